From an optimization exercise on the open Yosys and OpenROAD flow, aimed at a short achievable clock period and few clock cycles per item; shortcuts taken in it are not production practice.
Only simulation tests tie the RTL to the original design; equivalence was not proved.
The runs stand in the order in which they began. Some may have run side by side, so a run need not build on the results above it, and the first need not be the original design.
The series may have gaps, and a smaller design here may also do less where the tests do not look.
In runs 3 to 10 the design's own scripts or RTL, not TritonCTS, make the clock network.
The clock input has no modelled driver; a real chip could not lean on it and would need a root buffer or a full tree.

File: run.sh
#!/bin/bash
# synth_recipe.tcl (not shown) runs the flow's synth.tcl, then flattens the netlist and writes it again
# the make line also repeats each setting of config.mk as NAME=value (left out here)
make -C /OpenROAD-flow-scripts/flow DESIGN_CONFIG=/design/flow/config.mk WORK_HOME=/design/flow/orfs CLKGATE_MAP_FILE= SYNTH_SCRIPT=/design/flow/synth_recipe.tcl finish
File: config.mk
export PLATFORM = sky130hd
export DESIGN_NAME = rv_core
export DESIGN_NICKNAME = rv_core
export VERILOG_FILES = /design/flow/design.v
export SDC_FILE = /design/flow/constraint.sdc
export NUM_CORES = 4
export LEC_CHECK = 0
export CAP_MARGIN = 20
export CORE_MARGIN = 2
export CORE_UTILIZATION = 30
export PLACE_DENSITY = 0.45
export SETUP_SLACK_MARGIN = 0.4
export SLEW_MARGIN = 20
File: constraint.sdc
create_clock -name core_clock -period 8.0 [get_ports {clock}]
set_input_delay 1.6000 -clock core_clock [delete_from_list [all_inputs] [get_ports {clock}]]
set_output_delay 1.6000 -clock core_clock [all_outputs]
set_load 0.01 [all_outputs]
File: design.v
package rv_core_pkg;
    typedef logic [31:0] xlen_t;      
    typedef logic [31:0] inst_t;      
    typedef logic [4:0]  reg_idx_t;   
    typedef logic [3:0]  alu_op_t;    
    typedef logic [2:0]  credit_t;    
    localparam int IQ_DEPTH = 4;      
    localparam int NUM_REGS = 32;
    localparam reg_idx_t ZERO_REG = 5'd0;
    localparam logic [6:0] OPC_OP     = 7'b0110011;   
    localparam logic [6:0] OPC_OP_IMM = 7'b0010011;   
    localparam logic [6:0] OPC_LUI    = 7'b0110111;
    localparam logic [2:0] F3_ADD_SUB = 3'b000;
    localparam logic [2:0] F3_SLL     = 3'b001;
    localparam logic [2:0] F3_SLT     = 3'b010;
    localparam logic [2:0] F3_SLTU    = 3'b011;
    localparam logic [2:0] F3_XOR     = 3'b100;
    localparam logic [2:0] F3_SRL_SRA = 3'b101;
    localparam logic [2:0] F3_OR      = 3'b110;
    localparam logic [2:0] F3_AND     = 3'b111;
    localparam alu_op_t ALU_ADD    = 4'd0;
    localparam alu_op_t ALU_SUB    = 4'd1;
    localparam alu_op_t ALU_AND    = 4'd2;
    localparam alu_op_t ALU_OR     = 4'd3;
    localparam alu_op_t ALU_XOR    = 4'd4;
    localparam alu_op_t ALU_SLL    = 4'd5;
    localparam alu_op_t ALU_SRL    = 4'd6;
    localparam alu_op_t ALU_SRA    = 4'd7;
    localparam alu_op_t ALU_SLT    = 4'd8;
    localparam alu_op_t ALU_SLTU   = 4'd9;
    localparam alu_op_t ALU_PASS_B = 4'd10;   
endpackage
`timescale 1ns/1ns
module rv_decode (
    input  logic               clock,
    input  logic               arst_n,
    input  logic               inst_valid,
    input  rv_core_pkg::inst_t inst,
    input  rv_core_pkg::xlen_t pc,
    output logic               credit_return,
    output logic               issue_valid,     
    output rv_core_pkg::alu_op_t  issue_alu_op,
    output rv_core_pkg::xlen_t    issue_opnd_a,
    output rv_core_pkg::xlen_t    issue_opnd_b,    
    output rv_core_pkg::reg_idx_t issue_rd,        
    output rv_core_pkg::xlen_t    issue_pc,
    output logic               issue_illegal,
    output rv_core_pkg::reg_idx_t wb_rs1_idx,
    output rv_core_pkg::reg_idx_t wb_rs2_idx,
    input  rv_core_pkg::xlen_t    wb_rs1_data,
    input  rv_core_pkg::xlen_t    wb_rs2_data,
    input  logic               wb_wb_valid,     
    input  rv_core_pkg::reg_idx_t wb_wb_idx
);
    localparam int PTR_W = $clog2(rv_core_pkg::IQ_DEPTH);
    rv_core_pkg::inst_t             iq_inst [0:rv_core_pkg::IQ_DEPTH-1];
    rv_core_pkg::xlen_t             iq_pc   [0:rv_core_pkg::IQ_DEPTH-1];
    logic [PTR_W-1:0]  head_ptr;
    logic [PTR_W-1:0]  tail_ptr;
    rv_core_pkg::credit_t           iq_count;
    logic              issue_fire;
    always_ff @(posedge clock) begin
        if (inst_valid) begin
            iq_inst[tail_ptr] <= inst;
            iq_pc[tail_ptr]   <= pc;
        end
    end
    always_ff @(posedge clock or negedge arst_n) begin
        if (!arst_n) begin
            head_ptr <= '0;
            tail_ptr <= '0;
            iq_count <= '0;
        end else begin
            if (inst_valid)
                tail_ptr <= tail_ptr + 1'b1;   
            if (issue_fire)
                head_ptr <= head_ptr + 1'b1;
            iq_count <= iq_count + rv_core_pkg::credit_t'(inst_valid) - rv_core_pkg::credit_t'(issue_fire);
        end
    end
    rv_core_pkg::inst_t    head_inst;
    rv_core_pkg::reg_idx_t head_rs1;
    rv_core_pkg::reg_idx_t head_rs2;
    rv_core_pkg::reg_idx_t dest_rd;
    rv_core_pkg::alu_op_t  dec_op;
    rv_core_pkg::xlen_t    dec_imm;
    logic     use_rs1;
    logic     use_rs2;
    logic     use_imm;
    logic     dec_illegal;
    function automatic logic [3:0] alu_sel(input logic [2:0] funct3, input logic alt,
                                        input logic is_reg);
        rv_core_pkg::alu_op_t op;
        case (funct3)
            rv_core_pkg::F3_ADD_SUB: op = (alt && is_reg) ? rv_core_pkg::ALU_SUB : rv_core_pkg::ALU_ADD;
            rv_core_pkg::F3_SLL:     op = rv_core_pkg::ALU_SLL;
            rv_core_pkg::F3_SLT:     op = rv_core_pkg::ALU_SLT;
            rv_core_pkg::F3_SLTU:    op = rv_core_pkg::ALU_SLTU;
            rv_core_pkg::F3_XOR:     op = rv_core_pkg::ALU_XOR;
            rv_core_pkg::F3_SRL_SRA: op = alt ? rv_core_pkg::ALU_SRA : rv_core_pkg::ALU_SRL;
            rv_core_pkg::F3_OR:      op = rv_core_pkg::ALU_OR;
            default:    op = rv_core_pkg::ALU_AND;
        endcase
        alu_sel = op;
    endfunction
    assign head_inst = iq_inst[head_ptr];
    assign head_rs1  = head_inst[19:15];
    assign head_rs2  = head_inst[24:20];
    always_comb begin
        dec_op      = rv_core_pkg::ALU_ADD;
        dec_imm     = '0;
        use_rs1     = 1'b0;
        use_rs2     = 1'b0;
        use_imm     = 1'b0;
        dec_illegal = 1'b0;
        case (head_inst[6:0])
            rv_core_pkg::OPC_OP: begin
                use_rs1 = 1'b1;
                use_rs2 = 1'b1;
                dec_op  = alu_sel(head_inst[14:12], head_inst[30], 1'b1);
            end
            rv_core_pkg::OPC_OP_IMM: begin
                use_rs1 = 1'b1;
                use_imm = 1'b1;
                dec_imm = {{20{head_inst[31]}}, head_inst[31:20]};   
                dec_op  = alu_sel(head_inst[14:12], head_inst[30], 1'b0);
            end
            rv_core_pkg::OPC_LUI: begin
                use_imm = 1'b1;
                dec_imm = {head_inst[31:12], 12'b0};
                dec_op  = rv_core_pkg::ALU_PASS_B;
            end
            default: dec_illegal = 1'b1;
        endcase
    end
    assign dest_rd = dec_illegal ? rv_core_pkg::ZERO_REG : head_inst[11:7];
    logic [rv_core_pkg::NUM_REGS-1:0] busy;
    logic                src_busy;
    assign src_busy   = (use_rs1 && busy[head_rs1]) || (use_rs2 && busy[head_rs2]);
    assign issue_fire = (iq_count != '0) && !src_busy;
    always_ff @(posedge clock or negedge arst_n) begin
        if (!arst_n) begin
            busy <= '0;
        end else begin
            if (wb_wb_valid)
                busy[wb_wb_idx] <= 1'b0;
            if (issue_fire && dest_rd != rv_core_pkg::ZERO_REG)
                busy[dest_rd] <= 1'b1;
        end
    end
    assign wb_rs1_idx    = head_rs1;
    assign wb_rs2_idx    = head_rs2;
    assign issue_valid   = issue_fire;
    assign issue_alu_op  = dec_op;
    assign issue_opnd_a  = use_rs1 ? wb_rs1_data : '0;
    assign issue_opnd_b  = use_imm ? dec_imm : wb_rs2_data;
    assign issue_rd      = dest_rd;
    assign issue_pc      = iq_pc[head_ptr];
    assign issue_illegal = dec_illegal;
    assign credit_return = issue_fire;   
endmodule
`timescale 1ns/1ns
module rv_execute (
    input  logic        clock,
    input  logic        arst_n,
    input  logic                  issue_valid,
    input  rv_core_pkg::alu_op_t  issue_alu_op,
    input  rv_core_pkg::xlen_t    issue_opnd_a,
    input  rv_core_pkg::xlen_t    issue_opnd_b,
    input  rv_core_pkg::reg_idx_t issue_rd,
    input  rv_core_pkg::xlen_t    issue_pc,
    input  logic                  issue_illegal,
    output logic                  exec_valid,
    output rv_core_pkg::xlen_t    exec_result,
    output rv_core_pkg::reg_idx_t exec_rd,
    output rv_core_pkg::xlen_t    exec_pc,       
    output logic                  exec_illegal
);
    rv_core_pkg::xlen_t      alu_out;
    logic [4:0] shamt;
    assign shamt = issue_opnd_b[4:0];   
    always_comb begin
        case (issue_alu_op)
            rv_core_pkg::ALU_ADD:    alu_out = issue_opnd_a + issue_opnd_b;
            rv_core_pkg::ALU_SUB:    alu_out = issue_opnd_a - issue_opnd_b;
            rv_core_pkg::ALU_AND:    alu_out = issue_opnd_a & issue_opnd_b;
            rv_core_pkg::ALU_OR:     alu_out = issue_opnd_a | issue_opnd_b;
            rv_core_pkg::ALU_XOR:    alu_out = issue_opnd_a ^ issue_opnd_b;
            rv_core_pkg::ALU_SLL:    alu_out = issue_opnd_a << shamt;
            rv_core_pkg::ALU_SRL:    alu_out = issue_opnd_a >> shamt;
            rv_core_pkg::ALU_SRA:    alu_out = rv_core_pkg::xlen_t'($signed(issue_opnd_a) >>> shamt);
            rv_core_pkg::ALU_SLT: begin
                alu_out = {31'b0, $signed(issue_opnd_a) < $signed(issue_opnd_b)};
            end
            rv_core_pkg::ALU_SLTU:   alu_out = {31'b0, issue_opnd_a < issue_opnd_b};
            rv_core_pkg::ALU_PASS_B: alu_out = issue_opnd_b;
            default:    alu_out = '0;
        endcase
    end
    always_ff @(posedge clock or negedge arst_n) begin
        if (!arst_n)
            exec_valid <= 1'b0;
        else
            exec_valid <= issue_valid;
    end
    always_ff @(posedge clock) begin
        if (issue_valid) begin
            exec_result  <= alu_out;
            exec_rd      <= issue_rd;
            exec_pc      <= issue_pc;
            exec_illegal <= issue_illegal;
        end
    end
endmodule
`timescale 1ns/1ns
module rv_result (
    input  logic                  clock,
    input  logic                  arst_n,
    input  logic                  exec_valid,
    input  rv_core_pkg::xlen_t    exec_result,
    input  rv_core_pkg::reg_idx_t exec_rd,
    input  rv_core_pkg::xlen_t    exec_pc,
    input  logic                  exec_illegal,
    input  rv_core_pkg::reg_idx_t wb_rs1_idx,
    input  rv_core_pkg::reg_idx_t wb_rs2_idx,
    output rv_core_pkg::xlen_t    wb_rs1_data,
    output rv_core_pkg::xlen_t    wb_rs2_data,
    output logic                  wb_wb_valid,
    output rv_core_pkg::reg_idx_t wb_wb_idx,
    output rv_core_pkg::xlen_t    wb_wb_data,
    output logic                  commit_valid,
    output rv_core_pkg::reg_idx_t commit_reg_idx,
    output rv_core_pkg::xlen_t    commit_data,
    output rv_core_pkg::xlen_t    commit_npc,
    output logic                  commit_illegal
);
    rv_core_pkg::xlen_t rf [0:rv_core_pkg::NUM_REGS-1];
    logic  wb_en;
    assign wb_en = exec_valid && !exec_illegal && (exec_rd != rv_core_pkg::ZERO_REG);
    always_ff @(posedge clock or negedge arst_n) begin
        if (!arst_n) begin
            for (int i = 0; i < rv_core_pkg::NUM_REGS; i++)
                rf[i] <= '0;
        end else if (wb_en) begin
            rf[exec_rd] <= exec_result;
        end
    end
    assign wb_rs1_data = (wb_rs1_idx == rv_core_pkg::ZERO_REG) ? '0 : rf[wb_rs1_idx];
    assign wb_rs2_data = (wb_rs2_idx == rv_core_pkg::ZERO_REG) ? '0 : rf[wb_rs2_idx];
    assign wb_wb_valid = wb_en;
    assign wb_wb_idx   = exec_rd;
    assign wb_wb_data  = exec_result;
    always_ff @(posedge clock or negedge arst_n) begin
        if (!arst_n)
            commit_valid <= 1'b0;
        else
            commit_valid <= exec_valid;
    end
    always_ff @(posedge clock) begin
        if (exec_valid) begin
            commit_reg_idx <= wb_en ? exec_rd : rv_core_pkg::ZERO_REG;
            commit_data    <= wb_en ? exec_result : '0;   
            commit_npc     <= exec_pc + rv_core_pkg::xlen_t'(4);
            commit_illegal <= exec_illegal;
        end
    end
endmodule
`timescale 1ns/1ns
module rv_core (
    input  logic                  clock,
    input  logic                  arst_n,
    input  logic                  inst_valid,
    input  rv_core_pkg::inst_t    inst,
    input  rv_core_pkg::xlen_t    pc,
    output logic                  credit_return,
    output logic                  commit_valid,
    output rv_core_pkg::reg_idx_t commit_reg_idx,
    output rv_core_pkg::xlen_t    commit_data,
    output rv_core_pkg::xlen_t    commit_npc,
    output logic                  commit_illegal
);
    logic                  issue_valid;
    rv_core_pkg::alu_op_t  issue_alu_op;
    rv_core_pkg::xlen_t    issue_opnd_a;
    rv_core_pkg::xlen_t    issue_opnd_b;
    rv_core_pkg::reg_idx_t issue_rd;
    rv_core_pkg::xlen_t    issue_pc;
    logic                  issue_illegal;
    logic                  exec_valid;
    rv_core_pkg::xlen_t    exec_result;
    rv_core_pkg::reg_idx_t exec_rd;
    rv_core_pkg::xlen_t    exec_pc;
    logic                  exec_illegal;
    rv_core_pkg::reg_idx_t wb_rs1_idx;
    rv_core_pkg::reg_idx_t wb_rs2_idx;
    rv_core_pkg::xlen_t    wb_rs1_data;
    rv_core_pkg::xlen_t    wb_rs2_data;
    logic                  wb_wb_valid;
    rv_core_pkg::reg_idx_t wb_wb_idx;
    rv_core_pkg::xlen_t    wb_wb_data;
    rv_decode rv_decode_i (
        .clock         (clock),
        .arst_n        (arst_n),
        .inst_valid    (inst_valid),
        .inst          (inst),
        .pc            (pc),
        .credit_return (credit_return),
        .issue_valid   (issue_valid),
        .issue_alu_op  (issue_alu_op),
        .issue_opnd_a  (issue_opnd_a),
        .issue_opnd_b  (issue_opnd_b),
        .issue_rd      (issue_rd),
        .issue_pc      (issue_pc),
        .issue_illegal (issue_illegal),
        .wb_rs1_idx    (wb_rs1_idx),
        .wb_rs2_idx    (wb_rs2_idx),
        .wb_rs1_data   (wb_rs1_data),
        .wb_rs2_data   (wb_rs2_data),
        .wb_wb_valid   (wb_wb_valid),
        .wb_wb_idx     (wb_wb_idx)
    );
    rv_execute rv_execute_i (
        .clock         (clock),
        .arst_n        (arst_n),
        .issue_valid   (issue_valid),
        .issue_alu_op  (issue_alu_op),
        .issue_opnd_a  (issue_opnd_a),
        .issue_opnd_b  (issue_opnd_b),
        .issue_rd      (issue_rd),
        .issue_pc      (issue_pc),
        .issue_illegal (issue_illegal),
        .exec_valid    (exec_valid),
        .exec_result   (exec_result),
        .exec_rd       (exec_rd),
        .exec_pc       (exec_pc),
        .exec_illegal  (exec_illegal)
    );
    rv_result rv_result_i (
        .clock          (clock),
        .arst_n         (arst_n),
        .exec_valid     (exec_valid),
        .exec_result    (exec_result),
        .exec_rd        (exec_rd),
        .exec_pc        (exec_pc),
        .exec_illegal   (exec_illegal),
        .wb_rs1_idx     (wb_rs1_idx),
        .wb_rs2_idx     (wb_rs2_idx),
        .wb_rs1_data    (wb_rs1_data),
        .wb_rs2_data    (wb_rs2_data),
        .wb_wb_valid    (wb_wb_valid),
        .wb_wb_idx      (wb_wb_idx),
        .wb_wb_data     (wb_wb_data),
        .commit_valid   (commit_valid),
        .commit_reg_idx (commit_reg_idx),
        .commit_data    (commit_data),
        .commit_npc     (commit_npc),
        .commit_illegal (commit_illegal)
    );
endmodule
==> notes.md, run 1 <==
- Final hold violations: 0
- Final setup fails: 0
- Top sig layer: met5
- Global placement routability congestion: slightly above 1
- Layout fillers: 25520
- Global-route wire length before repair: 600600 µm
- Die extent in y: 512.2 µm
- Share of the clock period used by the worst path: 0.9310
- Initial Utilization: 0.3016
- Residual DRC: 0
- Core Rows: around 190
- Worst Path Buf+Inv: 4
- FMAX: between 0.1 and 0.15 GHz
- Finished Cell Area: 92230 µm²
- Vias in the first global route: around 66000
- Worst-Skew Late Latency: 0.88 ns
- H-tree depth: 4
- Post-synth EDFFs: 396
- Die Area: roughly 260000 µm²
- Dpl hpwl: 305700 µm
- P&R area growth vs syn: 19.03%
- CTS tree: built
- CP Depth: 16
- Commonest non-fill, non-tap cell in the layout: dfrtp_1
- Drt pass-1 iters: 7
- Inserted Clock Buffers: 171
- Hold Crit Class: reg -> reg
- Sequence of cells on the critical path: buf_4, mux4_2, or3b_2, nor2_4, buf_4, a22oi_1, o2111ai_1, o31a_2, buf_4, buf_4, nor3_1, nor2_1, nor2_1, a21boi_0, o21ai_1, a2111o_1
- Sink Count: ~1400
- Mapped Area: 77480 µm²
- Critical Path RT: about 8.6 ns
- Outcome: finished clean
- Setup WS pre-CTS: -0.1074 ns
- Overall via count from detail_route: around 68000
- CP Launch Type: flop
- Global route total overflow: 0
- Post-route clock skew: 0.05325 ns
- Setup CP Type: reg -> reg
- Cells on worst reg2reg path: 16
- RSZ-0062 raised after global routing: true
- CP startpoint: rv_decode_i.head_ptr[0]
- Via-per-instance ratio: 6.473
- Crit path to: rv_execute_i.exec_result[17]
- Core Region: 256900 µm²
- Met3 WL: 48320 µm
- Final min period: 7.448 ns
- Number of synthesized register bits: 1429
- Non-Filler Instances: roughly 11000
- Routed WL: approximately 450000 µm
- Crit path arrival time: ~8 ns
- Initial antenna violation count: 53
- Setup slack after layout: approximately 0.55 ns
- Clk buf depth: 3
- Critical path endpoint category: flop
- Max-cap violations: 0
- DRT iter0 DRCs: between 10000 and 15000
- Worst Tran Pin Value: 1.257 ns
- Seq/Total Area, Yosys: 0.4871
- Largest stage delay on the critical path: 0.78 ns
- Share of layout cells above drive strength 1: 0.3052
- Worst r2r src: rv_decode_i.head_ptr[0]
- Cells after Synth: 6707
- Buffers on Ports: 138
- GRT Util Overall: 0.3329
- Drt wl/cell: between 40 and 50 µm
- Synthesized Nets: 6894
- Clk pin slew, worst setup/hold paths: 0.06 ns
- Fin nets: about 7200
- CP Max Fanout: 37
- Placed Cells: 10160
- Met2 wire length: ~180000 µm
- Reg-to-reg setup timing slack: approximately 0.55 ns
- Largest delay contributor family on the critical path: compound AO/OA/AOI/OAI gates
- Commonest non-fill, non-tap cells in the layout: dfrtp_1, mux2_2, a22oi_1
- Ys flop type: dfrtp_1
- Largest net degree at the start of global routing: 174
- Root buffer cell: clkbuf_16
- Netlist cell types: 122
- Die width: ~500 µm
- Met1 Routed Length: around 190000 µm
- Ports: around 140
- Synth warnings: 4
- CP max-delay cell: a21boi_0
- Post-DP Area: 85450 µm²
- Most common cell on crit path: buf_4
- Ys async rst share: 0.7229
- DRT antenna net count: 0
- Slew Viols, Final: 0
- Syn Area/Cell: 11.55 µm²
- RR Endpoint: rv_execute_i.exec_result[17]
- Worst slew margin: 0.1591
## registers in the layout (all words and copies together), names as in the netlist, 2 cells and up
name	flops
rv_decode_i.busy	32
rv_decode_i.head_ptr	2
rv_decode_i.iq_count	3
rv_decode_i.iq_inst	128
rv_decode_i.iq_pc	128
rv_decode_i.tail_ptr	2
rv_execute_i.exec_pc	32
rv_execute_i.exec_rd	5
rv_execute_i.exec_result	32
rv_result_i.commit_data	32
rv_result_i.commit_npc	32
rv_result_i.commit_reg_idx	5
rv_result_i.rf	992
## area by class of cell
type / instances / area [µm²] / area share
inverters: 127 / 484.2 / 0.005250
diodes: 17 / 42.54 / 0.0004612
well taps: 3384 / 4234 / 0.04591
repair buffers: 705 / 6137 / 0.06654
clock buffers: 238 / 4805 / 0.05209
flip-flops and latches: 1429 / 37750 / 0.4093
clock inverters: 80 / 983.4 / 0.01066
multi-input cells: 4580 / 37790 / 0.4098
## worst min path at each step
| stage | to | slack (ns) | from | cells after the start |
|---|---|---|---|---|
| after global routing | rv_result_i.commit_npc[1] | 0.42 | rv_execute_i.exec_pc[1] | 0 |
| after CTS | rv_result_i.commit_npc[1] | 0.42 | rv_execute_i.exec_pc[1] | 0 |
| after detailed placement | rv_result_i.commit_npc[0] | 0.41 | rv_execute_i.exec_pc[0] | 0 |
| after floorplan | rv_result_i.commit_npc[0] | 0.40 | rv_execute_i.exec_pc[0] | 0 |
| after global placement | rv_result_i.commit_npc[1] | 0.40 | rv_execute_i.exec_pc[1] | 0 |
| final | rv_result_i.commit_npc[1] | 0.42 | rv_execute_i.exec_pc[1] | 0 |
## Yosys cell counts (16+ instances only)
library cell	n	area, µm²
dfrtp_1	1033	25850
mux2_2	1004	11310
a22oi_1	560	4204
and3_1	403	2521
edfxtp_1	396	11890
clkbuf_1	381	1430
nand2_1	292	1096
nor2_1	265	994.7
a21oi_1	222	1111
o21ai_0	171	855.8
nand4_1	142	888.4
nor3_1	127	635.6
a2111oi_0	123	1077
inv_1	121	454.2
ha_1	117	1464
nand3_1	108	540.5
buf_2	80	400.4
mux4_2	79	1779
a211oi_1	60	450.4
and2_1	60	375.4
buf_1	59	221.5
mux2i_1	55	550.5
a221oi_1	49	429.2
xnor2_1	45	394.1
nand2b_1	41	256.5
buf_6	33	371.6
o211ai_1	32	240.2
a21o_1	27	202.7
nor2b_1	27	168.9
a222oi_1	25	250.2
a31oi_1	25	156.4
nand3b_1	25	187.7
a22o_1	23	201.4
buf_4	21	157.7
o21a_1	20	150.1
nor4_1	19	118.9
xor2_1	17	148.9
o221ai_1	16	140.1
or4_1	16	120.1
## layer usage
metal  vias to the layer above  global-route usage
li1                      26510                   -
met1                     35840              0.4563
met2                      4776              0.4710
met3                      1200             0.09793
met4                        23              0.1726
met5                         -            0.003105
## logic make-up after synthesis
group	after synthesis	synth area share
muxes	1139	0.1761
AOI/OAI and AO/OA	1585	0.1517
DFF	1429	0.4871
xor gates and xnor gates	62	0.007008
and+or+nand+nor	1670	0.1188
buffers and inverters	702	0.03963
adders and majority gates	120	0.01967
## repair_timing
| action | in CTS | in global routing |
|---|---|---|
| hold buffers | 0 | 0 |
| gates cloned | 2 | 2 |
| resized for setup | 17 | 57 |
| pin swaps | 8 | 17 |
| hold endpoints to repair | 0 | 0 |
| endpoints found under the setup margin | 17 | 15 |
| setup buffers | 28 | 29 |
## stage by stage
| step | util | setup TNS [ns] | hold WS [ns] |
|---|---|---|---|
| after global placement | 0.3317 | -0.5110 | 0.4023 |
| after global routing | 0.3588 | 0 | 0.4231 |
| after CTS | 0.3565 | 0 | 0.4212 |
| after detailed placement | 0.3326 | -0.2402 | 0.4091 |
| final | 0.3590 | 0 | 0.4164 |
| after floorplan | - | 0 | 0.4003 |
Testbench counts, summed over its fixed seeds: cycles 10,947, items 8,000.
Power of run 1 is not shown: the default activity estimate is doubtful for this run.
==> inputs of run 2 (changes only) <==
==> design.v (replaced) <==
package rv_core_pkg;
    typedef logic [31:0] xlen_t;      
    typedef logic [31:0] inst_t;      
    typedef logic [4:0]  reg_idx_t;   
    localparam int NUM_REGS = 32;
    localparam reg_idx_t ZERO_REG = 5'd0;
    localparam logic [6:0] OPC_OP     = 7'b0110011;   
    localparam logic [6:0] OPC_OP_IMM = 7'b0010011;   
    localparam logic [6:0] OPC_LUI    = 7'b0110111;
    localparam logic [2:0] F3_ADD_SUB = 3'b000;
    localparam logic [2:0] F3_SLL     = 3'b001;
    localparam logic [2:0] F3_SLT     = 3'b010;
    localparam logic [2:0] F3_SLTU    = 3'b011;
    localparam logic [2:0] F3_XOR     = 3'b100;
    localparam logic [2:0] F3_SRL_SRA = 3'b101;
    localparam logic [2:0] F3_OR      = 3'b110;
    localparam logic [2:0] F3_AND     = 3'b111;
    localparam int SEL_ADD  = 0;    
    localparam int SEL_SUB  = 1;
    localparam int SEL_SLL  = 2;
    localparam int SEL_SR   = 3;    
    localparam int SEL_SLT  = 4;
    localparam int SEL_SLTU = 5;
    localparam int SEL_XOR  = 6;
    localparam int SEL_OR   = 7;
    localparam int SEL_AND  = 8;
    localparam int NUM_SEL  = 9;
endpackage
`timescale 1ns/1ns
module rv_decode (
    input  rv_core_pkg::inst_t    inst,
    output logic                  illegal,
    output logic                  writes_rd,    
    output rv_core_pkg::reg_idx_t rd,
    output rv_core_pkg::reg_idx_t rs1,
    output rv_core_pkg::reg_idx_t rs2,
    output logic                  use_rs1,
    output logic                  use_rs2,      
    output rv_core_pkg::xlen_t    imm,
    output logic                  sra,          
    output logic [rv_core_pkg::NUM_SEL-1:0] sel
);
    logic       is_op, is_imm, is_lui;
    logic [2:0] f3;
    logic       alt;
    assign is_op  = inst[6:0] == rv_core_pkg::OPC_OP;
    assign is_imm = inst[6:0] == rv_core_pkg::OPC_OP_IMM;
    assign is_lui = inst[6:0] == rv_core_pkg::OPC_LUI;
    assign f3     = inst[14:12];
    assign alt    = inst[30];
    assign illegal   = !(is_op || is_imm || is_lui);
    assign rd        = inst[11:7];
    assign writes_rd = !illegal && (rd != rv_core_pkg::ZERO_REG);
    assign rs1       = inst[19:15];
    assign rs2       = inst[24:20];
    assign use_rs1   = is_op || is_imm;
    assign use_rs2   = is_op;
    assign imm       = is_lui ? {inst[31:12], 12'b0} : {{20{inst[31]}}, inst[31:20]};
    assign sra       = alt;
    always_comb begin
        sel = '0;
        if (is_lui) begin
            sel[rv_core_pkg::SEL_ADD] = 1'b1;            
        end else begin
            case (f3)
                rv_core_pkg::F3_ADD_SUB: begin
                    if (alt && is_op) sel[rv_core_pkg::SEL_SUB] = 1'b1;
                    else              sel[rv_core_pkg::SEL_ADD] = 1'b1;
                end
                rv_core_pkg::F3_SLL:     sel[rv_core_pkg::SEL_SLL]  = 1'b1;
                rv_core_pkg::F3_SLT:     sel[rv_core_pkg::SEL_SLT]  = 1'b1;
                rv_core_pkg::F3_SLTU:    sel[rv_core_pkg::SEL_SLTU] = 1'b1;
                rv_core_pkg::F3_XOR:     sel[rv_core_pkg::SEL_XOR]  = 1'b1;
                rv_core_pkg::F3_SRL_SRA: sel[rv_core_pkg::SEL_SR]   = 1'b1;
                rv_core_pkg::F3_OR:      sel[rv_core_pkg::SEL_OR]   = 1'b1;
                default:                 sel[rv_core_pkg::SEL_AND]  = 1'b1;
            endcase
        end
    end
endmodule
`timescale 1ns/1ns
module rv_execute (
    input  rv_core_pkg::xlen_t a,
    input  rv_core_pkg::xlen_t b,
    input  logic               sra,
    output rv_core_pkg::xlen_t r_add,
    output rv_core_pkg::xlen_t r_sub,
    output rv_core_pkg::xlen_t r_sll,
    output rv_core_pkg::xlen_t r_sr,
    output logic               r_slt,
    output logic               r_sltu,
    output rv_core_pkg::xlen_t r_xor,
    output rv_core_pkg::xlen_t r_or,
    output rv_core_pkg::xlen_t r_and
);
    logic [32:0] sr_full;
    assign r_add  = a + b;
    assign r_sub  = a - b;
    assign r_sll  = a << b[4:0];
    assign sr_full = $signed({sra & a[31], a}) >>> b[4:0];
    assign r_sr   = sr_full[31:0];
    assign r_slt  = $signed(a) < $signed(b);
    assign r_sltu = a < b;
    assign r_xor  = a ^ b;
    assign r_or   = a | b;
    assign r_and  = a & b;
endmodule
module rv_alu_mux (
    input  logic [rv_core_pkg::NUM_SEL-1:0] g,
    input  rv_core_pkg::xlen_t r_add,
    input  rv_core_pkg::xlen_t r_sub,
    input  rv_core_pkg::xlen_t r_sll,
    input  rv_core_pkg::xlen_t r_sr,
    input  logic               r_slt,
    input  logic               r_sltu,
    input  rv_core_pkg::xlen_t r_xor,
    input  rv_core_pkg::xlen_t r_or,
    input  rv_core_pkg::xlen_t r_and,
    output rv_core_pkg::xlen_t y
);
    assign y = ({32{g[rv_core_pkg::SEL_ADD]}} & r_add)
             | ({32{g[rv_core_pkg::SEL_SUB]}} & r_sub)
             | ({32{g[rv_core_pkg::SEL_SLL]}} & r_sll)
             | ({32{g[rv_core_pkg::SEL_SR]}}  & r_sr)
             | ({32{g[rv_core_pkg::SEL_XOR]}} & r_xor)
             | ({32{g[rv_core_pkg::SEL_OR]}}  & r_or)
             | ({32{g[rv_core_pkg::SEL_AND]}} & r_and)
             | {31'b0, (g[rv_core_pkg::SEL_SLT] & r_slt) | (g[rv_core_pkg::SEL_SLTU] & r_sltu)};
endmodule
`timescale 1ns/1ns
module rv_result (
    input  logic                  clock,
    input  logic                  arst_n,
    input  logic                  we,
    input  rv_core_pkg::reg_idx_t wr_idx,
    input  rv_core_pkg::xlen_t    wr_data,
    input  rv_core_pkg::reg_idx_t rs1_idx,
    input  rv_core_pkg::reg_idx_t rs2_idx,
    output rv_core_pkg::xlen_t    rs1_data,
    output rv_core_pkg::xlen_t    rs2_data
);
    rv_core_pkg::xlen_t rf [0:rv_core_pkg::NUM_REGS-1];
    assign rf[0] = '0;
    for (genvar i = 1; i < rv_core_pkg::NUM_REGS; i++) begin : g_reg
        always_ff @(posedge clock or negedge arst_n) begin
            if (!arst_n)
                rf[i] <= '0;
            else if (we && wr_idx == i)
                rf[i] <= wr_data;
        end
    end
    assign rs1_data = rf[rs1_idx];
    assign rs2_data = rf[rs2_idx];
endmodule
`timescale 1ns/1ns
module rv_core (
    input  logic                  clock,
    input  logic                  arst_n,
    input  logic                  inst_valid,
    input  rv_core_pkg::inst_t    inst,
    input  rv_core_pkg::xlen_t    pc,
    output logic                  credit_return,
    output logic                  commit_valid,
    output rv_core_pkg::reg_idx_t commit_reg_idx,
    output rv_core_pkg::xlen_t    commit_data,
    output rv_core_pkg::xlen_t    commit_npc,
    output logic                  commit_illegal
);
    localparam int NS = rv_core_pkg::NUM_SEL;
    logic               f_valid;
    rv_core_pkg::inst_t f_inst;
    rv_core_pkg::xlen_t f_pc;
    always_ff @(posedge clock or negedge arst_n) begin
        if (!arst_n)
            f_valid <= 1'b0;
        else
            f_valid <= inst_valid;
    end
    always_ff @(posedge clock) begin
        f_inst <= inst;
        f_pc   <= pc;
    end
    assign credit_return = f_valid;
    logic                  d_illegal;
    logic                  d_writes;
    rv_core_pkg::reg_idx_t d_rd;
    rv_core_pkg::reg_idx_t d_rs1;
    rv_core_pkg::reg_idx_t d_rs2;
    logic                  d_use_rs1;
    logic                  d_use_rs2;
    rv_core_pkg::xlen_t    d_imm;
    logic                  d_sra;
    logic [NS-1:0]         d_sel;
    rv_decode rv_decode_i (
        .inst      (f_inst),
        .illegal   (d_illegal),
        .writes_rd (d_writes),
        .rd        (d_rd),
        .rs1       (d_rs1),
        .rs2       (d_rs2),
        .use_rs1   (d_use_rs1),
        .use_rs2   (d_use_rs2),
        .imm       (d_imm),
        .sra       (d_sra),
        .sel       (d_sel)
    );
    logic                  x_valid;
    logic                  x_writes;
    rv_core_pkg::reg_idx_t x_rd;
    logic                  x_illegal;
    rv_core_pkg::xlen_t    x_npc;
    rv_core_pkg::xlen_t    x_a;
    rv_core_pkg::xlen_t    x_b;
    logic                  x_sra;
    logic [NS-1:0]         x_sel;
    logic                  c_writes;
    rv_core_pkg::xlen_t    rf_rs1;
    rv_core_pkg::xlen_t    rf_rs2;
    rv_result rv_result_i (
        .clock    (clock),
        .arst_n   (arst_n),
        .we       (c_writes),
        .wr_idx   (commit_reg_idx),
        .wr_data  (commit_data),
        .rs1_idx  (d_rs1),
        .rs2_idx  (d_rs2),
        .rs1_data (rf_rs1),
        .rs2_data (rf_rs2)
    );
    logic               byp1, byp2;
    rv_core_pkg::xlen_t d_a_old;
    rv_core_pkg::xlen_t d_b_old;
    logic               fwd1, fwd2;
    assign byp1 = c_writes && (commit_reg_idx == d_rs1);
    assign byp2 = c_writes && (commit_reg_idx == d_rs2);
    assign d_a_old = !d_use_rs1 ? '0 : (byp1 ? commit_data : rf_rs1);
    assign d_b_old = !d_use_rs2 ? d_imm : (byp2 ? commit_data : rf_rs2);
    assign fwd1 = x_writes && d_use_rs1 && (x_rd == d_rs1);
    assign fwd2 = x_writes && d_use_rs2 && (x_rd == d_rs2);
    rv_core_pkg::xlen_t r_add, r_sub, r_sll, r_sr, r_xor, r_or, r_and;
    logic               r_slt, r_sltu;
    rv_execute rv_execute_i (
        .a      (x_a),
        .b      (x_b),
        .sra    (x_sra),
        .r_add  (r_add),
        .r_sub  (r_sub),
        .r_sll  (r_sll),
        .r_sr   (r_sr),
        .r_slt  (r_slt),
        .r_sltu (r_sltu),
        .r_xor  (r_xor),
        .r_or   (r_or),
        .r_and  (r_and)
    );
    rv_core_pkg::xlen_t fwd_a, fwd_b, res_c;
    rv_alu_mux mux_a (
        .g (x_sel & {NS{fwd1}}),
        .r_add (r_add), .r_sub (r_sub), .r_sll (r_sll), .r_sr (r_sr),
        .r_slt (r_slt), .r_sltu (r_sltu), .r_xor (r_xor), .r_or (r_or), .r_and (r_and),
        .y (fwd_a)
    );
    rv_alu_mux mux_b (
        .g (x_sel & {NS{fwd2}}),
        .r_add (r_add), .r_sub (r_sub), .r_sll (r_sll), .r_sr (r_sr),
        .r_slt (r_slt), .r_sltu (r_sltu), .r_xor (r_xor), .r_or (r_or), .r_and (r_and),
        .y (fwd_b)
    );
    rv_alu_mux mux_c (
        .g (x_sel & {NS{x_writes}}),
        .r_add (r_add), .r_sub (r_sub), .r_sll (r_sll), .r_sr (r_sr),
        .r_slt (r_slt), .r_sltu (r_sltu), .r_xor (r_xor), .r_or (r_or), .r_and (r_and),
        .y (res_c)
    );
    always_ff @(posedge clock or negedge arst_n) begin
        if (!arst_n) begin
            x_valid      <= 1'b0;
            x_writes     <= 1'b0;
            commit_valid <= 1'b0;
            c_writes     <= 1'b0;
        end else begin
            x_valid      <= f_valid;
            x_writes     <= f_valid && d_writes;
            commit_valid <= x_valid;
            c_writes     <= x_writes;
        end
    end
    always_ff @(posedge clock) begin
        x_rd      <= d_rd;
        x_illegal <= d_illegal;
        x_npc     <= f_pc + 32'd4;
        x_a       <= fwd_a | ({32{!fwd1}} & d_a_old);
        x_b       <= fwd_b | ({32{!fwd2}} & d_b_old);
        x_sra     <= d_sra;
        x_sel     <= d_sel;
        commit_reg_idx <= x_writes ? x_rd : rv_core_pkg::ZERO_REG;
        commit_data    <= res_c;
        commit_npc     <= x_npc;
        commit_illegal <= x_illegal;
    end
endmodule
--- a/config.mk
+++ b/config.mk
@@ -6,8 +6,10 @@
 export NUM_CORES = 4
 export LEC_CHECK = 0
+export ABC_CLOCK_PERIOD_IN_PS = 2000
 export CAP_MARGIN = 20
 export CORE_MARGIN = 2
 export CORE_UTILIZATION = 30
 export PLACE_DENSITY = 0.45
-export SETUP_SLACK_MARGIN = 0.4
+export SETUP_SLACK_MARGIN = 5
 export SLEW_MARGIN = 20
+export TNS_END_PERCENT = 100
==> notes.md, run 2 <==
- Max-cap violations: 0
- Clk buf depth: 3
- Worst Path Buf+Inv: 4
- Critical Path RT: ~8.7 ns
- Final hold violations: 0
- CP Max Fanout: 14
- Critical path endpoint category: flop
- Final min period: 3.311 ns
- Outcome: finished clean
- DRT antenna net count: 0
- Share of layout cells above drive strength 1: 0.4083
- Worst Tran Pin Value: between 1 and 1.5 ns
- Drt pass-1 iters: 10
- Yosys top cell area share: 0.3659
- Worst slew margin: 0.1776
- Largest reg by FF count: rv_result_i.rf
- Sink Count: 1243
- Initial antenna violation count: between 40 and 50
- Setup slack after layout: 4.689 ns
- Via-per-instance ratio: 6.798
- Number of synthesized register bits: 1243
- Buffers on Ports: 138
- Met2 wire length: 181800 µm
- Top sig layer: met5
- Largest stage delay on the critical path: 0.50 ns
- Commonest non-fill, non-tap cell in the layout: mux2_2
- Ports: 139
- Clk pin slew, worst setup/hold paths: approximately 0.06 ns
- Worst-Skew Late Latency: about 0.84 ns
- Overall via count from detail_route: 69330
- CP max-delay cell: nor2_4
- Largest net degree at the start of global routing: between 150 and 200
- Core Rows: approximately 180
- Share of the clock period used by the worst path: 0.4139
- Root buffer cell: clkbuf_16
- Slew Viols, Final: 0
- Met3 WL: 59500 µm
- Global route total overflow: 0
- Most common library cells after synthesis: mux2_2, dfrtp_1, a22oi_1, nand2_1, clkbuf_1
- Core Region: 226600 µm²
- Post-route clock skew: roughly 0.055 ns
- Commonest non-fill, non-tap cells in the layout: mux2_2, dfrtp_1, a22oi_1
- CTS tree: built
- DRT iter0 DRCs: 11850
- Post-synth EDFFs: 0
- Netlist cell types: 96
- Die Area: 231100 µm²
- Fin Setup TNS: 0 ns
- CP Launch Type: flop
- Fin nets: 7217
- Die width: ~480 µm
- Residual DRC: 0
- Vias in the first global route: approximately 66000
- Top post-synthesis cells by area: dfrtp_1, mux2_2, a22oi_1
- Routed WL: ~440000 µm
- Most common cell on crit path: buf_12
- Setup CP Type: reg -> reg
- Count leader, synth: mux2_2
- H-tree depth: 4
- Crit path arrival time: 4.02 ns
- Seq/Total Area, Yosys: 0.4381
- GRT Util Overall: 0.3647
- Inserted Clock Buffers: about 150
- Largest delay contributor family on the critical path: simple AND/OR/NAND/NOR gates
- Initial Utilization: 0.3009
- Ys flop type: dfrtp_1
- Global placement routability congestion: approximately 1
- Ys async rst share: 0.8021
- Sequence of cells on the critical path: buf_12, or3b_4, buf_12, nor2_4, buf_8, a22oi_2, and4_1, nand4_1, nor4_4, buf_4, o21ai_1, a221oi_2, o21ai_0
- Final setup fails: 0
- Dpl hpwl: 251400 µm
- FMAX: 0.3020 GHz
- Cells after Synth: 6559
- Synth area leader: dfrtp_1
- Synth warnings: 4
- Hold Crit Class: reg -> reg
- Hold Buf Count CTS: 0
- Max reg flops: 992
- Global-route wire length before repair: 580800 µm
- Setup WS pre-CTS: ~3.0 ns
- Syn Area/Cell: about 10 µm²
- Drt wl/cell: 43.33 µm
- Met1 Routed Length: roughly 160000 µm
- Mapped Area: 68190 µm²
- Synthesized Nets: approximately 6700
- Die extent in y: 480.8 µm
- RSZ-0062 raised after global routing: true
- P&R area growth vs syn: 33.34%
==> run 2: cell count changes in the layout (fill, tap and decap cells not counted), sizes merged, moves of 40 or more <==
cell           delta
edfxtp          -396
and3            -305
a22oi           +255
dfxtp           +246
buf             +244
nand2           +137
a2111oi         -110
clkdlybuf4s50    -72
nor3             -72
mux4             -51
nand3            +44
o21ai            +43
a221oi           +41
nor2             +40
==> run 2: area by class of cell <==
cell class                      count  area (µm²)
Fill cell                       21780      135700
Multi-Input combinational cell   4603       40200
Sequential cell                  1243       30150
Timing Repair Buffer              944       11160
Clock buffer                      214        4427
Tap cell                         3009        3765
Clock inverter                     54       684.4
Inverter                          109       480.5
Antenna cell                       22       55.05
==> run 2: metrics by stage <==
step / instance area (µm²) / std cells / utilization / hold WS (ns)
floorplan: 68350 / 6559 / - / 0.3096
global placement: 73620 / 9333 / 0.3249 / 0.3102
global route: 90880 / 10180 / 0.4010 / 0.3290
CTS: 87060 / 10010 / 0.3841 / 0.3267
detailed placement: 73640 / 9333 / 0.3249 / 0.3121
finish: 90930 / 10200 / 0.4012 / 0.3240
==> run 2: cells by family (layout without fill, tap and decap cells) <==
| logic type | after synthesis | after routing | share of synthesized area |
|---|---|---|---|
| AO/OA/AOI/OAI | 1873 | 1873 | 0.1999 |
| flip-flops | 1243 | 1243 | 0.4381 |
| adder cells (fa/ha/maj) | 100 | 100 | 0.01857 |
| buffers and inverters | 716 | 1321 | 0.04169 |
| multiplexers | 1127 | 1127 | 0.1901 |
| other | 0 | 22 | 0 |
| XOR/XNOR | 90 | 90 | 0.01156 |
| AND/OR/NAND/NOR | 1410 | 1413 | 0.1001 |
==> run 2: final timing paths <==
| check | from | to | slack (ns) | cells after the start |
|---|---|---|---|---|
| max | f_inst[15] | x_a[8] | 4.69 | 13 |
| min | x_npc[24] | commit_npc[24] | 0.32 | 0 |
| max reg2reg | f_inst[15] | x_a[8] | 4.69 | 13 |
| min reg2reg | x_npc[24] | commit_npc[24] | 0.32 | 0 |
| max in group asynchronous | arst_n | rv_result_i.rf[27][23] | 5.28 | 3 |
| min in group asynchronous | arst_n | rv_result_i.rf[16][17] | 0.80 | 1 |
==> run 2: metal layers <==
metal,up-vias,global-route usage
met4,32,0.2696
met5,-,0.003728
li1,26080,-
met2,6036,0.5253
met3,2108,0.1497
met1,35070,0.4334
==> run 2: what timing repair did <==
item / CTS / global route
cloned: 44 / 13
endpoints found under the setup margin: 578 / 184
resized for setup: 1221 / 441
pin swaps: 201 / 236
setup buffers: 363 / 155
Testbench counts for the RTL of run 2, summed over its fixed seeds: cycles 8,024, items 8,000.
Power of run 2 is not shown: the default activity estimate is doubtful for this run.
==> inputs of run 3 (changes only) <==
--- a/design.v
+++ b/design.v
@@ -83,4 +83,6 @@
     input  rv_core_pkg::xlen_t a,
     input  rv_core_pkg::xlen_t b,
+    input  logic [4:0]         shl,     
+    input  logic [4:0]         shr,
     input  logic               sra,
     output rv_core_pkg::xlen_t r_add,
@@ -97,6 +99,6 @@
     assign r_add  = a + b;
     assign r_sub  = a - b;
-    assign r_sll  = a << b[4:0];
-    assign sr_full = $signed({sra & a[31], a}) >>> b[4:0];
+    assign r_sll  = a << shl;
+    assign sr_full = $signed({sra & a[31], a}) >>> shr;
     assign r_sr   = sr_full[31:0];
     assign r_slt  = $signed(a) < $signed(b);
@@ -135,21 +137,38 @@
     input  rv_core_pkg::reg_idx_t wr_idx,
     input  rv_core_pkg::xlen_t    wr_data,
-    input  rv_core_pkg::reg_idx_t rs1_idx,
-    input  rv_core_pkg::reg_idx_t rs2_idx,
+    output logic [rv_core_pkg::NUM_REGS-1:0] ok_next,   
+    input  logic [rv_core_pkg::NUM_REGS-1:0] sel1,      
+    input  logic [rv_core_pkg::NUM_REGS-1:0] sel2,
     output rv_core_pkg::xlen_t    rs1_data,
     output rv_core_pkg::xlen_t    rs2_data
 );
-    rv_core_pkg::xlen_t rf [0:rv_core_pkg::NUM_REGS-1];
-    assign rf[0] = '0;
+    rv_core_pkg::xlen_t                rf [0:rv_core_pkg::NUM_REGS-1];
+    logic [rv_core_pkg::NUM_REGS-1:0]  ok;
+    logic [rv_core_pkg::NUM_REGS-1:0]  wen;
+    assign rf[0]  = '0;
+    assign ok[0]  = 1'b0;
+    assign wen[0] = 1'b0;
     for (genvar i = 1; i < rv_core_pkg::NUM_REGS; i++) begin : g_reg
+        assign wen[i] = we && (wr_idx == i);
         always_ff @(posedge clock or negedge arst_n) begin
             if (!arst_n)
-                rf[i] <= '0;
-            else if (we && wr_idx == i)
+                ok[i] <= 1'b0;
+            else if (wen[i])
+                ok[i] <= 1'b1;
+        end
+        always_ff @(posedge clock) begin
+            if (wen[i])
                 rf[i] <= wr_data;
         end
     end
-    assign rs1_data = rf[rs1_idx];
-    assign rs2_data = rf[rs2_idx];
+    assign ok_next = ok | wen;
+    always_comb begin
+        rs1_data = '0;
+        rs2_data = '0;
+        for (int i = 1; i < rv_core_pkg::NUM_REGS; i++) begin
+            rs1_data = rs1_data | ({32{sel1[i]}} & rf[i]);
+            rs2_data = rs2_data | ({32{sel2[i]}} & rf[i]);
+        end
+    end
 endmodule
 `timescale 1ns/1ns
@@ -168,42 +187,35 @@
 );
     localparam int NS = rv_core_pkg::NUM_SEL;
-    logic               f_valid;
-    rv_core_pkg::inst_t f_inst;
-    rv_core_pkg::xlen_t f_pc;
-    always_ff @(posedge clock or negedge arst_n) begin
-        if (!arst_n)
-            f_valid <= 1'b0;
-        else
-            f_valid <= inst_valid;
-    end
-    always_ff @(posedge clock) begin
-        f_inst <= inst;
-        f_pc   <= pc;
-    end
-    assign credit_return = f_valid;
-    logic                  d_illegal;
-    logic                  d_writes;
-    rv_core_pkg::reg_idx_t d_rd;
-    rv_core_pkg::reg_idx_t d_rs1;
-    rv_core_pkg::reg_idx_t d_rs2;
-    logic                  d_use_rs1;
-    logic                  d_use_rs2;
-    rv_core_pkg::xlen_t    d_imm;
-    logic                  d_sra;
-    logic [NS-1:0]         d_sel;
-    rv_decode rv_decode_i (
-        .inst      (f_inst),
-        .illegal   (d_illegal),
-        .writes_rd (d_writes),
-        .rd        (d_rd),
-        .rs1       (d_rs1),
-        .rs2       (d_rs2),
-        .use_rs1   (d_use_rs1),
-        .use_rs2   (d_use_rs2),
-        .imm       (d_imm),
-        .sra       (d_sra),
-        .sel       (d_sel)
+    localparam int NR = rv_core_pkg::NUM_REGS;
+    logic                  i_illegal, i_writes, i_use_rs1, i_use_rs2, i_sra;
+    rv_core_pkg::reg_idx_t i_rd, i_rs1, i_rs2;
+    rv_core_pkg::xlen_t    i_imm;
+    logic [NS-1:0]         i_sel;
+    rv_decode dec_port (
+        .inst      (inst),
+        .illegal   (i_illegal),
+        .writes_rd (i_writes),
+        .rd        (i_rd),
+        .rs1       (i_rs1),
+        .rs2       (i_rs2),
+        .use_rs1   (i_use_rs1),
+        .use_rs2   (i_use_rs2),
+        .imm       (i_imm),
+        .sra       (i_sra),
+        .sel       (i_sel)
     );
-    logic                  x_valid;
+    logic                  f_valid;
+    logic                  f_writes;      
+    rv_core_pkg::reg_idx_t f_rd;
+    logic                  f_illegal;
+    rv_core_pkg::xlen_t    f_pc;
+    rv_core_pkg::xlen_t    f_imm;         
+    logic                  f_sra;
+    logic [NS-1:0]         f_sel;
+    logic                  f_sh_l, f_sh_r;
+    logic                  f_fwd1, f_fwd2;    
+    logic                  f_byp1, f_byp2;
+    logic [NR-1:0]         f_rf1, f_rf2;
+    logic [NS-1:0]         f_g1, f_g2;    
     logic                  x_writes;
     rv_core_pkg::reg_idx_t x_rd;
@@ -212,30 +224,83 @@
     rv_core_pkg::xlen_t    x_a;
     rv_core_pkg::xlen_t    x_b;
+    logic [4:0]            x_shl;         
+    logic [4:0]            x_shr;
     logic                  x_sra;
-    logic [NS-1:0]         x_sel;
+    logic [NS-1:0]         x_gc;          
+    logic                  x_valid;
     logic                  c_writes;
-    rv_core_pkg::xlen_t    rf_rs1;
-    rv_core_pkg::xlen_t    rf_rs2;
+    rv_core_pkg::reg_idx_t w_idx;
+    rv_core_pkg::xlen_t    w_data;
+    logic [NS-1:0]         x_sel;
+    logic [NR-1:0]         ok_next;
+    logic                  fwd1_n, fwd2_n, byp1_n, byp2_n;
+    logic [NR-1:0]         rs1_oh, rs2_oh;
+    assign fwd1_n = f_writes && (f_rd == i_rs1);
+    assign fwd2_n = f_writes && (f_rd == i_rs2);
+    assign byp1_n = x_writes && (x_rd == i_rs1);
+    assign byp2_n = x_writes && (x_rd == i_rs2);
+    always_comb begin
+        for (int i = 0; i < NR; i++) begin
+            rs1_oh[i] = (i_rs1 == i) && ok_next[i];
+            rs2_oh[i] = (i_rs2 == i) && ok_next[i];
+        end
+    end
+    logic                  f_use1, f_use2, f_lui;
+    logic [19:0]           f_hi;          
+    always_ff @(posedge clock or negedge arst_n) begin
+        if (!arst_n) begin
+            f_valid  <= 1'b0;
+            f_writes <= 1'b0;
+        end else begin
+            f_valid  <= inst_valid;
+            f_writes <= inst_valid && i_writes;
+        end
+    end
+    always_ff @(posedge clock) begin
+        f_rd      <= i_rd;
+        f_illegal <= i_illegal;
+        f_pc      <= pc;
+        f_hi      <= inst[31:12];
+        f_lui     <= inst[6:0] == rv_core_pkg::OPC_LUI;
+        f_use1    <= i_use_rs1;
+        f_use2    <= i_use_rs2;
+        f_sra     <= i_sra;
+        f_sel     <= i_sel;
+        f_sh_l    <= i_sel[rv_core_pkg::SEL_SLL];
+        f_sh_r    <= i_sel[rv_core_pkg::SEL_SR];
+        f_fwd1    <= fwd1_n;
+        f_fwd2    <= fwd2_n;
+        f_byp1    <= byp1_n;
+        f_byp2    <= byp2_n;
+        f_rf1     <= rs1_oh;
+        f_rf2     <= rs2_oh;
+        f_g1      <= f_sel & {NS{fwd1_n}};
+        f_g2      <= f_sel & {NS{fwd2_n}};
+    end
+    logic                  d_byp1, d_byp2;
+    logic                  d_rfen1, d_rfen2;
+    logic [NS-1:0]         d_g1, d_g2;
+    assign d_byp1 = f_use1 && !f_fwd1 && f_byp1;
+    assign d_byp2 = f_use2 && !f_fwd2 && f_byp2;
+    assign d_rfen1 = f_use1 && !f_fwd1 && !f_byp1;
+    assign d_rfen2 = f_use2 && !f_fwd2 && !f_byp2;
+    assign d_g1   = f_g1 & {NS{f_use1}};
+    assign d_g2   = f_g2 & {NS{f_use2}};
+    assign f_imm  = f_use2 ? '0 : (f_lui ? {f_hi, 12'b0} : {{20{f_hi[19]}}, f_hi[19:8]});
+    assign credit_return = f_valid;
+    rv_core_pkg::xlen_t rf_rs1;
+    rv_core_pkg::xlen_t rf_rs2;
     rv_result rv_result_i (
         .clock    (clock),
         .arst_n   (arst_n),
         .we       (c_writes),
-        .wr_idx   (commit_reg_idx),
-        .wr_data  (commit_data),
-        .rs1_idx  (d_rs1),
-        .rs2_idx  (d_rs2),
+        .wr_idx   (w_idx),
+        .wr_data  (w_data),
+        .ok_next  (ok_next),
+        .sel1     (f_rf1),
+        .sel2     (f_rf2),
         .rs1_data (rf_rs1),
         .rs2_data (rf_rs2)
     );
-    logic               byp1, byp2;
-    rv_core_pkg::xlen_t d_a_old;
-    rv_core_pkg::xlen_t d_b_old;
-    logic               fwd1, fwd2;
-    assign byp1 = c_writes && (commit_reg_idx == d_rs1);
-    assign byp2 = c_writes && (commit_reg_idx == d_rs2);
-    assign d_a_old = !d_use_rs1 ? '0 : (byp1 ? commit_data : rf_rs1);
-    assign d_b_old = !d_use_rs2 ? d_imm : (byp2 ? commit_data : rf_rs2);
-    assign fwd1 = x_writes && d_use_rs1 && (x_rd == d_rs1);
-    assign fwd2 = x_writes && d_use_rs2 && (x_rd == d_rs2);
     rv_core_pkg::xlen_t r_add, r_sub, r_sll, r_sr, r_xor, r_or, r_and;
     logic               r_slt, r_sltu;
@@ -243,4 +308,6 @@
         .a      (x_a),
         .b      (x_b),
+        .shl    (x_shl),
+        .shr    (x_shr),
         .sra    (x_sra),
         .r_add  (r_add),
@@ -254,7 +321,7 @@
         .r_and  (r_and)
     );
-    rv_core_pkg::xlen_t fwd_a, fwd_b, res_c;
+    rv_core_pkg::xlen_t fwd_a, fwd_b, res_c, res_w;
     rv_alu_mux mux_a (
-        .g (x_sel & {NS{fwd1}}),
+        .g (d_g1),
         .r_add (r_add), .r_sub (r_sub), .r_sll (r_sll), .r_sr (r_sr),
         .r_slt (r_slt), .r_sltu (r_sltu), .r_xor (r_xor), .r_or (r_or), .r_and (r_and),
@@ -262,5 +329,5 @@
     );
     rv_alu_mux mux_b (
-        .g (x_sel & {NS{fwd2}}),
+        .g (d_g2),
         .r_add (r_add), .r_sub (r_sub), .r_sll (r_sll), .r_sr (r_sr),
         .r_slt (r_slt), .r_sltu (r_sltu), .r_xor (r_xor), .r_or (r_or), .r_and (r_and),
@@ -268,9 +335,18 @@
     );
     rv_alu_mux mux_c (
-        .g (x_sel & {NS{x_writes}}),
+        .g (x_gc),
         .r_add (r_add), .r_sub (r_sub), .r_sll (r_sll), .r_sr (r_sr),
         .r_slt (r_slt), .r_sltu (r_sltu), .r_xor (r_xor), .r_or (r_or), .r_and (r_and),
         .y (res_c)
     );
+    rv_alu_mux mux_w (
+        .g (x_sel),
+        .r_add (r_add), .r_sub (r_sub), .r_sll (r_sll), .r_sr (r_sr),
+        .r_slt (r_slt), .r_sltu (r_sltu), .r_xor (r_xor), .r_or (r_or), .r_and (r_and),
+        .y (res_w)
+    );
+    rv_core_pkg::xlen_t d_a, d_b;
+    assign d_a = fwd_a | ({32{d_byp1}} & w_data) | ({32{d_rfen1}} & rf_rs1);
+    assign d_b = fwd_b | ({32{d_byp2}} & w_data) | ({32{d_rfen2}} & rf_rs2) | f_imm;
     always_ff @(posedge clock or negedge arst_n) begin
         if (!arst_n) begin
@@ -281,5 +357,5 @@
         end else begin
             x_valid      <= f_valid;
-            x_writes     <= f_valid && d_writes;
+            x_writes     <= f_writes;
             commit_valid <= x_valid;
             c_writes     <= x_writes;
@@ -287,13 +363,18 @@
     end
     always_ff @(posedge clock) begin
-        x_rd      <= d_rd;
-        x_illegal <= d_illegal;
+        x_rd      <= f_rd;
+        x_illegal <= f_illegal;
         x_npc     <= f_pc + 32'd4;
-        x_a       <= fwd_a | ({32{!fwd1}} & d_a_old);
-        x_b       <= fwd_b | ({32{!fwd2}} & d_b_old);
-        x_sra     <= d_sra;
-        x_sel     <= d_sel;
+        x_a       <= d_a;
+        x_b       <= d_b;
+        x_shl     <= d_b[4:0] & {5{f_sh_l}};
+        x_shr     <= d_b[4:0] & {5{f_sh_r}};
+        x_sra     <= f_sra;
+        x_gc      <= f_sel & {NS{f_writes}};
+        x_sel     <= f_sel;
         commit_reg_idx <= x_writes ? x_rd : rv_core_pkg::ZERO_REG;
         commit_data    <= res_c;
+        w_idx          <= x_rd;
+        w_data         <= res_w;
         commit_npc     <= x_npc;
         commit_illegal <= x_illegal;
==> flow/run.sh (new file) <==
#!/bin/bash
# Own layout flow: the standard ORFS flow (standard.sh) with these changes
#  - synthesis: the standard flow's synthesis script, but full/half adders are not
#    extracted into adder cells (ADDER_MAP_FILE empty) and ABC maps with a
#    delay-oriented script (flow/abc_delay.script); registers are untouched
#  - clock tree: flow/manual_cts.tcl (the PRE_CTS hook) replaces TritonCTS
#    with a balanced two-level tree: the clock port drives 4 root buffers,
#    each drives a quarter of the leaf buffers, each leaf drives ~18 flops
# Every tool's output goes to ORFS's per-step logs under orfs/logs/, and the
# make output to own_flow.log in this folder.
set -uo pipefail
here=$(pwd)
abc_script=$here/flow/abc_delay.script
{
  echo "proc abc {args} {"
  echo "  set i [lsearch \$args -script]"
  echo "  set args [lreplace \$args \$i [expr {\$i + 1}] -script $abc_script]"
  echo "  set j [lsearch \$args -D]"
  echo "  if {\$j >= 0} { set args [lreplace \$args \$j [expr {\$j + 1}]] }"
  echo "  yosys abc -D 1500 {*}\$args"
  echo "}"
  cat "$here/synth_recipe.tcl"
} > "$here/own_synth.tcl"

export PRE_CTS_TCL=$here/flow/manual_cts.tcl
export MCTS_GROUP=18
export MCTS_ROOT=sky130_fd_sc_hd__buf_16
export MCTS_LEAF=sky130_fd_sc_hd__clkbuf_16

bash "$here/standard.sh" SYNTH_SCRIPT="$here/own_synth.tcl" ADDER_MAP_FILE= \
    SETUP_SLACK_MARGIN=5.5 finish > "$here/own_flow.log" 2>&1
status=$?
exit $status
==> flow/abc_delay.script (new file) <==
strash
balance
map {D}
topo
buffer -c
upsize -c {D}
dnsize -c {D}
==> flow/manual_cts.tcl (new file) <==
# Manual two-level clock tree, used in place of TritonCTS (this file is the
# PRE_CTS hook and replaces the clock_tree_synthesis command).
# The clock port drives 4 root buffers; each root drives a quarter of the
# leaf buffers; each leaf buffer drives a compact group of about MCTS_GROUP
# flip-flop clock pins. Every register sees the same number of buffers, so
# the tree is balanced by construction. CTS's repair and the later steps run
# as usual.
proc mcts_centroid {items} {
  set sx 0
  set sy 0
  foreach s $items {
    set sx [expr {$sx + [lindex $s 0]}]
    set sy [expr {$sy + [lindex $s 1]}]
  }
  set k [llength $items]
  return [list [expr {$sx / $k}] [expr {$sy / $k}]]
}

proc mcts_place {block master name xy} {
  set inst [odb::dbInst_create $block $master $name]
  $inst setLocation [expr {[lindex $xy 0] - [$master getWidth] / 2}] \
    [expr {[lindex $xy 1] - [$master getHeight] / 2}]
  $inst setPlacementStatus PLACED
  return $inst
}

proc clock_tree_synthesis {args} {
  set group_size 28
  if { [info exists ::env(MCTS_GROUP)] } { set group_size $::env(MCTS_GROUP) }
  set db [ord::get_db]
  set block [ord::get_db_block]
  set leaf_master [$db findMaster [expr {[info exists ::env(MCTS_LEAF)] ? $::env(MCTS_LEAF) : "sky130_fd_sc_hd__clkbuf_16"}]]
  set root_master [$db findMaster [expr {[info exists ::env(MCTS_ROOT)] ? $::env(MCTS_ROOT) : "sky130_fd_sc_hd__clkbuf_16"}]]
  set clk_net [[$block findBTerm clock] getNet]
  $clk_net setSigType CLOCK

  # sinks: every instance pin on the clock net, at its cell's center
  set sinks {}
  foreach it [$clk_net getITerms] {
    set inst [$it getInst]
    set loc [$inst getLocation]
    set m [$inst getMaster]
    lappend sinks [list [expr {[lindex $loc 0] + [$m getWidth] / 2}] \
      [expr {[lindex $loc 1] + [$m getHeight] / 2}] $it]
  }
  set n [llength $sinks]
  set ngroups [expr {int(ceil(double($n) / $group_size))}]
  set nstrips [expr {max(1, int(round(sqrt($ngroups))))}]
  puts "manual cts: $n sinks, $ngroups groups in $nstrips strips"

  # vertical strips of equal sink count, then groups by y inside each strip
  set sorted [lsort -integer -index 0 $sinks]
  set per_strip [expr {int(ceil(double($n) / $nstrips))}]
  set groups {}
  for {set s 0} {$s < $nstrips} {incr s} {
    set strip [lrange $sorted [expr {$s * $per_strip}] [expr {($s + 1) * $per_strip - 1}]]
    if { [llength $strip] == 0 } { continue }
    set strip [lsort -integer -index 1 $strip]
    set ng [expr {int(ceil(double([llength $strip]) / $group_size))}]
    set per_group [expr {int(ceil(double([llength $strip]) / $ng))}]
    for {set g 0} {$g < $ng} {incr g} {
      set grp [lrange $strip [expr {$g * $per_group}] [expr {($g + 1) * $per_group - 1}]]
      if { [llength $grp] > 0 } { lappend groups $grp }
    }
  }

  # a leaf buffer at the centroid of each group
  set leaves {}
  set i 0
  foreach grp $groups {
    set xy [mcts_centroid $grp]
    set inst [mcts_place $block $leaf_master "mcts_leaf_$i" $xy]
    set net [odb::dbNet_create $block "mcts_leaf_net_$i"]
    $net setSigType CLOCK
    [$inst findITerm X] connect $net
    foreach s $grp {
      set it [lindex $s 2]
      $it disconnect
      $it connect $net
    }
    lappend leaves [list [lindex $xy 0] [lindex $xy 1] $inst]
    incr i
  }

  # four equal sets of leaves by bisection: halves by x, then each by y
  set byx [lsort -integer -index 0 $leaves]
  set h [expr {[llength $byx] / 2}]
  set quads {}
  foreach half [list [lrange $byx 0 [expr {$h - 1}]] [lrange $byx $h end]] {
    set byy [lsort -integer -index 1 $half]
    set hh [expr {[llength $byy] / 2}]
    lappend quads [lrange $byy 0 [expr {$hh - 1}]] [lrange $byy $hh end]
  }

  # a root buffer at the centroid of each set, all four on the clock port
  set q 0
  foreach members $quads {
    if { [llength $members] == 0 } { continue }
    set rinst [mcts_place $block $root_master "mcts_root_$q" [mcts_centroid $members]]
    set rnet [odb::dbNet_create $block "mcts_root_net_$q"]
    $rnet setSigType CLOCK
    [$rinst findITerm X] connect $rnet
    [$rinst findITerm A] connect $clk_net
    foreach l $members {
      [[lindex $l 2] findITerm A] connect $rnet
    }
    puts "manual cts: root $q drives [llength $members] leaves"
    incr q
  }
  puts "manual cts: [llength $leaves] leaf buffers, $q roots"
  set_propagated_clock [all_clocks]
}
==> standard.sh (new file) <==
#!/bin/bash
# synth_recipe.tcl (not shown) runs the flow's synth.tcl, then flattens the netlist and writes it again
# the make line also repeats each setting of config.mk as NAME=value (left out here)
make -C /OpenROAD-flow-scripts/flow DESIGN_CONFIG=/design/flow/config.mk WORK_HOME=/design/flow/orfs CLKGATE_MAP_FILE= SYNTH_SCRIPT=/design/flow/synth_recipe.tcl "${@:-finish}"
--- a/config.mk
+++ b/config.mk
@@ -6,5 +6,4 @@
 export NUM_CORES = 4
 export LEC_CHECK = 0
-export ABC_CLOCK_PERIOD_IN_PS = 2000
 export CAP_MARGIN = 20
 export CORE_MARGIN = 2
removed: run.sh
==> notes.md, run 3 <==
- Post-DP Area: roughly 74000 µm²
- Ys flop type: edfxtp_1
- Met1 Routed Length: 165900 µm
- Core Region: roughly 220000 µm²
- Global-route wire length before repair: ~550000 µm
- Count leader, synth: inv_1
- Ys async rst share: 0.02604
- Dpl hpwl: approximately 250000 µm
- Mapped Area: ~68000 µm²
- Yosys top cell area share: 0.4385
- Buffers on Ports: approximately 140
- Most common library cells after synthesis: inv_1, o22ai_1, edfxtp_1, nand2_1, dfxtp_1
- RSZ-0062 raised after global routing: true
- Finished Cell Area: 93050 µm²
- GRT Util Overall: 0.3451
- Die width: 479.9 µm
- Outcome: finished clean
- Worst Tran Pin Value: between 1 and 1.5 ns
- Via-per-instance ratio: about 6.3
- Top sig layer: met5
- Largest reg by FF count: rv_result_i.rf
- Worst slew margin: 0.2355
- Met2 wire length: 170500 µm
- Hold Path Depth: 0
- FMAX: around 0.35 GHz
- DRT iter0 DRCs: approximately 12000
- DRT antenna net count: 0
- Initial Utilization: 0.3021
- Area of the multi-input gates: 29830 µm²
- Cells after Synth: 7010
- Initial antenna violation count: 34
- Synth area leader: edfxtp_1
- CP max-delay cell: nor4_4
- Die Area: around 230000 µm²
- Routed WL: 432900 µm
- Largest net degree at the start of global routing: 38
- Met3 WL: 63250 µm
- Hold Buf Count CTS: 0
- Hold Crit Class: reg -> reg
- Vias in the first global route: 61420
- Share of the clock period used by the worst path: 0.3588
- Max-cap violations: 0
- Drt wl/cell: 39.84 µm
- Critical Path RT: 8.54 ns
- Max reg flops: 992
- CP Launch Type: flop
- Commonest non-fill, non-tap cells in the layout: inv_1, edfxtp_1, o22ai_1
- Setup slack after layout: around 5 ns
- Overall via count from detail_route: 68700
- Drt pass-1 iters: 9
- Clk pin slew, worst setup/hold paths: 0.11 ns
- Final setup fails: 0
- Layout fillers: 21500
- Largest stage delay on the critical path: 0.79 ns
- Crit path arrival time: 3.41 ns
- Syn Area/Cell: 9.691 µm²
- Global route total overflow: 0
- Placed Cells: around 10000
- Most common cell on crit path: nand4_1
- Sequence of cells on the critical path: clkinvlp_4, buf_12, o22ai_4, nor4_4, nand4_1, nand2_1, o211ai_1, a21oi_1, nand4_1
- Die extent in y: around 480 µm
- Setup CP Type: reg -> reg
- Post-route clock skew: 0.1295 ns
- Post-synth EDFFs: 992
- Commonest non-fill, non-tap cell in the layout: inv_1
- Netlist cell types: 75
- Number of synthesized register bits: approximately 1400
- Critical path endpoint category: flop
- Worst-Skew Late Latency: approximately 0.65 ns
- Residual DRC: 0
- Slew Viols, Final: 0
- Global placement routability congestion: 1.058
- Final min period: 2.870 ns
- Top post-synthesis cells by area: edfxtp_1, dfxtp_1, o22ai_1
- Storage cell area: 38830 µm²
- Share of layout cells above drive strength 1: 0.3093
- Cells on worst reg2reg path: 9
- Fin nets: 7929
- Fin Setup TNS: 0 ns
- Synth warnings: 4
- CP Max Fanout: 6
- Final hold violations: 0
- Non-Filler Instances: between 10000 and 15000
- Setup WS pre-CTS: ~3.8 ns
- Synthesized Nets: ~7100
- P&R area growth vs syn: 36.97%
- Core Rows: 174
- Seq/Total Area, Yosys: 0.5676
- Ports: 139
## run 3: path summary, 6_finish.rpt
check / start / to / slack, ns
max: f_rf1[12] / x_a[11] / 5.13
min: x_npc[30] / commit_npc[30] / 0.33
max reg2reg: f_rf1[12] / x_a[11] / 5.13
max in group asynchronous: arst_n / rv_result_i.ok[25] / 6.44
min in group asynchronous: arst_n / commit_valid / 1.14
min reg2reg: x_npc[30] / commit_npc[30] / 0.33
## run 3: final cells by class
class                   instances  area share
flip-flops and latches       1421      0.4173
multi-input cells            3985      0.3205
repair buffers               1122      0.1446
inverters                    1245     0.05393
well taps                    2992     0.04023
plain buffers                  85     0.02297
diodes                         14   0.0003765
repair inverters                2  0.00008068
## run 3: what timing repair did
action | CTS | global route
gates resized for setup | 1556 | 810
endpoints found under the setup margin | 305 | 245
setup buffers | 253 | 442
cloned | 53 | 25
pin swaps | 176 | 304
## run 3: kinds of logic (layout without fill, tap and decap cells)
kind of cell | count (synthesis) | in the layout | synth area share
buffers and inverters | 1605 | 2454 | 0.09050
AOI/OAI and AO/OA | 2062 | 2062 | 0.1947
other | 0 | 14 | 0
muxes | 83 | 83 | 0.01223
and+or+nand+nor | 1789 | 1790 | 0.1285
xor gates and xnor gates | 50 | 50 | 0.006446
DFF | 1421 | 1421 | 0.5676
## run 3: metrics by stage
step                      utilization  hold WS (ns)
after floorplan                     -        0.3096
after global placement         0.3271        0.3105
after detailed placement       0.3272        0.3121
after CTS                      0.3781        0.3305
after global routing           0.4136        0.3345
final                          0.4137        0.3288
## run 3: routing by layer
layer / global-route usage / vias up
met5: 0.004143 / -
met4: 0.2054 / 26
met3: 0.1176 / 1380
met2: 0.4769 / 5849
met1: 0.4623 / 34020
li1: - / 27430
## run 3: critical path, delay by kind of cell, from the launching register on
| kind | cells | cell delay [ns] |
|---|---|---|
| buffers and inverters | 2 | 0.27 |
| AOI/OAI and AO/OA | 3 | 0.39 |
| DFF | 1 | 0.35 |
| and+or+nand+nor | 4 | 1.85 |
Testbench counts for the RTL of run 3, summed over its fixed seeds: cycles 8,024, items 8,000.
Power of run 3 is not shown: the default activity estimate is doubtful for this run.
==> inputs of run 4 (changes only) <==
--- a/design.v
+++ b/design.v
@@ -217,5 +217,4 @@
     logic                  f_byp1, f_byp2;
     logic [NR-1:0]         f_rf1, f_rf2;
-    logic [NS-1:0]         f_g1, f_g2;    
     logic                  x_writes;
     rv_core_pkg::reg_idx_t x_rd;
@@ -227,7 +226,11 @@
     logic [4:0]            x_shr;
     logic                  x_sra;
-    logic [NS-1:0]         x_gc;          
     logic                  x_valid;
     logic                  c_writes;
+    logic                  c_valid;
+    rv_core_pkg::reg_idx_t c_idx;
+    rv_core_pkg::xlen_t    c_data;
+    rv_core_pkg::xlen_t    c_npc;
+    logic                  c_illegal;
     rv_core_pkg::reg_idx_t w_idx;
     rv_core_pkg::xlen_t    w_data;
@@ -275,18 +278,12 @@
         f_rf1     <= rs1_oh;
         f_rf2     <= rs2_oh;
-        f_g1      <= f_sel & {NS{fwd1_n}};
-        f_g2      <= f_sel & {NS{fwd2_n}};
     end
     logic                  d_byp1, d_byp2;
     logic                  d_rfen1, d_rfen2;
-    logic [NS-1:0]         d_g1, d_g2;
     assign d_byp1 = f_use1 && !f_fwd1 && f_byp1;
     assign d_byp2 = f_use2 && !f_fwd2 && f_byp2;
     assign d_rfen1 = f_use1 && !f_fwd1 && !f_byp1;
     assign d_rfen2 = f_use2 && !f_fwd2 && !f_byp2;
-    assign d_g1   = f_g1 & {NS{f_use1}};
-    assign d_g2   = f_g2 & {NS{f_use2}};
     assign f_imm  = f_use2 ? '0 : (f_lui ? {f_hi, 12'b0} : {{20{f_hi[19]}}, f_hi[19:8]});
-    assign credit_return = f_valid;
     rv_core_pkg::xlen_t rf_rs1;
     rv_core_pkg::xlen_t rf_rs2;
@@ -321,43 +318,34 @@
         .r_and  (r_and)
     );
-    rv_core_pkg::xlen_t fwd_a, fwd_b, res_c, res_w;
-    rv_alu_mux mux_a (
-        .g (d_g1),
-        .r_add (r_add), .r_sub (r_sub), .r_sll (r_sll), .r_sr (r_sr),
-        .r_slt (r_slt), .r_sltu (r_sltu), .r_xor (r_xor), .r_or (r_or), .r_and (r_and),
-        .y (fwd_a)
-    );
-    rv_alu_mux mux_b (
-        .g (d_g2),
-        .r_add (r_add), .r_sub (r_sub), .r_sll (r_sll), .r_sr (r_sr),
-        .r_slt (r_slt), .r_sltu (r_sltu), .r_xor (r_xor), .r_or (r_or), .r_and (r_and),
-        .y (fwd_b)
-    );
-    rv_alu_mux mux_c (
-        .g (x_gc),
-        .r_add (r_add), .r_sub (r_sub), .r_sll (r_sll), .r_sr (r_sr),
-        .r_slt (r_slt), .r_sltu (r_sltu), .r_xor (r_xor), .r_or (r_or), .r_and (r_and),
-        .y (res_c)
-    );
-    rv_alu_mux mux_w (
+    rv_core_pkg::xlen_t res;
+    rv_alu_mux mux_r (
         .g (x_sel),
         .r_add (r_add), .r_sub (r_sub), .r_sll (r_sll), .r_sr (r_sr),
         .r_slt (r_slt), .r_sltu (r_sltu), .r_xor (r_xor), .r_or (r_or), .r_and (r_and),
-        .y (res_w)
+        .y (res)
     );
-    rv_core_pkg::xlen_t d_a, d_b;
-    assign d_a = fwd_a | ({32{d_byp1}} & w_data) | ({32{d_rfen1}} & rf_rs1);
-    assign d_b = fwd_b | ({32{d_byp2}} & w_data) | ({32{d_rfen2}} & rf_rs2) | f_imm;
+    logic               d_fwd1, d_fwd2;
+    rv_core_pkg::xlen_t d_a_old, d_b_old, d_a, d_b;
+    assign d_fwd1  = f_use1 && f_fwd1;
+    assign d_fwd2  = f_use2 && f_fwd2;
+    assign d_a_old = ({32{d_byp1}} & w_data) | ({32{d_rfen1}} & rf_rs1);
+    assign d_b_old = ({32{d_byp2}} & w_data) | ({32{d_rfen2}} & rf_rs2) | f_imm;
+    assign d_a     = ({32{d_fwd1}} & res) | d_a_old;
+    assign d_b     = ({32{d_fwd2}} & res) | d_b_old;
     always_ff @(posedge clock or negedge arst_n) begin
         if (!arst_n) begin
             x_valid      <= 1'b0;
             x_writes     <= 1'b0;
-            commit_valid <= 1'b0;
+            c_valid      <= 1'b0;
             c_writes     <= 1'b0;
+            commit_valid <= 1'b0;
+            credit_return <= 1'b0;
         end else begin
             x_valid      <= f_valid;
             x_writes     <= f_writes;
-            commit_valid <= x_valid;
+            c_valid      <= x_valid;
             c_writes     <= x_writes;
+            commit_valid <= c_valid;
+            credit_return <= f_valid;
         end
     end
@@ -368,15 +356,18 @@
         x_a       <= d_a;
         x_b       <= d_b;
-        x_shl     <= d_b[4:0] & {5{f_sh_l}};
-        x_shr     <= d_b[4:0] & {5{f_sh_r}};
+        x_shl     <= ({5{d_fwd2 && f_sh_l}} & res[4:0]) | ({5{f_sh_l}} & d_b_old[4:0]);
+        x_shr     <= ({5{d_fwd2 && f_sh_r}} & res[4:0]) | ({5{f_sh_r}} & d_b_old[4:0]);
         x_sra     <= f_sra;
-        x_gc      <= f_sel & {NS{f_writes}};
         x_sel     <= f_sel;
-        commit_reg_idx <= x_writes ? x_rd : rv_core_pkg::ZERO_REG;
-        commit_data    <= res_c;
+        c_idx          <= x_writes ? x_rd : rv_core_pkg::ZERO_REG;
+        c_data         <= res & {32{x_writes}};
         w_idx          <= x_rd;
-        w_data         <= res_w;
-        commit_npc     <= x_npc;
-        commit_illegal <= x_illegal;
+        w_data         <= res;
+        c_npc          <= x_npc;
+        c_illegal      <= x_illegal;
+        commit_reg_idx <= c_idx;
+        commit_data    <= c_data;
+        commit_npc     <= c_npc;
+        commit_illegal <= c_illegal;
     end
 endmodule
--- a/config.mk
+++ b/config.mk
@@ -8,6 +8,6 @@
 export CAP_MARGIN = 20
 export CORE_MARGIN = 2
-export CORE_UTILIZATION = 30
-export PLACE_DENSITY = 0.45
+export CORE_UTILIZATION = 35
+export PLACE_DENSITY = 0.5
 export SETUP_SLACK_MARGIN = 5
 export SLEW_MARGIN = 20
==> notes.md, run 4 <==
- Outcome: finished clean
- Max reg flops: 992
- XOR/XNOR share of the synthesized area: 0.004381
- Dpl hpwl: 187900 µm
- CP startpoint: x_shl[0]
- Ys async rst share: 0.02594
- Most common library cells after synthesis: inv_1, o22ai_1, edfxtp_1, nand2_1, dfxtp_1
- Share of the clock period used by the worst path: 0.3413
- Drt wl/cell: 29.78 µm
- Post-synth EDFFs: around 990
- Synth warnings: 4
- Slew Viols, Final: 0
- DRT antenna net count: 0
- Largest net degree at the start of global routing: 39
- Core Rows: 158
- Layout fillers: between 15000 and 20000
- Cells on worst reg2reg path: 12
- RSZ-0062 raised after global routing: true
- Number of synthesized register bits: 1465
- Die Area: 190300 µm²
- Worst-Skew Late Latency: 0.61 ns
- Sequence of cells on the critical path: clkbuf_16, buf_4, o21ai_2, mux2i_1, mux2i_1, mux2i_1, nor2_2, a211oi_2, nand4_1, buf_4, nand2_1, nand2_1
- Routed WL: roughly 280000 µm
- Share of layout cells above drive strength 1: 0.2078
- Die extent in y: approximately 440 µm
- Mux contribution to synthesized area: 0.01209
- GRT Util Overall: 0.2742
- Commonest non-fill, non-tap cells in the layout: inv_1, o22ai_1, edfxtp_1
- Drt pass-1 iters: 6
- Buffers on Ports: 138
- Yosys top cell area share: 0.4555
- Vias in the first global route: 50690
- Final setup fails: 0
- CP Max Fanout: 7
- Critical path endpoint category: flop
- RR Endpoint: x_b[15]
- Setup CP Type: reg -> reg
- Ports: 139
- Seq/Total Area, Yosys: 0.6032
- Fin nets: 6844
- Hold Buf Count CTS: 0
- Synth area leader: edfxtp_1
- Max-cap violations: 0
- Count leader, synth: inv_1
- Reg-to-reg setup timing slack: between 5 and 6 ns
- Final min period: 2.730 ns
- Worst Tran Pin Value: 0.8939 ns
- Worst r2r src: x_shl[0]
- Initial antenna violation count: 11
- Synthesized Nets: 6589
- Simple-gate share of the synthesized area: 0.1218
- Largest reg by FF count: rv_result_i.rf
- Fin Setup TNS: 0 ns
- Most common cell on crit path: mux2i_1
- CP Launch Type: flop
- Ys flop type: edfxtp_1
- Post-synthesis compound-gate area fraction: 0.1699
- Via-per-instance ratio: approximately 6
- Global route total overflow: 0
- Adder-Cell Fraction of Synth Area: 0
- Top post-synthesis cells by area: edfxtp_1, dfxtp_1, o22ai_1
- Hold Crit Class: reg -> reg
- Overall via count from detail_route: between 50000 and 60000
- Initial Utilization: 0.3523
- Die width: 436.3 µm
- Clk pin slew, worst setup/hold paths: 0.11 ns
- Core Region: 185600 µm²
- FMAX: 0.3662 GHz
- Netlist cell types: 69
- Final hold violations: 0
- DRT iter0 DRCs: between 7000 and 8000
- P&R area growth vs syn: 19.77%
- Mapped Area: 65400 µm²
- Crit path arrival time: 3.20 ns
- Commonest non-fill, non-tap cell in the layout: inv_1
- Syn Area/Cell: approximately 10 µm²
- Global placement routability congestion: 1.081
- Main combinational cell family by area after synthesis: compound AO/OA/AOI/OAI gates
- Global-route wire length before repair: 381300 µm
- Critical Path RT: 8.47 ns
- Crit path to: x_b[15]
- Largest stage delay on the critical path: 0.50 ns
- CP max-delay cell: nor2_2
- Residual DRC: 0
- Post-route clock skew: 0.1058 ns
- Cells after Synth: 6522
- Worst slew margin: 0.3986
==> run 4: cell count changes in the layout (fill, tap and decap cells not counted), moves of 56 or more <==
cell,previous run,this run
buf_4,584,247
nor4_4,103,47
o21ai_0,167,106
dfxtp_1,252,312
nand3_1,243,94
buf_12,213,21
nor4_1,55,140
==> run 4: per-stage QoR <==
| stage | std cells | instance area [µm²] | utilization | worst slack [ns] | hold slack [ns] |
|---|---|---|---|---|---|
| CTS | 9174 | 76070 | 0.4098 | 5.314 | 0.2609 |
| floorplan | 6522 | 65420 | - | 5.400 | 0.3096 |
| detailed placement | 8978 | 70030 | 0.3773 | 4.164 | 0.3120 |
| finish | 9257 | 78330 | 0.4220 | 5.270 | 0.2552 |
| global placement | 8978 | 69980 | 0.3770 | 3.968 | 0.3095 |
| global route | 9255 | 78330 | 0.4219 | 5.236 | 0.2774 |
==> run 4: final cells by class <==
class | count | area, µm² | area share
timing repair buffer | 469 | 4380 | 0.05592
sequential | 1465 | 39680 | 0.5066
tap | 2480 | 3103 | 0.03961
inverter | 1205 | 4613 | 0.05889
buffer | 93 | 2337 | 0.02984
multi-input combinational | 3543 | 24210 | 0.3090
antenna | 2 | 5.005 | 0.00006389
==> run 4: worst min path at each step <==
stage	startpoint	end	slack [ns]	cells past startpoint
2_1_floorplan	x_illegal	c_illegal	0.31	0
3_3_place_gp	f_pc[0]	x_npc[0]	0.31	0
3_5_place_dp	f_sel[1]	x_sel[1]	0.31	0
4_1_cts	c_npc[6]	commit_npc[6]	0.26	0
5_1_grt	c_npc[6]	commit_npc[6]	0.28	0
6_report	c_npc[6]	commit_npc[6]	0.26	0
==> run 4: cells by family (layout without fill, tap and decap cells) <==
logic type / Yosys count / count (layout)
compound gates: 1778 / 1778
mux: 79 / 79
other cells: 0 / 2
flops: 1465 / 1465
buf+inv: 1516 / 1767
xor+xnor: 31 / 31
simple gates: 1653 / 1655
==> run 4: per-layer routing <==
metal  track usage  part of all wire
met5             0           0.00026
met4        0.1094             0.055
met3       0.04582             0.093
met2        0.4388              0.45
met1        0.3696              0.40
==> run 4: worst max-delay path: cells and delay by family, from the launching register on <==
family,cells,cell delay [ns]
AO/OA/AOI/OAI,2,0.35
buffers and inverters,3,0.53
flip-flops,1,0.42
multiplexers,3,0.54
AND/OR/NAND/NOR,4,0.74
==> run 4: what timing repair did <==
item	CTS	global route
setup endpoints to repair	270	213
pin swaps	85	118
resized for setup	1104	448
endpoints found under the hold margin	0	0
setup buffers	95	78
cloned	8	3
Testbench counts for the RTL of run 4, summed over its fixed seeds: cycles 8,032, items 8,000.
Power of run 4 is not shown: the default activity estimate is doubtful for this run.
==> inputs of run 5 (changes only) <==
--- a/flow/run.sh
+++ b/flow/run.sh
@@ -7,4 +7,7 @@
 #    with a balanced two-level tree: the clock port drives 4 root buffers,
 #    each drives a quarter of the leaf buffers, each leaf drives ~18 flops
+#    within a span of 130 um
+#  - global route: flow/grt_repair.tcl (the PRE_GLOBAL_ROUTE hook) adds one
+#    more setup repair pass on global route parasitics
 # Every tool's output goes to ORFS's per-step logs under orfs/logs/, and the
 # make output to own_flow.log in this folder.
@@ -24,5 +27,7 @@
 
 export PRE_CTS_TCL=$here/flow/manual_cts.tcl
+export PRE_GLOBAL_ROUTE_TCL=$here/flow/grt_repair.tcl
 export MCTS_GROUP=18
+export MCTS_SPAN=130000
 export MCTS_ROOT=sky130_fd_sc_hd__buf_16
 export MCTS_LEAF=sky130_fd_sc_hd__clkbuf_16
==> flow/grt_repair.tcl (new file) <==
# PRE_GLOBAL_ROUTE hook: the power recovery slot of global_route.tcl (empty
# in this flow) runs one more setup repair on global route parasitics,
# with more passes, between its start/end incremental global routes.
proc recover_power_helper { } {
  log_cmd estimate_parasitics -global_routing
  log_cmd repair_timing -setup -setup_margin 5.6 -repair_tns 100 \
    -max_passes 1000 -verbose
  log_cmd detailed_placement
}
--- a/flow/manual_cts.tcl
+++ b/flow/manual_cts.tcl
@@ -65,4 +65,27 @@
   }
 
+  # split any group whose pins spread wider than MCTS_SPAN (half perimeter,
+  # in DBU) along its longer side, so no leaf drives a long net
+  set span 60000
+  if { [info exists ::env(MCTS_SPAN)] } { set span $::env(MCTS_SPAN) }
+  set todo $groups
+  set groups {}
+  while { [llength $todo] > 0 } {
+    set grp [lindex $todo 0]
+    set todo [lrange $todo 1 end]
+    set xs [lsort -integer [lmap s $grp {lindex $s 0}]]
+    set ys [lsort -integer [lmap s $grp {lindex $s 1}]]
+    set dx [expr {[lindex $xs end] - [lindex $xs 0]}]
+    set dy [expr {[lindex $ys end] - [lindex $ys 0]}]
+    if { $dx + $dy <= $span || [llength $grp] < 2 } {
+      lappend groups $grp
+      continue
+    }
+    set idx [expr {$dx >= $dy ? 0 : 1}]
+    set grp [lsort -integer -index $idx $grp]
+    set h [expr {[llength $grp] / 2}]
+    lappend todo [lrange $grp 0 [expr {$h - 1}]] [lrange $grp $h end]
+  }
+
   # a leaf buffer at the centroid of each group
   set leaves {}
==> notes.md, run 5 <==
- RR Endpoint: x_a[9]
- Worst r2r src: x_shr[0]
- Share of layout cells above drive strength 1: 0.2729
- Final setup fails: 0
- Global-route wire length before repair: 382200 µm
- Count leader, synth: inv_1
- Clk pin slew, worst setup/hold paths: 0.06 ns
- Fin nets: roughly 7000
- Cells after Synth: approximately 6500
- Synth area leader: edfxtp_1
- CP max-delay cell: o211ai_1
- Hold_sp: x_npc[3]
- Worst-Skew Late Latency: 0.61 ns
- Largest reg by FF count: rv_result_i.rf
- Netlist cell types: 69
- Global route total overflow: 0
- Syn Area/Cell: 10.03 µm²
- Mapped Area: 65400 µm²
- CP Launch Type: flop
- Crit path arrival time: 3.16 ns
- Setup CP Type: reg -> reg
- CP Max Fanout: 7
- Ys async rst share: 0.02594
- P&R area growth vs syn: 26.35%
- Final min period: around 2.7 ns
- Routed WL: 283500 µm
- Die width: 436.3 µm
- Largest net degree at the start of global routing: 39
- Critical path endpoint category: flop
- Fin Setup TNS: 0 ns
- Yosys top cell area share: 0.4555
- Dpl hpwl: 187900 µm
- WHS Endpoint: c_npc[3]
- Core Region: roughly 190000 µm²
- Worst Path Buf+Inv: 5
- Worst slew margin: 0.4134
- Non-Filler Instances: 9417
- Seq/Total Area, Yosys: 0.6032
- DRT iter0 DRCs: 7603
- Number of synthesized register bits: 1465
- Buffers on Ports: 138
- Critical Path RT: 8.46 ns
- Post-route clock skew: 0.09122 ns
- Commonest non-fill, non-tap cell in the layout: inv_1
- FMAX: 0.3705 GHz
- Via-per-instance ratio: approximately 6.0
- Cells on worst reg2reg path: 14
- Outcome: finished clean
- Drt pass-1 iters: 6
- Ports: 139
- Hold Buf Count CTS: 0
- Final hold violations: 0
- Drt wl/cell: 30.11 µm
- Ys flop type: edfxtp_1
- Most common library cells after synthesis: inv_1, o22ai_1, edfxtp_1, nand2_1, dfxtp_1
- Core Rows: between 150 and 200
- Vias in the first global route: 50800
- Global placement routability congestion: 1.081
- Placed Cells: between 8000 and 9000
- Max reg flops: 992
- Residual DRC: 0
- RSZ-0062 raised after global routing: true
- Synth warnings: 4
- Largest delay contributor family on the critical path: compound AO/OA/AOI/OAI gates
- Max-cap violations: 0
- Hold Path Depth: 0
- Initial antenna violation count: 11
- Initial Utilization: 0.3523
- Die extent in y: 436.3 µm
- Sequence of cells on the critical path: buf_12, buf_12, buf_16, nor2_4, o21bai_4, a21boi_2, o21ai_2, a21oi_2, o211ai_1, nand4_4, buf_8, buf_6, nand2_2, nand2_2
- Reg-to-reg setup timing slack: between 5 and 6 ns
- Top post-synthesis cells by area: edfxtp_1, dfxtp_1, o22ai_1
- Die Area: 190300 µm²
- Post-synth EDFFs: 992
- Largest stage delay on the critical path: 0.58 ns
- Hold Crit Class: reg -> reg
- Slew Viols, Final: 0
- Worst Tran Pin Value: around 0.87 ns
- Synthesized Nets: 6589
- Share of the clock period used by the worst path: 0.3374
- GRT Util Overall: 0.2750
- DRT antenna net count: 0
- Commonest non-fill, non-tap cells in the layout: inv_1, o22ai_1, edfxtp_1
- Overall via count from detail_route: 56120
==> run 5: logic make-up after synthesis <==
| group | after synthesis | share of synthesized area |
|---|---|---|
| buffers and inverters | 1516 | 0.08862 |
| XOR/XNOR | 31 | 0.004381 |
| multiplexers | 79 | 0.01209 |
| flip-flops | 1465 | 0.6032 |
| AO/OA/AOI/OAI | 1778 | 0.1699 |
| AND/OR/NAND/NOR | 1653 | 0.1218 |
==> run 5: layout make-up <==
| class | instances | area, µm² |
|---|---|---|
| Multi-Input combinational cell | 3545 | 26440 |
| Buffer | 100 | 2512 |
| Antenna cell | 1 | 2.502 |
| Timing Repair inverter | 3 | 17.52 |
| Tap cell | 2480 | 3103 |
| Sequential cell | 1465 | 39710 |
| Inverter | 1205 | 4677 |
| Timing Repair Buffer | 618 | 6175 |
| Fill cell | 17280 | 103000 |
==> run 5: worst register-to-register path, stage by stage, from the launching register on <==
cell and delay, ns:
dfxtp_4 0.36, buf_12 0.14, buf_12 0.13, buf_16 0.15, nor2_4 0.08, o21bai_4 0.15, a21boi_2 0.09, o21ai_2 0.20
a21oi_2 0.07, o211ai_1 0.58, nand4_4 0.18, buf_8 0.19, buf_6 0.14, nand2_2 0.05, nand2_2 0.06
==> run 5: timing repair <==
action | in CTS | in global routing
gates resized for setup | 1125 | 1094
pin swaps | 82 | 394
endpoints found under the setup margin | 270 | 215
gates cloned | 7 | 21
hold endpoints to repair | 0 | 0
setup buffers | 100 | 210
==> run 5: worst max-delay path by stage <==
stage	start	to	cells past startpoint
5_1_grt	x_valid	credit_return	1
3_5_place_dp	inst[19]	f_byp1	5
4_1_cts	x_valid	credit_return	1
6_report	x_shr[0]	x_a[9]	14
2_1_floorplan	w_idx[4]	rv_result_i.rf[19][0]	5
3_3_place_gp	x_shl[0]	c_data[24]	9
==> run 5: stage by stage <==
| stage | setup slack [ns] | hold slack, ns | utilization | area [µm²] |
|---|---|---|---|---|
| after detailed placement | 4.164 | 0.3120 | 0.3773 | 70030 |
| after global placement | 3.968 | 0.3095 | 0.3770 | 69980 |
| final | 5.301 | 0.2738 | 0.4452 | 82640 |
| after CTS | 5.289 | 0.2830 | 0.4110 | 76300 |
| after global routing | 5.287 | 0.3048 | 0.4452 | 82630 |
| after floorplan | 5.400 | 0.3096 | - | 65420 |
==> run 5: routing by layer <==
metal / track usage / part of all wire / vias to the layer above / wire [µm]
met5: 0 / 0.00057 / - / 161
met4: 0.1193 / 0.063 / 18 / 17900
met3: 0.04690 / 0.097 / 769 / 27480
met2: 0.4340 / 0.45 / 3326 / 126400
met1: 0.3713 / 0.39 / 27670 / 111500
li1: - / - / 24340 / -
Power of run 5 is not shown: the default activity estimate is doubtful for this run.
==> inputs of run 6 (changes only) <==
--- a/design.v
+++ b/design.v
@@ -83,4 +83,6 @@
     input  rv_core_pkg::xlen_t a,
     input  rv_core_pkg::xlen_t b,
+    input  rv_core_pkg::xlen_t la,
+    input  rv_core_pkg::xlen_t lb,
     input  logic [4:0]         shl,     
     input  logic [4:0]         shr,
@@ -99,12 +101,12 @@
     assign r_add  = a + b;
     assign r_sub  = a - b;
-    assign r_sll  = a << shl;
-    assign sr_full = $signed({sra & a[31], a}) >>> shr;
+    assign r_sll  = la << shl;
+    assign sr_full = $signed({sra & la[31], la}) >>> shr;
     assign r_sr   = sr_full[31:0];
     assign r_slt  = $signed(a) < $signed(b);
     assign r_sltu = a < b;
-    assign r_xor  = a ^ b;
-    assign r_or   = a | b;
-    assign r_and  = a & b;
+    assign r_xor  = la ^ lb;
+    assign r_or   = la | lb;
+    assign r_and  = la & lb;
 endmodule
 module rv_alu_mux (
@@ -221,6 +223,8 @@
     logic                  x_illegal;
     rv_core_pkg::xlen_t    x_npc;
-    rv_core_pkg::xlen_t    x_a;
+    rv_core_pkg::xlen_t    x_a;           
     rv_core_pkg::xlen_t    x_b;
+    rv_core_pkg::xlen_t    x_la;          
+    rv_core_pkg::xlen_t    x_lb;
     logic [4:0]            x_shl;         
     logic [4:0]            x_shr;
@@ -305,4 +309,6 @@
         .a      (x_a),
         .b      (x_b),
+        .la     (x_la),
+        .lb     (x_lb),
         .shl    (x_shl),
         .shr    (x_shr),
@@ -326,11 +332,36 @@
     );
     logic               d_fwd1, d_fwd2;
-    rv_core_pkg::xlen_t d_a_old, d_b_old, d_a, d_b;
+    rv_core_pkg::xlen_t d_b_old;   
+    logic               d_ar, d_lg;
+    logic               d_fwd1_ar, d_fwd2_ar, d_fwd1_lg, d_fwd2_lg;
+    logic               d_byp1_ar, d_byp2_ar, d_byp1_lg, d_byp2_lg;
+    logic               d_rfen1_ar, d_rfen2_ar, d_rfen1_lg, d_rfen2_lg;
+    rv_core_pkg::xlen_t d_a_ar, d_b_ar, d_a_lg, d_b_lg;
+    assign d_ar = f_sel[rv_core_pkg::SEL_ADD] | f_sel[rv_core_pkg::SEL_SUB]
+                | f_sel[rv_core_pkg::SEL_SLT] | f_sel[rv_core_pkg::SEL_SLTU];
+    assign d_lg = !d_ar;
+    assign d_fwd1_ar  = d_fwd1 && d_ar;
+    assign d_fwd2_ar  = d_fwd2 && d_ar;
+    assign d_fwd1_lg  = d_fwd1 && d_lg;
+    assign d_fwd2_lg  = d_fwd2 && d_lg;
+    assign d_byp1_ar  = d_byp1 && d_ar;
+    assign d_byp2_ar  = d_byp2 && d_ar;
+    assign d_byp1_lg  = d_byp1 && d_lg;
+    assign d_byp2_lg  = d_byp2 && d_lg;
+    assign d_rfen1_ar = d_rfen1 && d_ar;
+    assign d_rfen2_ar = d_rfen2 && d_ar;
+    assign d_rfen1_lg = d_rfen1 && d_lg;
+    assign d_rfen2_lg = d_rfen2 && d_lg;
+    assign d_a_ar = ({32{d_fwd1_ar}} & res) | ({32{d_byp1_ar}} & w_data)
+                  | ({32{d_rfen1_ar}} & rf_rs1);
+    assign d_b_ar = ({32{d_fwd2_ar}} & res) | ({32{d_byp2_ar}} & w_data)
+                  | ({32{d_rfen2_ar}} & rf_rs2) | (f_imm & {32{d_ar}});
+    assign d_a_lg = ({32{d_fwd1_lg}} & res) | ({32{d_byp1_lg}} & w_data)
+                  | ({32{d_rfen1_lg}} & rf_rs1);
+    assign d_b_lg = ({32{d_fwd2_lg}} & res) | ({32{d_byp2_lg}} & w_data)
+                  | ({32{d_rfen2_lg}} & rf_rs2) | (f_imm & {32{d_lg}});
     assign d_fwd1  = f_use1 && f_fwd1;
     assign d_fwd2  = f_use2 && f_fwd2;
-    assign d_a_old = ({32{d_byp1}} & w_data) | ({32{d_rfen1}} & rf_rs1);
     assign d_b_old = ({32{d_byp2}} & w_data) | ({32{d_rfen2}} & rf_rs2) | f_imm;
-    assign d_a     = ({32{d_fwd1}} & res) | d_a_old;
-    assign d_b     = ({32{d_fwd2}} & res) | d_b_old;
     always_ff @(posedge clock or negedge arst_n) begin
         if (!arst_n) begin
@@ -354,6 +385,8 @@
         x_illegal <= f_illegal;
         x_npc     <= f_pc + 32'd4;
-        x_a       <= d_a;
-        x_b       <= d_b;
+        x_a       <= d_a_ar;
+        x_b       <= d_b_ar;
+        x_la      <= d_a_lg;
+        x_lb      <= d_b_lg;
         x_shl     <= ({5{d_fwd2 && f_sh_l}} & res[4:0]) | ({5{f_sh_l}} & d_b_old[4:0]);
         x_shr     <= ({5{d_fwd2 && f_sh_r}} & res[4:0]) | ({5{f_sh_r}} & d_b_old[4:0]);
==> notes.md, run 6 <==
- Met1 Routed Length: 121700 µm
- CP max-delay cell: dfrtp_1
- Dpl hpwl: roughly 200000 µm
- Non-Filler Instances: 10120
- Top sig layer: met5
- Crit path arrival time: between 1 and 1.5 ns
- Initial antenna violation count: 9
- Synth warnings: 4
- Overall via count from detail_route: 59630
- Worst slew margin: 0.4076
- Worst-Skew Late Latency: 0.62 ns
- Critical Path RT: between 6 and 7 ns
- Reg-to-reg setup timing slack: 5.37 ns
- Commonest non-fill, non-tap cell in the layout: inv_1
- Synth area leader: edfxtp_1
- Post-DP Area: 74000 µm²
- Fin nets: 7558
- Outcome: finished clean
- Ys flop type: edfxtp_1
- Final min period: between 2 and 3 ns
- Global-route wire length before repair: approximately 410000 µm
- Met3 WL: around 27000 µm
- Sequence of cells on the critical path: buf_2
- Layout fillers: 18780
- Initial Utilization: 0.3529
- Placed Cells: 9696
- Finished Cell Area: 85650 µm²
- Setup CP Type: reg -> out
- Max reg flops: around 1000
- Final setup fails: 0
- Yosys top cell area share: 0.4321
- Netlist cell types: 71
- DRT iter0 DRCs: 7285
- Share of layout cells above drive strength 1: 0.2416
- Routed WL: 300500 µm
- Post-route clock skew: 0.09506 ns
- GRT Util Overall: 0.2822
- Core Region: 195400 µm²
- Worst Tran Pin Value: about 0.89 ns
- Number of synthesized register bits: 1529
- Largest stage delay on the critical path: roughly 0.38 ns
- Met2 wire length: 133200 µm
- Slew Viols, Final: 0
- Fin Setup TNS: 0 ns
- Critical path endpoint category: output pin
- Count leader, synth: inv_1
- Syn Area/Cell: 9.742 µm²
- Largest delay contributor family on the critical path: flip-flops
- Cells on worst reg2reg path: 12
- Drt pass-1 iters: 6
- Buffers on Ports: 138
- CP Max Fanout: 2
- CP Launch Type: flop
- Top post-synthesis cells by area: edfxtp_1, dfxtp_1, o22ai_1
- Mapped Area: 68950 µm²
- Clk pin slew, worst setup/hold paths: 0.07 ns
- Global placement routability congestion: 1.075
- Cells after Synth: between 7000 and 8000
- Hold Crit Class: reg -> reg
- Residual DRC: 0
- Ports: 139
- Largest net degree at the start of global routing: 66
- RR Endpoint: x_b[1]
- Setup WS pre-CTS: 4.089 ns
- Core Rows: 162
- Setup slack after layout: ~5.3 ns
- RSZ-0062 raised after global routing: true
- Via-per-instance ratio: 5.894
- Largest reg by FF count: rv_result_i.rf
- Worst r2r src: x_shr[0]
- P&R area growth vs syn: 24.22%
- Die extent in y: 447.8 µm
- Die Area: around 200000 µm²
- WHS Endpoint: commit_data[29]
- Commonest non-fill, non-tap cells in the layout: inv_1, o22ai_1, edfxtp_1
- Global route total overflow: 0
- Share of the clock period used by the worst path: 0.3336
- Final hold violations: 0
- Max-cap violations: 0
- Synthesized Nets: between 7000 and 8000
- Die width: 447.8 µm
- Worst Path Buf+Inv: 1
- Vias in the first global route: 54110
- Most common library cells after synthesis: inv_1, o22ai_1, edfxtp_1, nand2_1, dfxtp_1
- Hold Path Depth: 0
- DRT antenna net count: 0
- Ys async rst share: 0.02485
- Hold_sp: c_data[29]
- Drt wl/cell: 29.70 µm
- Seq/Total Area, Yosys: 0.5907
- Post-synth EDFFs: 992
- FMAX: ~0.37 GHz
run 6: changes by cell type in the layout (fill, tap and decap cells not counted), moves of 20 or more:
cell,change
nand2_1,+240
o21ai_0,+72
inv_1,+71
a21oi_1,+65
dfxtp_1,+62
nor2_4,-50
nor2_1,+37
buf_4,+36
buf_6,-34
o22ai_1,+31
inv_2,+26
nand3_1,-24
o221ai_1,+23
a22oi_1,+20
run 6: what timing repair did:
item,4_1_cts,5_1_grt
hold buffers,0,0
endpoints found under the setup margin,344,268
resized for setup,1017,1050
pin swaps,75,357
cloned,7,10
setup buffers,109,190
run 6: stage by stage:
step,hold slack [ns],util
floorplan,0.3096,-
global placement,0.3095,0.3786
detailed placement,0.3121,0.3787
CTS,0.2981,0.4090
global route,0.3046,0.4383
finish,0.2982,0.4383
run 6: logic make-up (layout without fill, tap and decap cells):
family / count (synthesis) / count (layout) / share of synthesized area
flip-flops: 1529 / 1529 / 0.5907
XOR/XNOR: 60 / 60 / 0.008547
AO/OA/AOI/OAI: 1942 / 1942 / 0.1741
buffers and inverters: 1623 / 2032 / 0.08923
other: 0 / 3 / 0
AND/OR/NAND/NOR: 1859 / 1862 / 0.1281
multiplexers: 64 / 64 / 0.009291
run 6: layout make-up:
class,count,area [µm²],area share
repair buffers,627,6012,0.07020
multi-input cells,3928,27770,0.3242
well taps,2624,3283,0.03833
flip-flops and latches,1529,41020,0.4789
inverters,1299,4985,0.05820
repair inverters,5,35.03,0.0004091
diodes,3,7.507,0.00008765
plain buffers,101,2537,0.02963
run 6: worst max path at each step:
stage                         from               endpoint  slack [ns]  cells after the start
after floorplan           w_idx[4]  rv_result_i.rf[19][0]        5.40                      5
after global placement    x_shr[1]               x_shr[0]        3.90                      9
after CTS                  x_valid          credit_return        5.29                      1
final                      x_valid          credit_return        5.33                      1
after global routing       x_valid          credit_return        5.28                      1
after detailed placement  inst[19]                 f_fwd1        4.09                      5
run 6: metal layers:
layer / up-vias / GRT usage
met4: 6 / 0.1343
met5: - / 0
met2: 3161 / 0.4423
met1: 29560 / 0.3800
li1: 26150 / -
met3: 754 / 0.04650
Testbench counts for the RTL of run 6, summed over its fixed seeds: cycles 8,032, items 8,000.
Power of run 6 is not shown: the default activity estimate is doubtful for this run.
==> inputs of run 7 (changes only) <==
==> design.v: back to that of run 4 <==
--- a/flow/run.sh
+++ b/flow/run.sh
@@ -6,5 +6,5 @@
 #  - clock tree: flow/manual_cts.tcl (the PRE_CTS hook) replaces TritonCTS
 #    with a balanced two-level tree: the clock port drives 4 root buffers,
-#    each drives a quarter of the leaf buffers, each leaf drives ~18 flops
+#    each drives a quarter of the leaf buffers, each leaf drives ~24 flops
 #    within a span of 130 um
 #  - global route: flow/grt_repair.tcl (the PRE_GLOBAL_ROUTE hook) adds one
@@ -28,5 +28,5 @@
 export PRE_CTS_TCL=$here/flow/manual_cts.tcl
 export PRE_GLOBAL_ROUTE_TCL=$here/flow/grt_repair.tcl
-export MCTS_GROUP=18
+export MCTS_GROUP=24
 export MCTS_SPAN=130000
 export MCTS_ROOT=sky130_fd_sc_hd__buf_16
==> notes.md, run 7 <==
- Ys async rst share: 0.02594
- Worst Path Buf+Inv: 1
- Sequence of cells on the critical path: buf_2
- Worst r2r src: x_shr[0]
- Final min period: 2.684 ns
- Share of layout cells above drive strength 1: 0.2355
- Seq/Total Area, Yosys: 0.6032
- Ys flop type: edfxtp_1
- Final setup fails: 0
- Critical Path RT: 6.40 ns
- DRT iter0 DRCs: 7446
- CP Launch Type: flop
- Clk pin slew, worst setup/hold paths: around 0.1 ns
- Top post-synthesis cells by area: edfxtp_1, dfxtp_1, o22ai_1
- Setup WS pre-CTS: roughly 4.2 ns
- Crit path arrival time: 1.08 ns
- CP startpoint: x_valid
- Fin Setup TNS: 0 ns
- Global route total overflow: 0
- Dpl hpwl: between 150000 and 200000 µm
- Ports: 139
- Synth area leader: edfxtp_1
- Synthesized Nets: approximately 6600
- Die Area: 190300 µm²
- Mapped Area: around 65000 µm²
- Post-synth EDFFs: 992
- Routed WL: ~280000 µm
- Critical path endpoint category: output pin
- Cells after Synth: 6522
- Setup CP Type: reg -> out
- Most common library cells after synthesis: inv_1, o22ai_1, edfxtp_1, nand2_1, dfxtp_1
- RSZ-0062 raised after global routing: true
- Outcome: finished clean
- Reg-to-reg setup timing slack: 5.32 ns
- Count leader, synth: inv_1
- Worst-Skew Late Latency: about 0.56 ns
- Residual DRC: 0
- Largest stage delay on the critical path: 0.41 ns
- Die extent in y: 436.3 µm
- Commonest non-fill, non-tap cell in the layout: inv_1
- Worst Tran Pin Value: between 0.9 and 1 ns
- Fin nets: a little under 7000
- Vias in the first global route: 50570
- Hold_sp: x_npc[3]
- Post-Route Utilization: 0.4305
- Setup slack after layout: 5.316 ns
- Final hold violations: 0
- DRT antenna net count: 0
- Die width: 436.3 µm
- Global-route wire length before repair: 381000 µm
- Storage cell area: just under 40000 µm²
- Via-per-instance ratio: 5.925
- Max reg flops: 992
- Yosys top cell area share: 0.4555
- Core Rows: 158
- Overall via count from detail_route: 55060
- Largest reg by FF count: rv_result_i.rf
- Share of the clock period used by the worst path: 0.3355
- Worst slew margin: 0.3312
- Synth warnings: 4
- Syn Area/Cell: 10.03 µm²
- Initial Utilization: 0.3523
- Number of synthesized register bits: 1465
- Commonest non-fill, non-tap cells in the layout: inv_1, o22ai_1, edfxtp_1
- CP max-delay cell: dfrtp_1
- GRT Util Overall: 0.2739
- Largest net degree at the start of global routing: 39
- Post-route clock skew: 0.09846 ns
- CP Max Fanout: 2
- Hold Buf Count CTS: 0
- Drt pass-1 iters: 6
- FMAX: 0.3726 GHz
- Netlist cell types: 69
- Initial antenna violation count: 8
- Hold Crit Class: reg -> reg
- Drt wl/cell: between 30 and 40 µm
- P&R area growth vs syn: 22.20%
- Layout fillers: 17650
- Slew Viols, Final: 0
- Global placement routability congestion: 1.081
- Core Region: ~190000 µm²
- Largest delay contributor family on the critical path: flip-flops
- Max-cap violations: 0
- Buffers on Ports: 138
- Area of the multi-input gates: 25370 µm²
[run 7: timing repair]
action                     4_1_cts  5_1_grt
setup buffers                   98      121
gates resized for setup       1133      793
setup endpoints to repair      270      216
pin swaps                       86      224
cloned                           6       13
[run 7: cells by family after synthesis]
logic type      count (synthesis)  synth area share
compound gates               1778            0.1699
simple gates                 1653            0.1218
buf+inv                      1516           0.08862
flops                        1465            0.6032
mux                            79           0.01209
xor+xnor                       31          0.004381
[run 7: cell type report]
class                           instances  share of cell area
Multi-Input combinational cell       3542              0.3174
Inverter                             1205             0.05814
Antenna cell                            1          0.00003131
Sequential cell                      1465              0.4966
Tap cell                             2480             0.03883
Buffer                                 76             0.02392
Timing Repair inverter                  1          0.00009393
Timing Repair Buffer                  523             0.06497
[run 7: final timing paths]
kind	depth (start not counted)	endpoint
max in group asynchronous	1	x_writes
max	1	credit_return
min	0	c_npc[3]
max reg2reg	12	x_a[9]
min in group asynchronous	1	rv_result_i.ok[15]
min reg2reg	0	c_npc[3]
[run 7: per-stage QoR]
stage	instance area [µm²]	hold slack, ns	cells
after detailed placement	70030	0.3120	8978
after CTS	75680	0.2734	9158
final	79920	0.2622	9293
after global placement	69980	0.3095	8978
after global routing	79920	0.3009	9293
after floorplan	65420	0.3096	6522
[run 7: layer usage]
metal,track usage,vias to the layer above,routed length (µm)
met5,0,-,49
met4,0.1083,8,15090
met3,0.04279,630,25370
met2,0.4364,3086,126100
met1,0.3732,27250,112300
li1,-,24090,-
Testbench counts for the RTL of run 7, summed over its fixed seeds: cycles 8,032, items 8,000.
Power of run 7 is not shown: the default activity estimate is doubtful for this run.
==> inputs of run 8 (changes only) <==
==> design.v: back to that of run 6 <==
==> notes.md, run 8 <==
- Outcome: finished clean
- Clk pin slew, worst setup/hold paths: ~0.10 ns
- CP Launch Type: flop
- Synth area leader: edfxtp_1
- Overall via count from detail_route: 59730
- RR Endpoint: x_lb[17]
- Layout fillers: 18740
- Slew Viols, Final: 0
- Area of the multi-input gates: 27820 µm²
- Count leader, synth: inv_1
- Share of the clock period used by the worst path: 0.3298
- WHS Endpoint: commit_data[19]
- Commonest non-fill, non-tap cell in the layout: inv_1
- Fin nets: ~7500
- Synthesized Nets: 7144
- DRT antenna net count: 0
- Top post-synthesis cells by area: edfxtp_1, dfxtp_1, o22ai_1
- Hold Buf Count CTS: 0
- Vias in the first global route: 54200
- Ys async rst share: 0.02485
- Buffers on Ports: 138
- Routed WL: 301200 µm
- Die width: 447.8 µm
- Critical path endpoint category: output pin
- Largest reg by FF count: rv_result_i.rf
- Ys flop type: edfxtp_1
- P&R area growth vs syn: 23.68%
- Share of layout cells above drive strength 1: 0.2372
- Final hold violations: 0
- CP max-delay cell: dfrtp_1
- Global-route wire length before repair: 406600 µm
- Largest net degree at the start of global routing: 40
- Number of synthesized register bits: 1529
- Worst Tran Pin Value: roughly 0.88 ns
- RSZ-0062 raised after global routing: true
- Worst slew margin: 0.4162
- Drt wl/cell: 29.88 µm
- Most common library cells after synthesis: inv_1, o22ai_1, edfxtp_1, nand2_1, dfxtp_1
- Initial antenna violation count: 8
- Residual DRC: 0
- Dpl hpwl: 196400 µm
- Die extent in y: 447.8 µm
- Hold Crit Class: reg -> reg
- Core Region: approximately 200000 µm²
- Cells on worst reg2reg path: 13
- Largest delay contributor family on the critical path: flip-flops
- Worst-Skew Late Latency: 0.56 ns
- Worst r2r src: x_b[8]
- Yosys top cell area share: 0.4321
- Initial Utilization: 0.3529
- Mapped Area: 68950 µm²
- Syn Area/Cell: 9.742 µm²
- Hold Path Depth: 0
- Max-cap violations: 0
- Post-synth EDFFs: 992
- Core Rows: 162
- Final min period: 2.638 ns
- FMAX: between 0.3 and 0.4 GHz
- Global route total overflow: 0
- Seq/Total Area, Yosys: 0.5907
- Cells after Synth: 7077
- Hold_sp: c_data[19]
- Via-per-instance ratio: 5.924
- GRT Util Overall: 0.2818
- Setup CP Type: reg -> out
- Critical Path RT: ~6.4 ns
- Reg-to-reg setup timing slack: between 5 and 6 ns
- Crit path arrival time: 1.04 ns
- Drt pass-1 iters: 6
- CP Max Fanout: 2
- Sequence of cells on the critical path: buf_2
- Commonest non-fill, non-tap cells in the layout: inv_1, o22ai_1, edfxtp_1
- DRT iter0 DRCs: 7765
- Synth warnings: 4
- Post-route clock skew: 0.1098 ns
- Storage cell area: 41010 µm²
- Largest stage delay on the critical path: between 0.3 and 0.4 ns
- Final setup fails: 0
- Max reg flops: about 1000
- Netlist cell types: 71
- Global placement routability congestion: 1.075
- Ports: 139
- Worst Path Buf+Inv: 1
- Fin Setup TNS: 0 ns
- Die Area: ~200000 µm²
==> run 8: cell type report <==
type | instances | share of cell area
timing repair inverter | 7 | 0.0005576
sequential | 1529 | 0.4810
multi-input combinational | 3927 | 0.3262
tap | 2624 | 0.03850
antenna | 1 | 0.00002934
inverter | 1299 | 0.05857
timing repair buffer | 618 | 0.07214
buffer | 78 | 0.02301
==> run 8: per-layer routing <==
layer,vias up,routed length (µm),track usage
li1,26060,-,-
met1,29680,121500,0.3816
met2,3257,133900,0.4410
met3,732,26660,0.04133
met4,6,19210,0.1382
met5,-,37,0
==> run 8: cells by family (layout without fill, tap and decap cells) <==
| group | after synthesis | after routing | synth area share |
|---|---|---|---|
| other | 0 | 1 | 0 |
| AND/OR/NAND/NOR | 1859 | 1861 | 0.1281 |
| buffers and inverters | 1623 | 2002 | 0.08923 |
| flip-flops | 1529 | 1529 | 0.5907 |
| AO/OA/AOI/OAI | 1942 | 1942 | 0.1741 |
| multiplexers | 64 | 64 | 0.009291 |
| XOR/XNOR | 60 | 60 | 0.008547 |
==> run 8: how the worst max path moves through the flow <==
stage	end	slack, ns	start	cells after the start
after CTS	credit_return	5.33	x_valid	1
after global routing	credit_return	5.32	x_valid	1
after global placement	x_shr[0]	3.90	x_shr[1]	9
after floorplan	rv_result_i.rf[19][0]	5.40	w_idx[4]	5
after detailed placement	f_fwd1	4.09	inst[19]	5
final	credit_return	5.36	x_valid	1
==> run 8: what timing repair did <==
| action | in CTS | in global routing |
|---|---|---|
| gates cloned | 8 | 14 |
| gates resized for setup | 1060 | 1042 |
| setup endpoints to repair | 351 | 276 |
| setup buffers | 113 | 173 |
| pin swaps | 90 | 349 |
==> run 8: metrics by stage <==
stage            util  hold WS, ns  std cells  worst slack (ns)  area, µm²
2_1_floorplan       -       0.3096       7077             5.400      68970
3_3_place_gp   0.3786       0.3095       9695             3.897      73980
3_5_place_dp   0.3787       0.3121       9696             4.089      74000
4_1_cts        0.4074       0.3004       9895             5.327      79600
5_1_grt        0.4364       0.2924      10080             5.317      85270
6_report       0.4364       0.2943      10080             5.362      85280
Testbench counts for the RTL of run 8, summed over its fixed seeds: cycles 8,032, items 8,000.
Power of run 8 is not shown: the default activity estimate is doubtful for this run.
==> inputs of run 9 (changes only) <==
--- a/flow/run.sh
+++ b/flow/run.sh
@@ -6,5 +6,5 @@
 #  - clock tree: flow/manual_cts.tcl (the PRE_CTS hook) replaces TritonCTS
 #    with a balanced two-level tree: the clock port drives 4 root buffers,
-#    each drives a quarter of the leaf buffers, each leaf drives ~24 flops
+#    each drives a quarter of the leaf buffers, each leaf drives ~26 flops
 #    within a span of 130 um
 #  - global route: flow/grt_repair.tcl (the PRE_GLOBAL_ROUTE hook) adds one
@@ -28,5 +28,5 @@
 export PRE_CTS_TCL=$here/flow/manual_cts.tcl
 export PRE_GLOBAL_ROUTE_TCL=$here/flow/grt_repair.tcl
-export MCTS_GROUP=24
+export MCTS_GROUP=26
 export MCTS_SPAN=130000
 export MCTS_ROOT=sky130_fd_sc_hd__buf_16
==> notes.md, run 9 <==
- Outcome: finished clean
- Overall via count from detail_route: 59730
- DRT antenna net count: 0
- Number of synthesized register bits: 1529
- Reg-to-reg setup timing slack: between 5 and 6 ns
- Cells on worst reg2reg path: 13
- Initial antenna violation count: 8
- Post-route clock skew: 0.1098 ns
- Largest reg by FF count: rv_result_i.rf
- Ys flop type: edfxtp_1
- Netlist cell types: 71
- Die width: around 450 µm
- Max reg flops: 992
- Worst-Skew Late Latency: 0.56 ns
- CP Max Fanout: 2
- Worst Path Buf+Inv: 1
- Fin nets: roughly 7500
- Crit path to: credit_return
- Global route total overflow: 0
- Synthesized Nets: just over 7000
- Synth area leader: edfxtp_1
- Drt wl/cell: between 20 and 30 µm
- Routed WL: ~300000 µm
- RR Endpoint: x_lb[17]
- GRT Util Overall: 0.2818
- Max-cap violations: 0
- Core Rows: 162
- Commonest non-fill, non-tap cell in the layout: inv_1
- Global-route wire length before repair: 406600 µm
- Largest delay contributor family on the critical path: flip-flops
- Mapped Area: 68950 µm²
- Setup CP Type: reg -> out
- Synth warnings: 4
- Placed Cells: 9696
- Final hold violations: 0
- Cells after Synth: 7077
- Die Area: ~200000 µm²
- Most common library cells after synthesis: inv_1, o22ai_1, edfxtp_1, nand2_1, dfxtp_1
- Global placement routability congestion: 1.075
- Share of layout cells above drive strength 1: 0.2372
- Crit path arrival time: 1.04 ns
- CP max-delay cell: dfrtp_1
- Die extent in y: 447.8 µm
- Share of the clock period used by the worst path: 0.3298
- RSZ-0062 raised after global routing: true
- Setup WS pre-CTS: between 4 and 5 ns
- Hold Buf Count CTS: 0
- CP startpoint: x_valid
- Hold Crit Class: reg -> reg
- Seq/Total Area, Yosys: 0.5907
- Clk pin slew, worst setup/hold paths: 0.10 ns
- Yosys top cell area share: 0.4321
- Vias in the first global route: 54200
- Sequence of cells on the critical path: buf_2
- Dpl hpwl: 196400 µm
- Worst Tran Pin Value: 0.8757 ns
- Residual DRC: 0
- Largest net degree at the start of global routing: 40
- Setup slack after layout: roughly 5.4 ns
- Largest stage delay on the critical path: 0.39 ns
- Initial Utilization: 0.3529
- Hold_sp: c_data[19]
- Core Region: slightly below 200000 µm²
- DRT iter0 DRCs: 7765
- Syn Area/Cell: 9.742 µm²
- Final min period: 2.638 ns
- Min Hold Slack: 0.2943 ns
- Top post-synthesis cells by area: edfxtp_1, dfxtp_1, o22ai_1
- Commonest non-fill, non-tap cells in the layout: inv_1, o22ai_1, edfxtp_1
- Buffers on Ports: 138
- Drt pass-1 iters: 6
- FMAX: ~0.38 GHz
- Via-per-instance ratio: 5.924
- Worst r2r src: x_b[8]
- Ports: 139
- CP Depth: 1
- Post-synth EDFFs: 992
- Slew Viols, Final: 0
- Fin Setup TNS: 0 ns
- CP Launch Type: flop
- Count leader, synth: inv_1
- Final setup fails: 0
- Critical path endpoint category: output pin
- Ys async rst share: 0.02485
- Worst slew margin: 0.4162
- P&R area growth vs syn: 23.68%
- Non-Filler Instances: 10080
- Critical Path RT: between 6 and 7 ns
[run 9: cell counts after synthesis]
Identical to the previous run, type by type.
[run 9: kinds of logic after synthesis]
kind of cell	after synthesis	synth area share
buf+inv	1623	0.08923
compound gates	1942	0.1741
flops	1529	0.5907
mux	64	0.009291
simple gates	1859	0.1281
xor+xnor	60	0.008547
[run 9: area by class of cell]
type                       count  area, µm²
buffer                        78       1962
inverter                    1299       4995
multi-input combinational   3927      27820
fill                       18740     110100
tap                         2624       3283
antenna                        1      2.502
timing repair inverter         7      47.55
sequential                  1529      41010
timing repair buffer         618       6152
[run 9: worst min path at each step]
| stage | endpoint | cells after the start |
|---|---|---|
| finish | commit_data[19] | 0 |
| CTS | commit_data[19] | 0 |
| global placement | x_npc[1] | 0 |
| detailed placement | c_npc[5] | 0 |
| floorplan | c_illegal | 0 |
| global route | commit_data[19] | 0 |
[run 9: repair_timing]
action / 4_1_cts / 5_1_grt
pin swaps: 90 / 349
cloned: 8 / 14
gates resized for setup: 1060 / 1042
setup buffers: 113 / 173
setup endpoints to repair: 351 / 276
[run 9: per-stage QoR]
stage	util	instance area, µm²
5_1_grt	0.4364	85270
2_1_floorplan	-	68970
6_report	0.4364	85280
3_3_place_gp	0.3786	73980
3_5_place_dp	0.3787	74000
4_1_cts	0.4074	79600
[run 9: metal layers]
metal / GRT usage / share of wire
met5: 0 / 0.00012
met4: 0.1382 / 0.064
met3: 0.04133 / 0.089
met2: 0.4410 / 0.44
met1: 0.3816 / 0.40
Power of run 9 is not shown: the default activity estimate is doubtful for this run.
==> inputs of run 10 (changes only) <==
--- a/flow/run.sh
+++ b/flow/run.sh
@@ -6,5 +6,5 @@
 #  - clock tree: flow/manual_cts.tcl (the PRE_CTS hook) replaces TritonCTS
 #    with a balanced two-level tree: the clock port drives 4 root buffers,
-#    each drives a quarter of the leaf buffers, each leaf drives ~26 flops
+#    each drives a quarter of the leaf buffers, each leaf drives ~24 flops
 #    within a span of 130 um
 #  - global route: flow/grt_repair.tcl (the PRE_GLOBAL_ROUTE hook) adds one
@@ -28,5 +28,5 @@
 export PRE_CTS_TCL=$here/flow/manual_cts.tcl
 export PRE_GLOBAL_ROUTE_TCL=$here/flow/grt_repair.tcl
-export MCTS_GROUP=26
+export MCTS_GROUP=24
 export MCTS_SPAN=130000
 export MCTS_ROOT=sky130_fd_sc_hd__buf_16
@@ -34,5 +34,5 @@
 
 bash "$here/standard.sh" SYNTH_SCRIPT="$here/own_synth.tcl" ADDER_MAP_FILE= \
-    SETUP_SLACK_MARGIN=5.5 finish > "$here/own_flow.log" 2>&1
+    SETUP_SLACK_MARGIN=5.7 finish > "$here/own_flow.log" 2>&1
 status=$?
 exit $status
--- a/flow/grt_repair.tcl
+++ b/flow/grt_repair.tcl
@@ -4,5 +4,5 @@
 proc recover_power_helper { } {
   log_cmd estimate_parasitics -global_routing
-  log_cmd repair_timing -setup -setup_margin 5.6 -repair_tns 100 \
+  log_cmd repair_timing -setup -setup_margin 5.8 -repair_tns 100 \
     -max_passes 1000 -verbose
   log_cmd detailed_placement
==> notes.md, run 10 <==
- Global-route wire length before repair: 419100 µm
- Worst r2r src: x_shr[0]
- Die Area: between 200000 and 250000 µm²
- Setup CP Type: reg -> out
- GRT met3 Usage: 0.04130
- Reg-to-reg setup timing slack: 5.36 ns
- Hold_sp: x_npc[3]
- Syn Area/Cell: 9.742 µm²
- Residual DRC: 0
- FMAX: 0.3794 GHz
- Met1 usage: 0.3798
- Final setup fails: 0
- Share of the clock period used by the worst path: 0.3295
- RR Endpoint: x_a[0]
- Yosys top cell area share: 0.4321
- Global placement routability congestion: 1.023
- Sequence of cells on the critical path: buf_2
- Slew Viols, Final: 0
- Synth warnings: 4
- Worst slew margin: 0.4247
- Core Region: 195400 µm²
- DRT antenna net count: 0
- Global route total overflow: 0
- Outcome: finished clean
- Largest reg by FF count: rv_result_i.rf
- Fin Setup TNS: 0 ns
- Fin nets: 7757
- Met2 Track Usage GR: 0.4676
- Count leader, synth: inv_1
- CP max-delay cell: dfrtp_1
- Commonest non-fill, non-tap cells in the layout: inv_1, o22ai_1, edfxtp_1
- Die width: between 400 and 500 µm
- Largest stage delay on the critical path: 0.38 ns
- Most common library cells after synthesis: inv_1, o22ai_1, edfxtp_1, nand2_1, dfxtp_1
- Largest net degree at the start of global routing: 41
- Via-per-instance ratio: 5.904
- Cells on worst reg2reg path: 15
- WHS Endpoint: c_npc[3]
- Core Rows: 162
- Max-cap violations: 0
- Synth area leader: edfxtp_1
- Commonest non-fill, non-tap cell in the layout: inv_1
- Drt wl/cell: roughly 30 µm
- Crit path arrival time: 1.04 ns
- Worst Path Buf+Inv: 1
- Post-route clock skew: 0.06274 ns
- Ys flop type: edfxtp_1
- Share of layout cells above drive strength 1: 0.3002
- Min Hold Slack: roughly 0.3 ns
- RSZ-0062 raised after global routing: true
- Dpl hpwl: 198900 µm
- Vias in the first global route: 56020
- Overall via count from detail_route: 60910
- Max reg flops: 992
- Ports: 139
- Clk pin slew, worst setup/hold paths: 0.10 ns
- CP Max Fanout: 2
- Setup slack after layout: approximately 5.4 ns
- CP Launch Type: flop
- Hold Crit Class: reg -> reg
- Hold Path Depth: 0
- Setup WS pre-CTS: 4.031 ns
- P&R area growth vs syn: 30.38%
- GRT Util Overall: 0.2909
- Final min period: roughly 2.6 ns
- Initial antenna violation count: 9
- Routed WL: 312900 µm
- Ys async rst share: 0.02485
- Buffers on Ports: 138
- Number of synthesized register bits: 1529
- Netlist cell types: 71
- Post-synth EDFFs: 992
- Mapped Area: 68950 µm²
- DRT iter0 DRCs: 7641
- Initial Utilization: 0.3529
- Final hold violations: 0
- Die extent in y: 447.8 µm
- Drt pass-1 iters: 8
- Largest delay contributor family on the critical path: flip-flops
- Top post-synthesis cells by area: edfxtp_1, dfxtp_1, o22ai_1
- Seq/Total Area, Yosys: 0.5907
- Critical path endpoint category: output pin
- Worst-Skew Late Latency: approximately 0.56 ns
- Synthesized Nets: 7144
- Cells after Synth: roughly 7000
- Critical Path RT: ~6.4 ns
- Busiest grt layer: met2
- Worst Tran Pin Value: 0.8413 ns
## run 10: cell counts after synthesis
Identical to the previous run, type by type.
## run 10: metal layers
metal | up-vias | wire, µm | part of all wire
li1 | 26600 | - | -
met1 | 30000 | 121500 | 0.39
met2 | 3430 | 140700 | 0.45
met3 | 879 | 27660 | 0.088
met4 | 6 | 22950 | 0.073
met5 | - | 30 | 0.000096
## run 10: what timing repair did
action                                  in CTS  in global routing
hold buffers                                 0                  0
endpoints found under the hold margin        0                  0
pin swaps                                  227                438
setup buffers                              272                237
endpoints found under the setup margin     360                361
resized for setup                         1698               1048
cloned                                      16                 15
## run 10: worst max path at each step
| stage | from | slack (ns) | to | depth (start not counted) |
|---|---|---|---|---|
| floorplan | w_idx[4] | 5.40 | rv_result_i.rf[19][0] | 5 |
| global placement | x_shr[1] | 4.04 | x_b[0] | 9 |
| detailed placement | x_shr[1] | 4.03 | x_b[0] | 9 |
| CTS | x_valid | 5.33 | credit_return | 1 |
| global route | x_valid | 5.32 | credit_return | 1 |
| finish | x_valid | 5.36 | credit_return | 1 |
## run 10: layout make-up
cell class,count,area [µm²]
fillers,18140,105500
flip-flops and latches,1529,41060
multi-input cells,3927,29690
repair buffers,854,8880
inverters,1299,5085
well taps,2624,3283
plain buffers,73,1837
repair inverters,6,45.04
diodes,4,10.01
## run 10: cells by family (layout without fill, tap and decap cells)
kind of cell	count (synthesis)	in the layout	synth area share
AND/OR/NAND/NOR	1859	1861	0.1281
multiplexers	64	64	0.009291
flip-flops	1529	1529	0.5907
buffers and inverters	1623	2232	0.08923
XOR/XNOR	60	60	0.008547
AO/OA/AOI/OAI	1942	1942	0.1741
other	0	4	0
## run 10: metrics by stage
stage / instance area (µm²) / cells / util
after floorplan: 69030 / 7077 / -
after global placement: 74020 / 9697 / 0.3788
after detailed placement: 74120 / 9699 / 0.3793
after CTS: 83470 / 10060 / 0.4272
after global routing: 89880 / 10310 / 0.4600
final: 89890 / 10320 / 0.4600
Power of run 10 is not shown: the default activity estimate is doubtful for this run.

-- afterwards: timing with drivers on the ports --
In the flow no input, the clock included, has a driving cell. The finished layouts below were timed again as built, in two steps.
Step 1: set_driving_cell puts a clkbuf_16 on clock and a buf_2 on each other input, an assumption about the parent block.
Step 2 moves the port delays by t, midway between the first and last clock arrival at a register: inputs arrive t later, outputs are due t later. That takes back most of the time a late clock gives input paths.
Slacks: no drivers / after step 1 / after step 2; pairs: no drivers / after step 1.
run	t, ns	setup WS [ns]	latest minus earliest clock arrival (ns)
run 1	0.951	0.552 / 0.552 / 0.552	0.055 / 0.054
run 2	0.923	4.689 / 4.689 / 4.417	0.063 / 0.063
run 3	0.808	5.130 / 4.954 / 4.719	0.130 / 0.128
run 4	0.751	5.270 / 5.143 / 4.932	0.105 / 0.106
run 5	0.760	5.301 / 5.111 / 4.993	0.094 / 0.092
run 6	0.767	5.331 / 5.132 / 4.999	0.097 / 0.095
run 7	0.704	5.316 / 5.115 / 5.079	0.116 / 0.116
run 8	0.719	5.362 / 5.150 / 5.076	0.116 / 0.116
run 9	0.719	5.362 / 5.150 / 5.076	0.116 / 0.116
run 10	0.730	5.364 / 5.160 / 5.266	0.063 / 0.062
After both steps every run listed still meets setup and hold. For run 3, which loses most, drivers alone change the setup slack by -0.176 ns; drivers and shift together by -0.411 ns. Setup slack includes reset recovery checks.
